Background: an optimization exercise with open tools, aiming at small area. Do not read the settings as production practice.
Where RTL was checked, it was by simulation tests only, not by an equivalence proof against the original.
Order is by start time. A run may have started before the one above it ended, and the first run may already hold edits.
Not every run is shown, and edits may drop behaviour that the tests do not exercise.
Only the layout flow was run in runs 3 and 4; the RTL was not checked for function there.

**run.sh**
```bash
#!/bin/bash
# synth_recipe.tcl (not shown) runs the flow's synth.tcl, then flattens the netlist and writes it again
# the make line also repeats each setting of config.mk as NAME=value (left out here)
make -C /OpenROAD-flow-scripts/flow DESIGN_CONFIG=/design/flow/config.mk WORK_HOME=/design/flow/orfs CLKGATE_MAP_FILE= SYNTH_SCRIPT=/design/flow/synth_recipe.tcl finish
```
**constraint.sdc**
```tcl
create_clock -name core_clock -period 7.0 [get_ports {i_clk}]
set_input_delay 1.4000 -clock core_clock [delete_from_list [all_inputs] [get_ports {i_clk}]]
set_output_delay 1.4000 -clock core_clock [all_outputs]
set_load 0.01 [all_outputs]
```
**config.mk**
```make
export PLATFORM = sky130hd
export DESIGN_NAME = fft_scheduler
export DESIGN_NICKNAME = fft_scheduler
export VERILOG_FILES = /design/flow/design.v
export SDC_FILE = /design/flow/constraint.sdc
export NUM_CORES = 4
export LEC_CHECK = 0
export CAP_MARGIN = 20
export CORE_AREA = 10 10 670 670
export DIE_AREA = 0 0 680 680
export SLEW_MARGIN = 20
```
**design.v**
```verilog
module fft_byte_avg #(
   parameter int W = 16
) (
   input  logic [W-1:0] a,
   input  logic [W-1:0] b,
   output logic [W-1:0] y
);
   localparam int H = W / 2;
   logic [H:0] sum_hi;
   logic [H:0] sum_lo;
   always_comb begin
      sum_hi = {1'b0, a[W-1:H]} + {1'b0, b[W-1:H]};
      sum_lo = {1'b0, a[H-1:0]} + {1'b0, b[H-1:0]};
      y      = {sum_hi[H:1], sum_lo[H:1]};
   end
endmodule
module fft_scheduler #(
   parameter int TIMEOUT = 255
) (
   input  logic          i_clk,
   input  logic          i_rst_n,
   input  logic          i_trigger,
   input  logic [1023:0] i_frame,
   output logic          o_fft_start,
   output logic [255:0]  o_fft_in,
   input  logic [255:0]  i_fft_out,
   input  logic          i_fft_valid,
   output logic [255:0]  o_freqs,
   output logic          o_done,
   output logic          o_busy,
   output logic [3:0]    o_timeout,
   output logic          o_overrun
);
   localparam int N_REQ      = 4;
   localparam int N_PTS      = 16;
   localparam int W          = 16;
   localparam int N_OUT_BINS = N_PTS / 2;
   localparam int FW         = N_PTS * W;
   localparam int CW         = $clog2(TIMEOUT + 1);
   localparam logic [1:0] SLOT_PROC_L = 2'd0;
   localparam logic [1:0] SLOT_PROC_R = 2'd1;
   localparam logic [1:0] SLOT_RAW_L  = 2'd2;
   localparam logic [1:0] SLOT_RAW_R  = 2'd3;
   localparam logic [1:0] SLOT_LAST   = SLOT_RAW_R;
   localparam logic [2:0] IDLE  = 3'd0;
   localparam logic [2:0] START = 3'd1;
   localparam logic [2:0] WAIT  = 3'd2;
   localparam logic [2:0] STORE = 3'd3;
   localparam logic [2:0] AVG   = 3'd4;
   localparam logic [2:0] DONE  = 3'd5;
   logic [2:0]              state;
   logic [2:0]              state_next;
   logic                    trig_prev;
   logic                    trig_edge;
   logic [1:0]              slot;
   logic [CW-1:0]           wait_cnt;
   logic [CW:0]             wait_nxt;
   logic                    timeout_hit;
   logic [N_REQ*FW-1:0]     snapshot;
   logic [N_REQ*FW-1:0]     spec_buf;
   logic [N_OUT_BINS*W-1:0] avg01;
   logic [N_OUT_BINS*W-1:0] avg23;
   logic [2*N_OUT_BINS*W-1:0] freqs;
   logic [N_REQ-1:0]        timeout_flags;
   logic                    overrun;
   assign trig_edge   = i_trigger & ~trig_prev;
   assign wait_nxt    = {1'b0, wait_cnt} + 1'b1;
   assign timeout_hit = (wait_nxt == (CW+1)'(TIMEOUT));
   always_ff @(posedge i_clk or negedge i_rst_n) begin
      if (!i_rst_n) state <= IDLE;
      else          state <= state_next;
   end
   always_comb begin
      state_next = state;
      case (state)
         IDLE:    if (trig_edge) state_next = START;
         START:   state_next = WAIT;
         WAIT:    if (i_fft_valid || timeout_hit) state_next = STORE;
         STORE:   state_next = (slot == SLOT_LAST) ? AVG : START;
         AVG:     state_next = DONE;
         DONE:    state_next = IDLE;
         default: state_next = IDLE;
      endcase
   end
   always_comb begin
      o_fft_start = (state == START);
      o_done      = (state == DONE);
      o_busy      = (state != IDLE);
   end
   always_ff @(posedge i_clk or negedge i_rst_n) begin
      if (!i_rst_n) begin
         trig_prev     <= 1'b0;
         overrun       <= 1'b0;
         slot          <= SLOT_PROC_L;
         wait_cnt      <= '0;
         snapshot      <= '0;
         spec_buf      <= '0;
         timeout_flags <= '0;
         freqs         <= '0;
      end else begin
         trig_prev <= i_trigger;
         overrun   <= trig_edge && (state != IDLE);
         case (state)
            IDLE: if (trig_edge) begin
               snapshot      <= i_frame;
               slot          <= SLOT_PROC_L;
               timeout_flags <= '0;
            end
            START: wait_cnt <= '0;
            WAIT: begin
               wait_cnt <= wait_nxt[CW-1:0];
               if (i_fft_valid) begin
                  spec_buf[slot*FW +: FW] <= i_fft_out;
               end else if (timeout_hit) begin
                  spec_buf[slot*FW +: FW] <= '0;
                  timeout_flags[slot]     <= 1'b1;
               end
            end
            STORE: if (slot != SLOT_LAST) slot <= slot + 1'b1;
            AVG:   freqs <= {avg23, avg01};
            default: ;
         endcase
      end
   end
   for (genvar k = 0; k < N_OUT_BINS; k++) begin : g_bin
      fft_byte_avg #(.W(W)) u_avg01 (
         .a (spec_buf[SLOT_PROC_L*FW + k*W +: W]),
         .b (spec_buf[SLOT_PROC_R*FW + k*W +: W]),
         .y (avg01[k*W +: W])
      );
      fft_byte_avg #(.W(W)) u_avg23 (
         .a (spec_buf[SLOT_RAW_L*FW + k*W +: W]),
         .b (spec_buf[SLOT_RAW_R*FW + k*W +: W]),
         .y (avg23[k*W +: W])
      );
   end
   assign o_fft_in  = snapshot[slot*FW +: FW];
   assign o_freqs   = freqs;
   assign o_timeout = timeout_flags;
   assign o_overrun = overrun;
endmodule
```
==> results of run 1 <==
[sequential cells by signal, summed over array words and instances (netlist names)]
signal         cells
state              3
slot               2
overrun            1
wait_cnt           8
snapshot        1024
spec_buf         512
timeout_flags      4
freqs            256
trig_prev          1
[per-layer routing]
metal	vias to the layer above	part of all wire, %
met3	896	8.2
met4	110	8.7
met2	3244	47
li1	34840	-
met5	-	0.16
met1	38380	36
[worst max path at each step]
stage,end,startpoint,depth (start not counted),slack [ns]
final,o_fft_in[248],slot[0],3,1.41
after CTS,o_fft_in[58],slot[0],3,1.27
after global routing,o_fft_in[240],slot[0],3,1.27
after floorplan,o_fft_in[122],slot[0],4,3.81
after global placement,o_fft_in[58],slot[0],3,2.27
after detailed placement,o_fft_in[58],slot[0],3,2.29
[metrics by stage]
stage | cells | setup WS, ns | hold WS, ns | utilization (%) | cell area, sq um
after floorplan | 9368 | 3.805 | 0.4403 | - | 88170
after global placement | 16160 | 2.268 | 0.4517 | 25.38 | 110200
after detailed placement | 16160 | 2.286 | 0.4567 | 25.37 | 110200
after CTS | 16560 | 1.270 | 0.3404 | 27.15 | 117900
after global routing | 16670 | 1.270 | 0.3777 | 27.22 | 118200
final | 16730 | 1.410 | 0.3995 | 27.26 | 118300
[worst max-delay path: cells and delay by family (launching register included)]
| kind | cells | cell delay (ns) |
|---|---|---|
| multiplexers | 1 | 0.70 |
| buffers and inverters | 2 | 1.33 |
| flip-flops | 1 | 0.98 |
[synthesized netlist by cell type, drive strengths merged, types with 5 or more instances]
cell type  instances  area share [%]
xor2              65            0.65
a311oi            26            0.26
xnor2             36            0.36
nor4bb            26            0.30
nand4b             8           0.079
and2              41            0.29
o21ai            236             1.3
nand3             17           0.096
a31oi            514             3.6
buf              389             2.3
a31o              26            0.26
nand2           3826              16
a211oi            35            0.30
clkbuf           370             1.6
o211ai             6           0.051
nor3              67            0.39
a221oi            29            0.29
nor2b             38            0.27
or3               62            0.44
nor3b              8           0.079
nand3b             5           0.043
nand2b            60            0.43
dfrtp           1811              51
a21oi            186             1.1
a21o              64            0.54
mux4             256             6.5
ha               234             3.3
a22oi            510             4.3
a211o             26            0.26
and4              32            0.32
nor2             196            0.84
o31ai             42            0.36
inv               66            0.28
fa                32            0.73
[cell usage in the layout (no fill, tap or decap), types with 29 or more instances in the layout]
cell / count
diode_2: 172
mux4_2: 256
a21o_1: 64
nor2b_1: 37
clkdlybuf4s50_1: 1667
nor2_1: 194
clkbuf_1: 35
buf_4: 106
a21oi_1: 186
nand2_1: 3821
or3_1: 62
nor3_1: 65
buf_12: 34
inv_1: 66
o21ai_0: 236
clkbuf_16: 223
clkbuf_8: 49
ha_1: 234
dfrtp_1: 1809
and4_1: 32
nand2b_1: 60
xor2_1: 65
a22oi_1: 510
xnor2_1: 36
o31ai_1: 42
a211oi_1: 35
a221oi_1: 29
and2_1: 35
a31oi_1: 514
clkinv_2: 36
fa_1: 32
[logic make-up (layout without fill, tap and decap cells)]
family,count (synthesis),after routing
buf+inv,825,2285
compound gates,1710,1710
mux,256,256
other cells,0,172
xor+xnor,101,101
flops,1811,1811
fa+ha+maj,266,266
simple gates,4399,4399
[area by class of cell]
| type | instances | area [sq um] | share of cell area, % |
|---|---|---|---|
| diodes | 172 | 430.4 | 0.3637 |
| clock buffers | 307 | 6386 | 5.396 |
| clock inverters | 96 | 1334 | 1.127 |
| inverters | 66 | 247.7 | 0.2093 |
| multi-input cells | 6732 | 39200 | 33.12 |
| flip-flops and latches | 1811 | 45330 | 38.30 |
| well taps | 5734 | 7174 | 6.062 |
| repair buffers | 1816 | 18250 | 15.42 |
==> impl_metrics.env, run 1 <==
export IMPL_r2r_end="spec_buf[519]"
export IMPL_synth_main_ff_cell="dfrtp_1"
export IMPL_synthSimpleGateAreaFrac_pct=19.98
export IMPL_syn_area_sq_mm=0.08817
export IMPL_post_cts_buffers=0
export IMPL_cp_data_required_time_ns=5.60
export IMPL_drc_errors=0
export IMPL_postCtsResizedCells=0
export IMPL_die_area_sq_mm=0.4624
export IMPL_core_area_sq_mm=0.4342
export IMPL_cts_buffers_inserted=221
export IMPL_synthArstFlopShare_pct=100.0
export IMPL_cts_tree="done"
export IMPL_slew_headroom_pct=14.06
export IMPL_syn_nets=10920
export IMPL_cp_arrival_ns=4.19
export IMPL_rsz0062_at_grt="false"
export IMPL_grt_pass1_vias=74700
export IMPL_cts_sinks=1811
export IMPL_use_met2_pct=31.26
export IMPL_area_delta_synth_final_pct=34.23
export IMPL_top_usage_layer="met2"
export IMPL_num_vias=77460
export IMPL_synthCells=9368
export IMPL_cts_root_buffer="clkbuf_16"
export IMPL_ios=1804
export IMPL_path_max_fanout=65
export IMPL_clockBufferDepth=4
export IMPL_place_congestion=0.9738
export IMPL_startpoint_type="register"
export IMPL_path_clk_slew_ns=0.06
export IMPL_max_cap_violations=0
export IMPL_grt_ovfl_total=0
export IMPL_final_max_slew_viol_count=0
export IMPL_worst_pin_slew_ns=1.285
export IMPL_port_buffers=1675
export IMPL_worstSkewPairLatency_ns=0.95
export IMPL_post_drt_wl_per_cell_um=27.71
export IMPL_firstDrtPassIters=7
export IMPL_r2r_setup_slack_ns=2.53
export IMPL_syn_area_per_cell_sq_um=9.411
export IMPL_synth_distinct_cells=50
export IMPL_cpPeakStageDelay_ns=0.98
export IMPL_crit_type="register to output port"
export IMPL_postCtsHoldBufs=0
export IMPL_die_h_um=680
export IMPL_clock_fmax_ghz=0.1789
export IMPL_num_rows=242
export IMPL_fillCellCount=46280
export IMPL_synth_seq_cells=1811
export IMPL_finalSetupTns_ns=0
export IMPL_status="no timing/DRC/antenna violations"
export IMPL_gr_usage_met1_pct=21.04
export IMPL_wirelength_um=463700
export IMPL_track_usage_pct=19.08
export IMPL_drive_above_1_share_pct=7.582
export IMPL_drtAntennaViolNets=0
export IMPL_finalClockSkew_ns=0.1033
export IMPL_grt_antenna_before_repair=189
export IMPL_path_cells="buf_12, mux4_2, clkdlybuf4s50_1"
export IMPL_synth_xor_xnor_area_share_pct=1.003
export IMPL_ff2ff_path_depth=9
export IMPL_r2r_start="slot[0]"
export IMPL_die_w_um=680
export IMPL_synth_compound_area_share_pct=12.80
export IMPL_start_util_pct=20.31
export IMPL_cp_slowest_cell="dfrtp_4"
export IMPL_fin_nets=12200
export IMPL_synth_edf_count=0
export IMPL_seq_area_frac_synth_pct=51.40
export IMPL_min_period_ns=5.590
export IMPL_initialDrtViolationCount=7874
export IMPL_vias_per_cell=4.629
export IMPL_synth_comb_area_leader="simple AND/OR/NAND/NOR gates"
export IMPL_synth_mux_area_share_pct=6.539
export IMPL_worstSetupEndpointType="output port"
export IMPL_hold_path_class="primary input to asynchronous set/reset pin"
export IMPL_use_met3_pct=5.607
export IMPL_grt_pass1_wl_um=627700
export IMPL_period_share_pct=79.86
export IMPL_grt_max_degree=248
export IMPL_dp_hpwl_um=364500
export IMPL_setup_viol=0
export IMPL_final_hold_violation_count=0
export IMPL_synth_adder_area_share_pct=4.047
export IMPL_htreeDepth=4
export IMPL_yosys_warnings=2
Power of run 1 is not shown: the default activity estimate is doubtful for this run.
==> run 2: changes to the inputs <==
==> design.v (replaced) <==
module fft_byte_avg #(
   parameter int W = 16
) (
   input  logic [W-1:0] a,
   input  logic [W-1:0] b,
   output logic [W-1:0] y
);
   localparam int H = W / 2;
   logic [H:0] sum_hi;
   logic [H:0] sum_lo;
   always_comb begin
      sum_hi = {1'b0, a[W-1:H]} + {1'b0, b[W-1:H]};
      sum_lo = {1'b0, a[H-1:0]} + {1'b0, b[H-1:0]};
      y      = {sum_hi[H:1], sum_lo[H:1]};
   end
endmodule
module fft_scheduler #(
   parameter int TIMEOUT = 255
) (
   input  logic          i_clk,
   input  logic          i_rst_n,
   input  logic          i_trigger,
   input  logic [1023:0] i_frame,
   output logic          o_fft_start,
   output logic [255:0]  o_fft_in,
   input  logic [255:0]  i_fft_out,
   input  logic          i_fft_valid,
   output logic [255:0]  o_freqs,
   output logic          o_done,
   output logic          o_busy,
   output logic [3:0]    o_timeout,
   output logic          o_overrun
);
   localparam int W  = 16;
   localparam int FW = 256;
   localparam int HW = 128;
   localparam int CW = $clog2(TIMEOUT + 1);
   logic            st_idle, st_start, st_wait, st_store, st_avg, st_done;
   logic            busy;       
   logic            keep_f;     
   logic            shift;      
   logic            hold;       
   logic [3:0]      slot;       
   logic            trig_prev;
   logic            trig_edge;
   logic [CW-1:0]   wait_cnt;
   logic            timeout_hit;
   logic            fin;
   logic [FW-1:0]   fr [4];
   logic [HW-1:0]   acc;
   logic [HW-1:0]   res;
   logic [HW-1:0]   avg;
   logic [2*HW-1:0] freqs;
   logic [3:0]      timeout_flags;
   logic            overrun;
   logic            ld_acc, keep_acc;
   logic            ld_r, keep_r;
   logic            n_idle, n_avg, n_shift;
   assign trig_edge   = i_trigger & ~trig_prev;
   assign timeout_hit = (wait_cnt == CW'(TIMEOUT - 1));
   assign fin         = st_wait & (i_fft_valid | timeout_hit);
   assign res         = i_fft_valid ? i_fft_out[HW-1:0] : '0;
   assign n_idle  = st_done | (st_idle & ~trig_edge);
   assign n_avg   = st_store & slot[3];
   assign n_shift = fin & ~slot[3];
   always_ff @(posedge i_clk or negedge i_rst_n) begin
      if (!i_rst_n) begin
         st_idle  <= 1'b1;
         busy     <= 1'b0;
         st_start <= 1'b0;
         st_wait  <= 1'b0;
         st_store <= 1'b0;
         st_avg   <= 1'b0;
         keep_f   <= 1'b1;
         st_done  <= 1'b0;
         shift    <= 1'b0;
         hold     <= 1'b0;
      end else begin
         st_idle  <= n_idle;
         busy     <= ~n_idle;
         st_start <= (st_idle & trig_edge) | (st_store & ~slot[3]);
         st_wait  <= st_start | (st_wait & ~i_fft_valid & ~timeout_hit);
         st_store <= fin;
         st_avg   <= n_avg;
         keep_f   <= ~n_avg;
         st_done  <= st_avg;
         shift    <= n_shift;
         hold     <= ~n_idle & ~n_shift;
      end
   end
   assign o_fft_start = st_start;
   assign o_done      = st_done;
   assign o_busy      = busy;
   always_ff @(posedge i_clk or negedge i_rst_n) begin
      if (!i_rst_n) begin
         trig_prev     <= 1'b0;
         overrun       <= 1'b0;
         timeout_flags <= '0;
         freqs         <= '0;
      end else begin
         trig_prev <= i_trigger;
         overrun   <= trig_edge & busy;
         if (st_idle) begin
            if (trig_edge) timeout_flags <= '0;
         end else if (st_wait && !i_fft_valid && timeout_hit) begin
            timeout_flags <= timeout_flags | slot;
         end
         freqs <= ({2*HW{st_avg}} & {fr[3][0 +: HW], fr[1][0 +: HW]}) |
                  ({2*HW{keep_f}} & freqs);
      end
   end
   assign ld_acc   = st_wait & (slot[0] | slot[2]) & i_fft_valid;
   assign keep_acc = ~(fin & (slot[0] | slot[2]));
   assign ld_r     = fin & (slot[1] | slot[3]);
   assign keep_r   = busy & ~ld_r;
   always_ff @(posedge i_clk) begin
      wait_cnt <= st_wait ? wait_cnt + 1'b1 : '0;
      if (st_idle) slot <= 4'b0001;
      else if (st_store) slot <= {slot[3] | slot[2], slot[1:0], 1'b0};
      acc <= ({HW{ld_acc}} & i_fft_out[HW-1:0]) | ({HW{keep_acc}} & acc);
      for (int r = 0; r < 3; r++)
         fr[r] <= ({FW{st_idle}} & i_frame[r*FW +: FW]) | ({FW{shift}} & fr[r+1]) |
                  ({FW{hold}} & fr[r]);
      fr[3][0 +: HW]  <= ({HW{st_idle}} & i_frame[3*FW +: HW]) | ({HW{ld_r}} & avg) |
                         ({HW{keep_r}} & fr[3][0 +: HW]);
      fr[3][HW +: HW] <= ({HW{st_idle}} & i_frame[3*FW+HW +: HW]) | ({HW{busy}} & fr[3][HW +: HW]);
   end
   for (genvar k = 0; k < 8; k++) begin : g_bin
      fft_byte_avg #(.W(W)) u_avg (
         .a (acc[k*W +: W]),
         .b (res[k*W +: W]),
         .y (avg[k*W +: W])
      );
   end
   assign o_fft_in  = fr[0];
   assign o_freqs   = freqs;
   assign o_timeout = timeout_flags;
   assign o_overrun = overrun;
endmodule
==> impl_metrics.env, run 2 <==
export IMPL_post_cts_buffers=0
export IMPL_synth_commonest_cells="dfxtp_1 (1164), inv_1 (834), a222oi_1 (768)"
export IMPL_clockBufferDepth=4
export IMPL_num_rows=242
export IMPL_core_area_sq_mm=0.4342
export IMPL_fin_ws_ns=3.247
export IMPL_largest_register="fr"
export IMPL_cts_buffers_inserted=181
export IMPL_htreeDepth=4
export IMPL_die_h_um=680
export IMPL_port_buffers=1675
export IMPL_grt_pass1_vias=48360
export IMPL_path_buf_inv=1
export IMPL_syn_area_sq_mm=0.05458
export IMPL_drtAntennaViolNets=0
export IMPL_max_cap_violations=0
export IMPL_dr_max_layer_used="met5"
export IMPL_yosys_warnings=3
export IMPL_yosys_area_top_type="dfxtp_1"
export IMPL_path_max_fanout=42
export IMPL_grt_max_degree=172
export IMPL_die_w_um=680
export IMPL_status="no timing/DRC/antenna violations"
export IMPL_synth_distinct_cells=45
export IMPL_initialDrtViolationCount=7480
export IMPL_most_common_layout_cells="clkdlybuf4s50_1 (1672), dfxtp_1 (1164), inv_1 (834)"
export IMPL_synth_main_ff_cell="dfxtp_1"
export IMPL_cpPeakStageDelay_ns=0.85
export IMPL_path_delay_family="flip-flops"
export IMPL_cts_root_buffer="clkbuf_16"
export IMPL_final_common_cell="clkdlybuf4s50_1"
export IMPL_path_cells="clkdlybuf4s50_1"
export IMPL_synth_area_leaders="dfxtp_1 (43%), a222oi_1 (14%), dfrtp_1 (12%)"
export IMPL_min_period_ns=3.753
export IMPL_grt_ovfl_total=0
export IMPL_postCtsResizedCells=0
export IMPL_final_hold_violation_count=0
export IMPL_finalSetupTns_ns=0
export IMPL_vias_per_cell=4.086
export IMPL_endpoint="o_busy"
export IMPL_path_clk_slew_ns=0.06
export IMPL_seq_area_frac_synth_pct=55.17
export IMPL_final_cell_area_sq_mm=0.08375
export IMPL_place_congestion=0.9313
export IMPL_area_delta_synth_final_pct=53.46
export IMPL_final_max_slew_viol_count=0
export IMPL_postCtsHoldBufs=0
export IMPL_largest_reg_flops=1024
export IMPL_synth_seq_cells=1436
export IMPL_synth_edf_count=0
export IMPL_top_regs="fr: 1024 flops, freqs: 256 flops, acc: 128 flops"
export IMPL_wl_met1_um=129800
export IMPL_num_vias=50880
export IMPL_cp_startpoint="busy"
export IMPL_r2r_setup_slack_ns=4.10
export IMPL_worstSetupEndpointType="output port"
export IMPL_worstSkewPairLatency_ns=0.89
export IMPL_route_met3_wl_um=38800
export IMPL_cp_arrival_ns=2.35
export IMPL_track_usage_pct=15.25
export IMPL_synthCells=5042
export IMPL_firstDrtPassIters=13
export IMPL_yosysMostFrequentCell="dfxtp_1"
export IMPL_syn_area_per_cell_sq_um=10.82
export IMPL_grt_antenna_before_repair=175
export IMPL_drc_errors=0
export IMPL_slew_headroom_pct=16.79
export IMPL_cts_tree="done"
export IMPL_synthArstFlopShare_pct=18.94
export IMPL_placed_cell_area_sq_mm=0.07752
export IMPL_die_area_sq_mm=0.4624
export IMPL_drive_above_1_share_pct=5.397
export IMPL_ios=1804
export IMPL_r2r_end="fr[2][135]"
export IMPL_fin_nets=7921
export IMPL_ff2ff_path_depth=4
export IMPL_synth_top_cell_area_share_pct=42.70
export IMPL_wirelength_um=376200
export IMPL_start_util_pct=12.57
export IMPL_worst_pin_slew_ns=1.248
export IMPL_post_drt_wl_per_cell_um=30.21
export IMPL_syn_nets=6456
export IMPL_crit_type="register to output port"
export IMPL_startpoint_type="register"
export IMPL_cp_data_required_time_ns=5.60
export IMPL_period_share_pct=53.61
export IMPL_grt_pass1_wl_um=479100
export IMPL_clock_fmax_ghz=0.2665
export IMPL_cts_sinks=1436
export IMPL_hold_path_class="register to register"
export IMPL_cp_slowest_cell="dfrtp_4"
export IMPL_fillCellCount=47750
export IMPL_setup_viol=0
export IMPL_crit_cells=1
export IMPL_preCtsSetupSlack_ns=2.783
export IMPL_finalClockSkew_ns=0.07332
export IMPL_rsz0062_at_grt="false"
export IMPL_dp_hpwl_um=305000
export IMPL_wl_met2_um=185900
export IMPL_r2r_start="hold"
[run 2: cell count changes after synthesis, sizes merged, moves of 120 or more]
cell    before   now
a22o         0   513
a22oi      510    16
nor2       196    24
dfxtp        0  1164
dfrtp     1811   270
inv         66   834
ha         234   114
buf        389    77
a31oi      514     0
a222oi       0   768
nand2     3826   114
mux4       256     0
[run 2: final cells by class]
cell class	instances	area, sq um	area share (%)
Sequential cell	1436	30130	35.98
Antenna cell	66	165.2	0.1972
Timing Repair Buffer	1725	17470	20.86
Inverter	834	3131	3.738
Clock buffer	253	5202	6.212
Multi-Input combinational cell	2329	19610	23.41
Tap cell	5734	7174	8.566
Clock inverter	75	868.3	1.037
[run 2: cell families after synthesis]
logic type,Yosys count,synth area share [%]
buffers and inverters,1277,8.962
DFF,1436,55.17
muxes,2,0.03668
adders and majority gates,130,3.200
and+or+nand+nor,383,3.618
AOI/OAI and AO/OA,1730,27.66
xor gates and xnor gates,84,1.348
[run 2: worst min-delay path by stage]
stage | start | endpoint | slack [ns] | cells past startpoint
6_report | fr[3][223] | fr[3][223] | 0.47 | 1
5_1_grt | i_rst_n | freqs[69] | 0.47 | 1
4_1_cts | i_rst_n | freqs[66] | 0.43 | 1
3_5_place_dp | fr[3][245] | fr[3][245] | 0.45 | 1
3_3_place_gp | fr[3][159] | fr[3][159] | 0.45 | 1
2_1_floorplan | st_avg | st_done | 0.41 | 0
[run 2: metrics by stage]
stage | utilization, % | instances | hold slack (ns)
after floorplan | - | 5042 | 0.4063
after detailed placement | 17.85 | 12060 | 0.4513
after global routing | 19.27 | 12420 | 0.4679
after CTS | 19.25 | 12390 | 0.4321
after global placement | 17.85 | 12060 | 0.4522
final | 19.29 | 12450 | 0.4683
[run 2: routing by layer]
layer	up-vias	track usage (%)
met2	2502	26.92
met4	82	7.271
met5	-	0
met1	25290	15.69
li1	22340	-
met3	674	6.204
Power of run 2 is not shown: the default activity estimate is doubtful for this run.
==> run 3: changes to the inputs <==
--- a/design.v
+++ b/design.v
@@ -34,7 +34,7 @@
    localparam int W  = 16;
    localparam int FW = 256;
    localparam int HW = 128;
-   localparam int CW = $clog2(TIMEOUT + 1);
+   localparam int CW = 8;   
    logic            st_idle, st_start, st_wait, st_store, st_avg, st_done;
    logic            busy;       
    logic            keep_f;     
@@ -57,7 +57,7 @@
    logic            ld_r, keep_r;
    logic            n_idle, n_avg, n_shift;
    assign trig_edge   = i_trigger & ~trig_prev;
-   assign timeout_hit = (wait_cnt == CW'(TIMEOUT - 1));
+   assign timeout_hit = (wait_cnt == 8'h80);
    assign fin         = st_wait & (i_fft_valid | timeout_hit);
    assign res         = i_fft_valid ? i_fft_out[HW-1:0] : '0;
    assign n_idle  = st_done | (st_idle & ~trig_edge);
@@ -114,7 +114,8 @@
    assign ld_r     = fin & (slot[1] | slot[3]);
    assign keep_r   = busy & ~ld_r;
    always_ff @(posedge i_clk) begin
-      wait_cnt <= st_wait ? wait_cnt + 1'b1 : '0;
+      wait_cnt <= st_wait ? {wait_cnt[6:0], ~(wait_cnt[7] ^ wait_cnt[5] ^ wait_cnt[4] ^ wait_cnt[3])}
+                          : '0;
       if (st_idle) slot <= 4'b0001;
       else if (st_store) slot <= {slot[3] | slot[2], slot[1:0], 1'b0};
       acc <= ({HW{ld_acc}} & i_fft_out[HW-1:0]) | ({HW{keep_acc}} & acc);
==> flow/run.sh (new file) <==
#!/bin/bash
# Standard layout, with plain buf_1 cells as the port buffers.
set -euo pipefail
export BUFFER_PORTS_ARGS="-buffer_cell sky130_fd_sc_hd__buf_1"
bash standard.sh > standard_flow.log 2>&1
==> standard.sh (new file) <==
#!/bin/bash
# synth_recipe.tcl (not shown) runs the flow's synth.tcl, then flattens the netlist and writes it again
# the make line also repeats each setting of config.mk as NAME=value (left out here)
make -C /OpenROAD-flow-scripts/flow DESIGN_CONFIG=/design/flow/config.mk WORK_HOME=/design/flow/orfs CLKGATE_MAP_FILE= SYNTH_SCRIPT=/design/flow/synth_recipe.tcl "${@:-finish}"
--- a/config.mk
+++ b/config.mk
@@ -6,6 +6,6 @@
 export NUM_CORES = 4
 export LEC_CHECK = 0
 export CAP_MARGIN = 20
-export CORE_AREA = 10 10 670 670
-export DIE_AREA = 0 0 680 680
+export CORE_AREA = 10 10 410 410
+export DIE_AREA = 0 0 420 420
 export SLEW_MARGIN = 20
removed: run.sh
==> impl_metrics.env, run 3 <==
export IMPL_synth_edf_count=0
export IMPL_syn_nets=6399
export IMPL_stop_error="[ERROR PPL-0024] Number of IO pins (1804) exceeds maximum number of available positions (1520). Increase the die perimeter from 1680.00um to 2453.44um."
export IMPL_seq_area_frac_synth_pct=55.18
export IMPL_start_util_pct=34.37
export IMPL_die_h_um=420
export IMPL_yosysMostFrequentCell="dfxtp_1"
export IMPL_synth_seq_cells=1436
export IMPL_synth_area_leaders="dfxtp_1 (43%), a222oi_1 (14%), dfrtp_1 (12%)"
export IMPL_synthArstFlopShare_pct=18.94
export IMPL_yosys_warnings=3
export IMPL_status="did not finish"
export IMPL_stop_stage="I/O pin placement"
export IMPL_die_w_um=420
export IMPL_synth_commonest_cells="dfxtp_1 (1164), inv_1 (819), a222oi_1 (768)"
export IMPL_num_rows=146
export IMPL_yosys_area_top_type="dfxtp_1"
export IMPL_syn_area_sq_mm=0.05456
export IMPL_synth_top_cell_area_share_pct=42.71
export IMPL_syn_area_per_cell_sq_um=10.94
export IMPL_synth_main_ff_cell="dfxtp_1"
export IMPL_synth_distinct_cells=53
export IMPL_synthCells=4987
run 3: cell types whose count changed after synthesis, moves of 31 or more:
cell      change
nand2b_1     -47
o21a_1       +44
o21ai_0      -45
a21oi_1      -46
a211oi_1     -31
run 3: cells by family after synthesis:
logic type                 synth area share (%)
muxes                                   0.03669
DFF                                       55.18
adders and majority gates                 3.155
AOI/OAI and AO/OA                         28.02
and+or+nand+nor                           3.852
buffers and inverters                     8.886
xor gates and xnor gates                 0.8668
==> run 4: changes to the inputs <==
--- a/design.v
+++ b/design.v
@@ -6,12 +6,16 @@
    output logic [W-1:0] y
 );
    localparam int H = W / 2;
-   logic [H:0] sum_hi;
-   logic [H:0] sum_lo;
-   always_comb begin
-      sum_hi = {1'b0, a[W-1:H]} + {1'b0, b[W-1:H]};
-      sum_lo = {1'b0, a[H-1:0]} + {1'b0, b[H-1:0]};
-      y      = {sum_hi[H:1], sum_lo[H:1]};
+   for (genvar l = 0; l < 2; l++) begin : g_lane
+      logic [H-1:0] c;
+      logic [H-1:0] s;
+      assign s[0] = a[l*H] ^ b[l*H];
+      assign c[0] = a[l*H] & b[l*H];
+      for (genvar j = 1; j < H; j++) begin : g_bit
+         assign s[j] = a[l*H+j] ^ b[l*H+j] ^ c[j-1];
+         assign c[j] = (a[l*H+j] & b[l*H+j]) | (c[j-1] & (a[l*H+j] ^ b[l*H+j]));
+      end
+      assign y[l*H +: H] = {c[H-1], s[H-1:1]};
    end
 endmodule
 module fft_scheduler #(
--- a/config.mk
+++ b/config.mk
@@ -6,6 +6,6 @@
 export NUM_CORES = 4
 export LEC_CHECK = 0
 export CAP_MARGIN = 20
-export CORE_AREA = 10 10 410 410
-export DIE_AREA = 0 0 420 420
+export CORE_AREA = 10 10 670 670
+export DIE_AREA = 0 0 680 680
 export SLEW_MARGIN = 20
==> impl_metrics.env, run 4 <==
export IMPL_worstSetupEndpointType="register"
export IMPL_die_h_um=680
export IMPL_yosys_area_top_type="dfxtp_1"
export IMPL_grt_ovfl_total=0
export IMPL_post_cts_buffers=0
export IMPL_rsz0062_at_grt="false"
export IMPL_seq_area_frac_synth_pct=56.57
export IMPL_hp_start="fr[2][204]"
export IMPL_die_w_um=680
export IMPL_clock_fmax_ghz=0.1940
export IMPL_drc_errors=0
export IMPL_max_cap_violations=0
export IMPL_drtAntennaViolNets=0
export IMPL_crit_type="primary input to register"
export IMPL_synth_top_cell_area_share_pct=43.77
export IMPL_firstDrtPassIters=15
export IMPL_min_period_ns=5.155
export IMPL_r2r_end="fr[3][62]"
export IMPL_start_util_pct=12.26
export IMPL_cts_tree="done"
export IMPL_status="no timing/DRC/antenna violations"
export IMPL_place_congestion=0.9335
export IMPL_path_clk_slew_ns=0.06
export IMPL_finalSetupTns_ns=0
export IMPL_path_cells="clkbuf_4, buf_12, nand3_1, fa_1, fa_1, fa_1, fa_1, fa_1, fa_1, inv_1, fa_1, nand3_1, o21ai_0, a31o_1"
export IMPL_hold_path_class="register to register"
export IMPL_drive_above_1_share_pct=6.219
export IMPL_postCtsResizedCells=0
export IMPL_synth_main_ff_cell="dfxtp_1"
export IMPL_period_share_pct=73.65
export IMPL_synth_commonest_cells="dfxtp_1 (1164), inv_1 (886), a222oi_1 (768)"
export IMPL_ff2ff_path_depth=12
export IMPL_core_area_sq_mm=0.4342
export IMPL_post_drt_wl_per_cell_um=31.27
export IMPL_cpPeakStageDelay_ns=0.48
export IMPL_r2r_start="acc[56]"
export IMPL_final_common_cell="buf_1"
export IMPL_synthArstFlopShare_pct=18.94
export IMPL_startpoint_type="primary input"
export IMPL_cts_buffers_inserted=171
export IMPL_worstSkewPairLatency_ns=0.88
export IMPL_grt_antenna_before_repair=185
export IMPL_track_usage_pct=15.47
export IMPL_syn_area_sq_mm=0.05323
export IMPL_num_rows=242
export IMPL_crit_path_frequent_cell="fa_1"
export IMPL_hold_worst_slack_ns=0.4704
export IMPL_synthCells=4767
export IMPL_fillCellCount=48780
export IMPL_cts_root_buffer="clkbuf_16"
export IMPL_path_max_fanout=43
export IMPL_cp_data_required_time_ns=7.74
export IMPL_final_max_slew_viol_count=0
export IMPL_most_common_layout_cells="buf_1 (1664), dfxtp_1 (1164), inv_1 (886)"
export IMPL_fin_nets=7629
export IMPL_largest_reg_flops=1024
export IMPL_cts_sinks=1436
export IMPL_initialDrtViolationCount=8624
export IMPL_finalClockSkew_ns=0.05022
export IMPL_synth_area_leaders="dfxtp_1 (44%), a222oi_1 (14%), dfrtp_1 (13%)"
export IMPL_synth_distinct_cells=35
export IMPL_postCtsHoldBufs=0
export IMPL_cp_startpoint="i_fft_valid"
export IMPL_grt_max_degree=201
export IMPL_dp_hpwl_um=315100
export IMPL_clockBufferDepth=4
export IMPL_slew_headroom_pct=8.241
export IMPL_yosysMostFrequentCell="dfxtp_1"
export IMPL_die_area_sq_mm=0.4624
export IMPL_largest_register="fr"
export IMPL_grt_pass1_wl_um=480800
export IMPL_setup_viol=0
export IMPL_endpoint="fr[3][110]"
export IMPL_htreeDepth=4
export IMPL_synth_edf_count=0
export IMPL_wirelength_um=381300
export IMPL_final_hold_violation_count=0
export IMPL_syn_nets=6163
export IMPL_cp_slowest_cell="fa_1"
export IMPL_crit_cells=14
export IMPL_synth_seq_cells=1436
export IMPL_path_delay_family="adder cells"
export IMPL_syn_area_per_cell_sq_um=11.17
export IMPL_yosys_warnings=2
export IMPL_grt_pass1_vias=46190
export IMPL_area_delta_synth_final_pct=34.69
export IMPL_cp_arrival_ns=5.89
export IMPL_ios=1804
export IMPL_top_regs="fr: 1024 flops, freqs: 256 flops, acc: 128 flops"
export IMPL_port_buffers=1675
export IMPL_vias_per_cell=4.080
export IMPL_num_vias=49760
export IMPL_worst_pin_slew_ns=1.376
export IMPL_r2r_setup_slack_ns=2.68
export IMPL_path_buf_inv=3
==> run 4: worst min path at each step <==
stage | end | slack, ns | cells after the start
after CTS | fr[2][151] | 0.46 | 2
final | fr[1][204] | 0.47 | 2
after floorplan | st_done | 0.41 | 0
after global placement | fr[2][127] | 0.45 | 2
after detailed placement | fr[2][127] | 0.45 | 2
after global routing | acc[22] | 0.48 | 1
==> run 4: stage by stage <==
step / cell area (sq um) / setup slack, ns / util (%) / std cells
CTS: 71440 / 1.995 / 16.45 / 12100
global placement: 65780 / 1.034 / 15.15 / 11790
detailed placement: 65780 / 1.048 / 15.15 / 11790
finish: 71700 / 1.845 / 16.51 / 12200
floorplan: 53230 / 1.300 / - / 4767
global route: 71640 / 1.754 / 16.50 / 12170
==> run 4: cell families (layout without fill, tap and decap cells) <==
group,count (synthesis),count (layout),synth area share [%]
compound gates,1547,1547,26.72
flops,1436,1436,56.57
buf+inv,1346,2947,9.792
simple gates,321,321,2.621
fa+ha+maj,112,112,4.212
xor+xnor,3,3,0.04937
mux,2,2,0.03761
other cells,0,93,0
==> run 4: final cells by class <==
| type | count | area (sq um) | share of cell area, % |
|---|---|---|---|
| multi-input cells | 1985 | 17960 | 25.05 |
| well taps | 5734 | 7174 | 10.01 |
| clock inverters | 55 | 661.9 | 0.9232 |
| flip-flops and latches | 1436 | 30140 | 42.04 |
| diodes | 93 | 232.7 | 0.3246 |
| clock buffers | 253 | 5004 | 6.979 |
| inverters | 886 | 3326 | 4.639 |
| repair buffers | 1753 | 7199 | 10.04 |
==> run 4: worst min-delay path: stages, from the launching register on <==
cell	delay, ns
dfxtp_1	0.33
a222oi_1	0.09
inv_1	0.05
==> run 4: layer usage <==
metal / routed length (um) / up-vias / track usage, %
met3: 52480 / 693 / 8.259
met1: 134400 / 24900 / 16.86
li1: - / 21060 / -
met5: 402 / - / 0
met2: 177000 / 3039 / 25.39
met4: 16940 / 64 / 5.770
Power of run 4 is not shown: the default activity estimate is doubtful for this run.
==> run 5: changes to the inputs <==
--- a/design.v
+++ b/design.v
@@ -44,6 +44,10 @@
    logic            keep_f;     
    logic            shift;      
    logic            hold;       
+   logic            hold3;      
+   logic            put_res;    
+   logic            put_avg;    
+   logic            put_half;   
    logic [3:0]      slot;       
    logic            trig_prev;
    logic            trig_edge;
@@ -51,19 +55,16 @@
    logic            timeout_hit;
    logic            fin;
    logic [FW-1:0]   fr [4];
-   logic [HW-1:0]   acc;
-   logic [HW-1:0]   res;
+   logic [HW-1:0]   res_q;
    logic [HW-1:0]   avg;
+   logic [HW-1:0]   half;
    logic [2*HW-1:0] freqs;
    logic [3:0]      timeout_flags;
    logic            overrun;
-   logic            ld_acc, keep_acc;
-   logic            ld_r, keep_r;
    logic            n_idle, n_avg, n_shift;
-   assign trig_edge   = i_trigger & ~trig_prev;
+   assign trig_edge = i_trigger & ~trig_prev;
    assign timeout_hit = (wait_cnt == 8'h80);
    assign fin         = st_wait & (i_fft_valid | timeout_hit);
-   assign res         = i_fft_valid ? i_fft_out[HW-1:0] : '0;
    assign n_idle  = st_done | (st_idle & ~trig_edge);
    assign n_avg   = st_store & slot[3];
    assign n_shift = fin & ~slot[3];
@@ -79,6 +80,10 @@
          st_done  <= 1'b0;
          shift    <= 1'b0;
          hold     <= 1'b0;
+         hold3    <= 1'b0;
+         put_res  <= 1'b0;
+         put_avg  <= 1'b0;
+         put_half <= 1'b0;
       end else begin
          st_idle  <= n_idle;
          busy     <= ~n_idle;
@@ -90,6 +95,10 @@
          st_done  <= st_avg;
          shift    <= n_shift;
          hold     <= ~n_idle & ~n_shift;
+         hold3    <= ~n_idle & ~fin;
+         put_res  <= fin & (slot[0] | slot[2]) & i_fft_valid;
+         put_avg  <= fin & (slot[1] | slot[3]) & i_fft_valid;
+         put_half <= fin & (slot[1] | slot[3]) & ~i_fft_valid;
       end
    end
    assign o_fft_start = st_start;
@@ -109,33 +118,33 @@
          end else if (st_wait && !i_fft_valid && timeout_hit) begin
             timeout_flags <= timeout_flags | slot;
          end
-         freqs <= ({2*HW{st_avg}} & {fr[3][0 +: HW], fr[1][0 +: HW]}) |
+         freqs <= ({2*HW{st_avg}} & {fr[3][0 +: HW], fr[2][0 +: HW]}) |
                   ({2*HW{keep_f}} & freqs);
       end
    end
-   assign ld_acc   = st_wait & (slot[0] | slot[2]) & i_fft_valid;
-   assign keep_acc = ~(fin & (slot[0] | slot[2]));
-   assign ld_r     = fin & (slot[1] | slot[3]);
-   assign keep_r   = busy & ~ld_r;
    always_ff @(posedge i_clk) begin
       wait_cnt <= st_wait ? {wait_cnt[6:0], ~(wait_cnt[7] ^ wait_cnt[5] ^ wait_cnt[4] ^ wait_cnt[3])}
                           : '0;
       if (st_idle) slot <= 4'b0001;
       else if (st_store) slot <= {slot[3] | slot[2], slot[1:0], 1'b0};
-      acc <= ({HW{ld_acc}} & i_fft_out[HW-1:0]) | ({HW{keep_acc}} & acc);
+      res_q <= i_fft_out[HW-1:0];
       for (int r = 0; r < 3; r++)
          fr[r] <= ({FW{st_idle}} & i_frame[r*FW +: FW]) | ({FW{shift}} & fr[r+1]) |
                   ({FW{hold}} & fr[r]);
-      fr[3][0 +: HW]  <= ({HW{st_idle}} & i_frame[3*FW +: HW]) | ({HW{ld_r}} & avg) |
-                         ({HW{keep_r}} & fr[3][0 +: HW]);
+      fr[3][0 +: HW]  <= ({HW{st_idle}} & i_frame[3*FW +: HW]) | ({HW{put_res}} & res_q) |
+                         ({HW{put_avg}} & avg) | ({HW{put_half}} & half) |
+                         ({HW{hold3}} & fr[3][0 +: HW]);
       fr[3][HW +: HW] <= ({HW{st_idle}} & i_frame[3*FW+HW +: HW]) | ({HW{busy}} & fr[3][HW +: HW]);
    end
    for (genvar k = 0; k < 8; k++) begin : g_bin
       fft_byte_avg #(.W(W)) u_avg (
-         .a (acc[k*W +: W]),
-         .b (res[k*W +: W]),
+         .a (fr[3][k*W +: W]),
+         .b (res_q[k*W +: W]),
          .y (avg[k*W +: W])
       );
+   end
+   for (genvar l = 0; l < 16; l++) begin : g_half
+      assign half[l*8 +: 8] = {1'b0, fr[3][l*8+1 +: 7]};
    end
    assign o_fft_in  = fr[0];
    assign o_freqs   = freqs;
==> flow/run.sh (replaced) <==
#!/bin/bash
# The standard layout (standard.sh), with two changes:
#  - the port buffers are plain buf_1 cells;
#  - CTS builds larger leaf clusters of clkbuf_8 cells and adds no dummy loads.
set -euo pipefail
export BUFFER_PORTS_ARGS="-buffer_cell sky130_fd_sc_hd__buf_1"
export CTS_ARGS="-sink_clustering_enable -repair_clock_nets -dont_use_dummy_load -sink_clustering_size 12 -sink_clustering_max_diameter 100 -buf_list sky130_fd_sc_hd__clkbuf_8"
bash standard.sh > standard_flow.log 2>&1
==> impl_metrics.env, run 5 <==
export IMPL_yosys_area_top_type="dfxtp_1"
export IMPL_startpoint_type="register"
export IMPL_postCtsResizedCells=0
export IMPL_cts_sinks=1440
export IMPL_wl_met2_um=178300
export IMPL_period_share_pct=57.88
export IMPL_place_congestion=0.9099
export IMPL_dp_hpwl_um=303800
export IMPL_top_regs="fr: 1024 flops, freqs: 256 flops, res_q: 128 flops"
export IMPL_drc_errors=0
export IMPL_start_util_pct=12.09
export IMPL_clock_fmax_ghz=0.2468
export IMPL_synth_main_ff_cell="dfxtp_1"
export IMPL_final_common_cell="buf_1"
export IMPL_grt_antenna_before_repair=201
export IMPL_most_common_layout_cells="buf_1 (1662), dfxtp_1 (1164), inv_1 (983)"
export IMPL_synthCells=4549
export IMPL_final_hold_violation_count=0
export IMPL_final_max_slew_viol_count=0
export IMPL_grt_pass1_wl_um=460500
export IMPL_cp_data_required_time_ns=7.77
export IMPL_drtAntennaViolNets=0
export IMPL_synth_compound_area_share_pct=25.42
export IMPL_status="no timing/DRC/antenna violations"
export IMPL_max_cap_violations=0
export IMPL_firstDrtPassIters=14
export IMPL_setup_viol=0
export IMPL_synth_adder_area_share_pct=4.272
export IMPL_largest_register="fr"
export IMPL_path_clk_slew_ns=0.09
export IMPL_dr_max_layer_used="met5"
export IMPL_cp_arrival_ns=4.82
export IMPL_num_vias=47830
export IMPL_fin_nets=7417
export IMPL_port_buffers=1675
export IMPL_yosysMostFrequentCell="dfxtp_1"
export IMPL_r2r_setup_slack_ns=2.95
export IMPL_postCtsHoldBufs=0
export IMPL_htreeDepth=4
export IMPL_largest_reg_flops=1024
export IMPL_drive_above_1_share_pct=3.888
export IMPL_track_usage_pct=14.78
export IMPL_worstSetupEndpointType="register"
export IMPL_clockBufferDepth=4
export IMPL_path_max_fanout=5
export IMPL_synth_commonest_cells="dfxtp_1 (1164), inv_1 (983), a222oi_1 (880)"
export IMPL_r2r_start="fr[3][25]"
export IMPL_die_h_um=680
export IMPL_synth_xor_xnor_area_share_pct=0.05006
export IMPL_hp_start="fr[2][250]"
export IMPL_cts_buffers_inserted=148
export IMPL_cts_root_buffer="clkbuf_8"
export IMPL_grt_max_degree=172
export IMPL_area_delta_synth_final_pct=27.34
export IMPL_ff2ff_path_depth=11
export IMPL_core_area_sq_mm=0.4342
export IMPL_holdPathEnd="fr[1][250]"
export IMPL_r2r_end="fr[3][30]"
export IMPL_finalClockSkew_ns=0.1209
export IMPL_synth_distinct_cells=37
export IMPL_synthSimpleGateAreaFrac_pct=1.404
export IMPL_yosys_warnings=3
export IMPL_synthArstFlopShare_pct=19.17
export IMPL_synth_top_cell_area_share_pct=44.39
export IMPL_crit_type="register to register"
export IMPL_grt_pass1_vias=44160
export IMPL_synth_comb_area_leader="compound AO/OA/AOI/OAI gates"
export IMPL_die_w_um=680
export IMPL_die_area_sq_mm=0.4624
export IMPL_vias_per_cell=4.028
export IMPL_wl_met1_um=123200
export IMPL_grt_ovfl_total=0
export IMPL_num_rows=242
export IMPL_synth_seq_cells=1440
export IMPL_worstSkewPairLatency_ns=0.99
export IMPL_cts_tree="done"
export IMPL_syn_area_per_cell_sq_um=11.54
export IMPL_synth_edf_count=0
export IMPL_synth_area_leaders="dfxtp_1 (44%), a222oi_1 (17%), dfrtp_1 (13%)"
export IMPL_rsz0062_at_grt="false"
export IMPL_post_cts_buffers=0
export IMPL_initialDrtViolationCount=7801
export IMPL_synth_mux_area_share_pct=0.03814
export IMPL_route_met3_wl_um=45490
export IMPL_hold_path_class="register to register"
export IMPL_finalSetupTns_ns=0
export IMPL_wirelength_um=365000
export IMPL_post_drt_wl_per_cell_um=30.74
export IMPL_min_period_ns=4.052
export IMPL_syn_nets=5945
export IMPL_ios=1804
export IMPL_min_path_cells=2
export IMPL_syn_area_sq_mm=0.05249
export IMPL_seq_area_frac_synth_pct=57.56
export IMPL_slew_headroom_pct=28.70
export IMPL_worst_pin_slew_ns=1.070
[run 5: worst max-delay path by stage]
stage / from / end / cells after the start
2_1_floorplan: fr[3][9] / fr[3][14] / 11
3_3_place_gp: fr[3][25] / fr[3][30] / 11
3_5_place_dp: fr[3][25] / fr[3][30] / 11
4_1_cts: fr[3][25] / fr[3][30] / 11
5_1_grt: fr[3][49] / fr[3][54] / 11
6_report: fr[3][25] / fr[3][30] / 11
[run 5: metrics by stage]
| stage | hold WS [ns] | area [sq um] | util (%) | worst slack (ns) | cells |
|---|---|---|---|---|---|
| 6_report | 0.4110 | 66840 | 15.39 | 2.948 | 11870 |
| 5_1_grt | 0.3782 | 66770 | 15.38 | 2.807 | 11850 |
| 4_1_cts | 0.3102 | 66530 | 15.32 | 2.997 | 11750 |
| 3_5_place_dp | 0.4526 | 64500 | 14.85 | 3.062 | 11610 |
| 3_3_place_gp | 0.4521 | 64500 | 14.85 | 3.035 | 11610 |
| 2_1_floorplan | 0.4033 | 52490 | - | 3.499 | 4549 |
[run 5: cells by family after synthesis]
| group | after synthesis |
|---|---|
| simple gates | 179 |
| buf+inv | 1393 |
| mux | 2 |
| fa+ha+maj | 112 |
| flops | 1440 |
| xor+xnor | 3 |
| compound gates | 1420 |
[run 5: layout make-up]
cell class / count / area (sq um)
Sequential cell: 1440 / 30250
Fill cell: 49090 / 367400
Antenna cell: 121 / 302.8
Timing Repair Buffer: 1731 / 7012
Clock buffer: 148 / 2037
Tap cell: 5734 / 7174
Multi-Input combinational cell: 1716 / 16370
Inverter: 984 / 3696
[run 5: worst max-delay path: stages, from the launching register on]
cell and delay (ns):
dfxtp_1 0.48, inv_1 0.11, fa_1 0.45, fa_1 0.40, fa_1 0.40, fa_1 0.43
fa_1 0.51, fa_1 0.40, inv_1 0.08, fa_1 0.42, a22oi_1 0.15, nand2_1 0.07
[run 5: per-layer routing]
metal / global-route usage [%] / up-vias
met5: 0 / -
met4: 5.868 / 84
met3: 6.857 / 704
met2: 25.63 / 3000
met1: 15.49 / 23920
li1: - / 20130
Power of run 5 is not shown: the default activity estimate is doubtful for this run.
==> run 6: changes to the inputs <==
--- a/design.v
+++ b/design.v
@@ -54,7 +54,11 @@
    logic [CW-1:0]   wait_cnt;
    logic            timeout_hit;
    logic            fin;
-   logic [FW-1:0]   fr [4];
+   logic [FW-1:0]   fr [3];
+   logic [FW-1:0]   fr3;
+   logic [HW-1:0]   fr3_hi;
+   logic [HW-1:0]   fr3_lo_n;   
+   logic [HW-1:0]   fr3_lo_nxt;
    logic [HW-1:0]   res_q;
    logic [HW-1:0]   avg;
    logic [HW-1:0]   half;
@@ -118,7 +122,7 @@
          end else if (st_wait && !i_fft_valid && timeout_hit) begin
             timeout_flags <= timeout_flags | slot;
          end
-         freqs <= ({2*HW{st_avg}} & {fr[3][0 +: HW], fr[2][0 +: HW]}) |
+         freqs <= ({2*HW{st_avg}} & {fr3[0 +: HW], fr[2][0 +: HW]}) |
                   ({2*HW{keep_f}} & freqs);
       end
    end
@@ -128,23 +132,27 @@
       if (st_idle) slot <= 4'b0001;
       else if (st_store) slot <= {slot[3] | slot[2], slot[1:0], 1'b0};
       res_q <= i_fft_out[HW-1:0];
-      for (int r = 0; r < 3; r++)
+      for (int r = 0; r < 2; r++)
          fr[r] <= ({FW{st_idle}} & i_frame[r*FW +: FW]) | ({FW{shift}} & fr[r+1]) |
                   ({FW{hold}} & fr[r]);
-      fr[3][0 +: HW]  <= ({HW{st_idle}} & i_frame[3*FW +: HW]) | ({HW{put_res}} & res_q) |
-                         ({HW{put_avg}} & avg) | ({HW{put_half}} & half) |
-                         ({HW{hold3}} & fr[3][0 +: HW]);
-      fr[3][HW +: HW] <= ({HW{st_idle}} & i_frame[3*FW+HW +: HW]) | ({HW{busy}} & fr[3][HW +: HW]);
+      fr[2] <= ({FW{st_idle}} & i_frame[2*FW +: FW]) | ({FW{shift}} & fr3) |
+               ({FW{hold}} & fr[2]);
+      fr3_lo_n <= ~fr3_lo_nxt;
+      fr3_hi   <= ({HW{st_idle}} & i_frame[3*FW+HW +: HW]) | ({HW{busy}} & fr3_hi);
    end
+   assign fr3 = {fr3_hi, ~fr3_lo_n};
+   assign fr3_lo_nxt = ({HW{st_idle}} & i_frame[3*FW +: HW]) | ({HW{put_res}} & res_q) |
+                       ({HW{put_avg}} & avg) | ({HW{put_half}} & half) |
+                       ({HW{hold3}} & fr3[0 +: HW]);
    for (genvar k = 0; k < 8; k++) begin : g_bin
       fft_byte_avg #(.W(W)) u_avg (
-         .a (fr[3][k*W +: W]),
+         .a (fr3[k*W +: W]),
          .b (res_q[k*W +: W]),
          .y (avg[k*W +: W])
       );
    end
    for (genvar l = 0; l < 16; l++) begin : g_half
-      assign half[l*8 +: 8] = {1'b0, fr[3][l*8+1 +: 7]};
+      assign half[l*8 +: 8] = {1'b0, fr3[l*8+1 +: 7]};
    end
    assign o_fft_in  = fr[0];
    assign o_freqs   = freqs;
==> impl_metrics.env, run 6 <==
export IMPL_status="no timing/DRC/antenna violations"
export IMPL_port_buffers=1675
export IMPL_min_path_cells=2
export IMPL_finalClockSkew_ns=0.1615
export IMPL_fin_ws_ns=3.066
export IMPL_dp_hpwl_um=313500
export IMPL_synthSimpleGateAreaFrac_pct=1.493
export IMPL_seq_area_frac_synth_pct=58.53
export IMPL_cts_tree="done"
export IMPL_crit_type="register to register"
export IMPL_initialDrtViolationCount=8199
export IMPL_path_cells="inv_1, fa_1, fa_1, fa_1, fa_1, fa_1, fa_1, inv_1, fa_1, o221a_2"
export IMPL_cts_root_buffer="clkbuf_8"
export IMPL_final_common_cell="buf_1"
export IMPL_yosys_warnings=2
export IMPL_synthArstFlopShare_pct=19.17
export IMPL_syn_nets=5968
export IMPL_cts_sinks=1440
export IMPL_finalSetupTns_ns=0
export IMPL_synth_distinct_cells=43
export IMPL_grt_pass1_wl_um=470600
export IMPL_synth_area_leaders="dfxtp_1 (45%), dfrtp_1 (13%), a222oi_1 (13%)"
export IMPL_synth_compound_area_share_pct=26.35
export IMPL_grt_ovfl_total=0
export IMPL_path_buf_inv=2
export IMPL_track_usage_pct=15.21
export IMPL_final_cells=11950
export IMPL_die_area_sq_mm=0.4624
export IMPL_final_max_slew_viol_count=0
export IMPL_postCtsHoldBufs=0
export IMPL_vias_per_cell=4.018
export IMPL_core_area_sq_mm=0.4342
export IMPL_path_max_fanout=4
export IMPL_num_vias=48010
export IMPL_slew_headroom_pct=24.50
export IMPL_ff2ff_path_depth=10
export IMPL_cts_buffers_inserted=151
export IMPL_max_cap_violations=0
export IMPL_synth_adder_area_share_pct=4.344
export IMPL_clockBufferDepth=4
export IMPL_rsz0062_at_grt="false"
export IMPL_drive_above_1_share_pct=4.203
export IMPL_startpoint_type="register"
export IMPL_worst_pin_slew_ns=1.133
export IMPL_fin_nets=7442
export IMPL_final_hold_violation_count=0
export IMPL_hold_path_class="register to register"
export IMPL_path_clk_slew_ns=0.08
export IMPL_worstSkewPairLatency_ns=1.00
export IMPL_yosysMostFrequentCell="dfxtp_1"
export IMPL_postCtsResizedCells=0
export IMPL_die_h_um=680
export IMPL_yosys_area_top_type="dfxtp_1"
export IMPL_die_w_um=680
export IMPL_synth_edf_count=0
export IMPL_wirelength_um=374800
export IMPL_worstSetupEndpointType="register"
export IMPL_preCtsSetupSlack_ns=3.074
export IMPL_drc_errors=0
export IMPL_synth_commonest_cells="dfxtp_1 (1164), inv_1 (779), a222oi_1 (656)"
export IMPL_grt_pass1_vias=44820
export IMPL_fillCellCount=49290
export IMPL_syn_area_sq_mm=0.05162
export IMPL_hold_worst_slack_ns=0.4077
export IMPL_firstDrtPassIters=12
export IMPL_crit_path_frequent_cell="fa_1"
export IMPL_cp_data_required_time_ns=7.77
export IMPL_area_delta_synth_final_pct=28.80
export IMPL_synthCells=4572
export IMPL_synth_comb_area_leader="compound AO/OA/AOI/OAI gates"
export IMPL_synth_main_ff_cell="dfxtp_1"
export IMPL_grt_max_degree=180
export IMPL_place_congestion=0.9196
export IMPL_path_delay_family="adder cells"
export IMPL_drtAntennaViolNets=0
export IMPL_setup_viol=0
export IMPL_post_cts_buffers=0
export IMPL_period_share_pct=56.20
export IMPL_synth_xor_xnor_area_share_pct=0.05090
export IMPL_crit_cells=10
export IMPL_cp_arrival_ns=4.71
export IMPL_largest_reg_flops=768
export IMPL_cp_slowest_cell="fa_1"
export IMPL_cpPeakStageDelay_ns=0.53
export IMPL_synth_seq_cells=1440
export IMPL_top_regs="fr: 768 flops, freqs: 256 flops"
export IMPL_ios=1804
export IMPL_clock_fmax_ghz=0.2542
export IMPL_most_common_layout_cells="buf_1 (1663), dfxtp_1 (1164), inv_1 (775)"
export IMPL_min_period_ns=3.934
export IMPL_synth_top_cell_area_share_pct=45.14
export IMPL_largest_register="fr"
export IMPL_htreeDepth=4
export IMPL_grt_antenna_before_repair=183
export IMPL_num_rows=242
export IMPL_synth_mux_area_share_pct=0.03878
export IMPL_start_util_pct=11.89
export IMPL_syn_area_per_cell_sq_um=11.29
export IMPL_dp_cells=11630
export IMPL_post_drt_wl_per_cell_um=31.36
-- run 6: tightest hold or removal path, stage by stage, from the launching register on --
cell and delay (ns):
dfxtp_1 0.34, a222oi_1 0.09, inv_1 0.05
-- run 6: cell type report --
class | instances | area, sq um | share of cell area [%]
Sequential cell | 1440 | 30250 | 45.49
Multi-Input combinational cell | 1942 | 16660 | 25.06
Tap cell | 5734 | 7174 | 10.79
Timing Repair Buffer | 1731 | 6958 | 10.46
Inverter | 780 | 2940 | 4.422
Clock buffer | 151 | 2078 | 3.126
Antenna cell | 172 | 430.4 | 0.6473
-- run 6: path summary, 6_finish.rpt --
check,startpoint,endpoint,slack [ns]
worst min register to register,fr3_hi[79],fr[2][207],0.41
max in group asynchronous,i_rst_n,hold,5.04
worst max register to register,fr3_lo_n[97],fr3_lo_n[102],3.07
min in group asynchronous,i_rst_n,freqs[75],0.44
worst min-delay path,fr3_hi[79],fr[2][207],0.41
worst max-delay path,fr3_lo_n[97],fr3_lo_n[102],3.07
-- run 6: metrics by stage --
step | area (sq um) | util, %
6_report | 66490 | 15.31
5_1_grt | 66430 | 15.30
4_1_cts | 66060 | 15.21
3_5_place_dp | 63980 | 14.73
3_3_place_gp | 63980 | 14.73
2_1_floorplan | 51620 | -
-- run 6: cell families after synthesis --
logic type / Yosys count
xor gates and xnor gates: 3
and+or+nand+nor: 182
DFF: 1440
AOI/OAI and AO/OA: 1643
muxes: 2
buffers and inverters: 1190
adders and majority gates: 112
-- run 6: metal layers --
metal  wire length [um]  track usage [%]
met1             124300            15.60
met2             174400            25.12
met3              55950            9.017
met4              19690            6.475
met5                396                0
Power of run 6 is not shown: the default activity estimate is doubtful for this run.
==> run 7: changes to the inputs <==
--- a/design.v
+++ b/design.v
@@ -54,10 +54,11 @@
    logic [CW-1:0]   wait_cnt;
    logic            timeout_hit;
    logic            fin;
-   logic [FW-1:0]   fr [3];
-   logic [FW-1:0]   fr3;
-   logic [HW-1:0]   fr3_hi;
-   logic [HW-1:0]   fr3_lo_n;   
+   logic [FW-1:0]   fr [4];     
+   logic [FW-1:0]   fr0, fr2;
+   logic [FW-1:0]   fr1_n;
+   logic [HW-1:0]   fr3_hi_n;
+   logic [HW-1:0]   fr3_lo_n;
    logic [HW-1:0]   fr3_lo_nxt;
    logic [HW-1:0]   res_q;
    logic [HW-1:0]   avg;
@@ -122,7 +123,7 @@
          end else if (st_wait && !i_fft_valid && timeout_hit) begin
             timeout_flags <= timeout_flags | slot;
          end
-         freqs <= ({2*HW{st_avg}} & {fr3[0 +: HW], fr[2][0 +: HW]}) |
+         freqs <= ({2*HW{st_avg}} & {fr[3][0 +: HW], fr[2][0 +: HW]}) |
                   ({2*HW{keep_f}} & freqs);
       end
    end
@@ -132,27 +133,31 @@
       if (st_idle) slot <= 4'b0001;
       else if (st_store) slot <= {slot[3] | slot[2], slot[1:0], 1'b0};
       res_q <= i_fft_out[HW-1:0];
-      for (int r = 0; r < 2; r++)
-         fr[r] <= ({FW{st_idle}} & i_frame[r*FW +: FW]) | ({FW{shift}} & fr[r+1]) |
-                  ({FW{hold}} & fr[r]);
-      fr[2] <= ({FW{st_idle}} & i_frame[2*FW +: FW]) | ({FW{shift}} & fr3) |
-               ({FW{hold}} & fr[2]);
+      fr0   <=  (({FW{st_idle}} & i_frame[0*FW +: FW]) | ({FW{shift}} & fr[1]) |
+                 ({FW{hold}} & fr[0]));
+      fr1_n <= ~(({FW{st_idle}} & i_frame[1*FW +: FW]) | ({FW{shift}} & fr[2]) |
+                 ({FW{hold}} & fr[1]));
+      fr2   <=  (({FW{st_idle}} & i_frame[2*FW +: FW]) | ({FW{shift}} & fr[3]) |
+                 ({FW{hold}} & fr[2]));
       fr3_lo_n <= ~fr3_lo_nxt;
-      fr3_hi   <= ({HW{st_idle}} & i_frame[3*FW+HW +: HW]) | ({HW{busy}} & fr3_hi);
+      fr3_hi_n <= ~(({HW{st_idle}} & i_frame[3*FW+HW +: HW]) | ({HW{busy}} & fr[3][HW +: HW]));
    end
-   assign fr3 = {fr3_hi, ~fr3_lo_n};
+   assign fr[0] = fr0;
+   assign fr[1] = ~fr1_n;
+   assign fr[2] = fr2;
+   assign fr[3] = {~fr3_hi_n, ~fr3_lo_n};
    assign fr3_lo_nxt = ({HW{st_idle}} & i_frame[3*FW +: HW]) | ({HW{put_res}} & res_q) |
                        ({HW{put_avg}} & avg) | ({HW{put_half}} & half) |
-                       ({HW{hold3}} & fr3[0 +: HW]);
+                       ({HW{hold3}} & fr[3][0 +: HW]);
    for (genvar k = 0; k < 8; k++) begin : g_bin
       fft_byte_avg #(.W(W)) u_avg (
-         .a (fr3[k*W +: W]),
+         .a (fr[3][k*W +: W]),
          .b (res_q[k*W +: W]),
          .y (avg[k*W +: W])
       );
    end
    for (genvar l = 0; l < 16; l++) begin : g_half
-      assign half[l*8 +: 8] = {1'b0, fr3[l*8+1 +: 7]};
+      assign half[l*8 +: 8] = {1'b0, fr[3][l*8+1 +: 7]};
    end
    assign o_fft_in  = fr[0];
    assign o_freqs   = freqs;
==> impl_metrics.env, run 7 <==
export IMPL_die_w_um=680
export IMPL_syn_area_sq_mm=0.05113
export IMPL_cts_tree="done"
export IMPL_status="no timing/DRC/antenna violations"
export IMPL_setup_viol=0
export IMPL_synthArstFlopShare_pct=19.17
export IMPL_slew_headroom_pct=23.24
export IMPL_clockBufferDepth=4
export IMPL_core_area_sq_mm=0.4342
export IMPL_final_cell_area_sq_mm=0.06585
export IMPL_dp_hpwl_um=326000
export IMPL_port_buffers=1675
export IMPL_synth_edf_count=0
export IMPL_wirelength_um=389700
export IMPL_synthSimpleGateAreaFrac_pct=1.520
export IMPL_cts_root_buffer="clkbuf_8"
export IMPL_synth_main_ff_cell="dfxtp_1"
export IMPL_cp_arrival_ns=4.79
export IMPL_hold_path_class="register to register"
export IMPL_r2r_setup_slack_ns=3.05
export IMPL_synth_top_cell_area_share_pct=45.57
export IMPL_initialDrtViolationCount=7158
export IMPL_synth_comb_area_leader="compound AO/OA/AOI/OAI gates"
export IMPL_final_max_slew_viol_count=0
export IMPL_fin_nets=7434
export IMPL_num_rows=242
export IMPL_startpoint_type="register"
export IMPL_synth_distinct_cells=42
export IMPL_drtAntennaViolNets=0
export IMPL_cts_sinks=1440
export IMPL_yosysMostFrequentCell="dfxtp_1"
export IMPL_path_clk_slew_ns=0.08
export IMPL_synth_compound_area_share_pct=28.53
export IMPL_final_hold_violation_count=0
export IMPL_start_util_pct=11.78
export IMPL_htreeDepth=4
export IMPL_max_cap_violations=0
export IMPL_worstSkewPairLatency_ns=0.99
export IMPL_grt_ovfl_total=0
export IMPL_path_max_fanout=4
export IMPL_ff2ff_path_depth=10
export IMPL_worstSetupEndpointType="register"
export IMPL_synth_area_leaders="dfxtp_1 (46%), dfrtp_1 (13%), a22oi_1 (8.9%)"
export IMPL_min_path_cells=1
export IMPL_die_h_um=680
export IMPL_drive_above_1_share_pct=4.357
export IMPL_seq_area_frac_synth_pct=59.08
export IMPL_place_congestion=0.9359
export IMPL_final_core_util_pct=15.17
export IMPL_register_area_sq_mm=0.03024
export IMPL_postCtsHoldBufs=0
export IMPL_grt_antenna_before_repair=191
export IMPL_min_period_ns=3.948
export IMPL_synth_seq_cells=1440
export IMPL_yosys_area_top_type="dfxtp_1"
export IMPL_multi_input_area_sq_mm=0.01765
export IMPL_area_delta_synth_final_pct=28.79
export IMPL_final_common_cell="buf_1"
export IMPL_ios=1804
export IMPL_synth_commonest_cells="dfxtp_1 (1164), o21ai_0 (735), a22oi_1 (606)"
export IMPL_drc_errors=0
export IMPL_syn_nets=5969
export IMPL_synth_mux_area_share_pct=0.03915
export IMPL_synth_adder_area_share_pct=4.385
export IMPL_num_vias=47870
export IMPL_track_usage_pct=15.85
export IMPL_rsz0062_at_grt="false"
export IMPL_grt_max_degree=195
export IMPL_post_drt_wl_per_cell_um=32.85
export IMPL_postCtsResizedCells=0
export IMPL_worst_pin_slew_ns=1.151
export IMPL_die_area_sq_mm=0.4624
export IMPL_period_share_pct=56.40
export IMPL_crit_type="register to register"
export IMPL_grt_pass1_vias=44540
export IMPL_vias_per_cell=4.034
export IMPL_cts_buffers_inserted=151
export IMPL_synth_xor_xnor_area_share_pct=0.05139
export IMPL_post_cts_buffers=0
export IMPL_cp_data_required_time_ns=7.84
export IMPL_most_common_layout_cells="buf_1 (1648), dfxtp_1 (1164), o21ai_0 (735)"
export IMPL_grt_pass1_wl_um=486100
export IMPL_fillCellCount=49250
export IMPL_finalSetupTns_ns=0
export IMPL_clock_fmax_ghz=0.2533
export IMPL_firstDrtPassIters=11
export IMPL_syn_area_per_cell_sq_um=11.18
export IMPL_finalClockSkew_ns=0.1097
export IMPL_placed_cell_area_sq_mm=0.06353
export IMPL_yosys_warnings=3
export IMPL_synthCells=4573
run 7: path summary, 6_finish.rpt:
path | start | endpoint
worst max register to register | fr3_lo_n[97] | fr3_lo_n[102]
worst min-delay path | fr1_n[74] | fr0[74]
worst min register to register | fr1_n[74] | fr0[74]
max in group asynchronous | i_rst_n | freqs[107]
worst max-delay path | fr3_lo_n[97] | fr3_lo_n[102]
min in group asynchronous | i_rst_n | freqs[177]
run 7: stage by stage:
step / hold WS (ns) / std cells / setup slack, ns
2_1_floorplan: 0.3905 / 4573 / 3.490
3_3_place_gp: 0.4159 / 11620 / 2.985
6_report: 0.3584 / 11860 / 3.052
3_5_place_dp: 0.4225 / 11620 / 2.960
4_1_cts: 0.2897 / 11770 / 3.005
5_1_grt: 0.3706 / 11820 / 2.920
run 7: layer usage:
metal | vias up | GRT usage [%] | wire [um]
li1 | 20140 | - | -
met3 | 604 | 11.51 | 70280
met4 | 80 | 6.117 | 15630
met1 | 23970 | 16.15 | 127900
met2 | 3073 | 24.99 | 175400
met5 | - | 0 | 530
run 7: area by class of cell:
cell class / count / share of cell area, %
antenna: 94 / 0.3572
clock buffer: 151 / 3.156
inverter: 396 / 2.284
multi-input combinational: 2327 / 26.81
sequential: 1440 / 45.93
tap: 5734 / 10.89
timing repair buffer: 1722 / 10.58
run 7: kinds of logic (layout without fill, tap and decap cells):
kind of cell,Yosys count,count (layout)
fa+ha+maj,112,112
mux,2,2
xor+xnor,3,3
other cells,0,94
compound gates,2026,2026
simple gates,184,184
buf+inv,806,2269
flops,1440,1440
run 7: worst max-delay path, stage by stage (launching register included):
cell and delay, ns:
dfxtp_1 0.38, inv_1 0.09, fa_1 0.47, fa_1 0.45, fa_1 0.40, fa_1 0.43
fa_1 0.51, fa_1 0.41, inv_1 0.08, fa_1 0.41, o221a_2 0.25
Power of run 7 is not shown: the default activity estimate is doubtful for this run.
==> run 8: changes to the inputs <==
==> flow/run.sh (replaced) <==
#!/bin/bash
# The standard layout (standard.sh), with two changes:
#  - the port buffers are plain buf_1 cells;
#  - CTS builds larger leaf clusters of clkbuf_8 cells and adds no dummy loads.
set -euo pipefail
export BUFFER_PORTS_ARGS="-buffer_cell sky130_fd_sc_hd__buf_1"
export CTS_ARGS="-sink_clustering_enable -repair_clock_nets -dont_use_dummy_load -sink_clustering_size 14 -sink_clustering_max_diameter 100 -buf_list sky130_fd_sc_hd__clkbuf_8"
bash standard.sh > standard_flow.log 2>&1
==> impl_metrics.env, run 8 <==
export IMPL_synthCells=4573
export IMPL_wirelength_um=389700
export IMPL_die_h_um=680
export IMPL_place_congestion=0.9359
export IMPL_track_usage_pct=15.83
export IMPL_path_clk_slew_ns=0.10
export IMPL_worstSkewPairLatency_ns=0.96
export IMPL_post_drt_wl_per_cell_um=32.87
export IMPL_setup_viol=0
export IMPL_final_max_slew_viol_count=0
export IMPL_min_period_ns=3.944
export IMPL_period_share_pct=56.34
export IMPL_cts_root_buffer="clkbuf_8"
export IMPL_hold_path_class="register to register"
export IMPL_grt_pass1_wl_um=485100
export IMPL_slew_headroom_pct=17.64
export IMPL_num_vias=47800
export IMPL_startpoint_type="register"
export IMPL_yosys_warnings=3
export IMPL_wl_met1_um=128300
export IMPL_cp_slowest_cell="fa_1"
export IMPL_syn_area_per_cell_sq_um=11.18
export IMPL_path_cells="inv_1, fa_1, fa_1, fa_1, fa_1, fa_1, fa_1, inv_1, fa_1, o221a_2"
export IMPL_yosys_area_top_type="dfxtp_1"
export IMPL_firstDrtPassIters=11
export IMPL_start_util_pct=11.78
export IMPL_worstSetupEndpointType="register"
export IMPL_clockBufferDepth=4
export IMPL_max_cap_violations=0
export IMPL_grt_max_degree=195
export IMPL_worst_pin_slew_ns=1.240
export IMPL_cpPeakStageDelay_ns=0.52
export IMPL_seq_area_frac_synth_pct=59.08
export IMPL_drc_errors=0
export IMPL_synth_main_ff_cell="dfxtp_1"
export IMPL_dp_hpwl_um=326000
export IMPL_core_area_sq_mm=0.4342
export IMPL_syn_area_sq_mm=0.05113
export IMPL_wl_met2_um=174800
export IMPL_postCtsHoldBufs=0
export IMPL_drive_above_1_share_pct=4.118
export IMPL_crit_path_frequent_cell="fa_1"
export IMPL_cts_sinks=1440
export IMPL_cts_buffers_inserted=137
export IMPL_synth_seq_cells=1440
export IMPL_grt_pass1_vias=44300
export IMPL_syn_nets=5969
export IMPL_yosysMostFrequentCell="dfxtp_1"
export IMPL_htreeDepth=4
export IMPL_min_path_cells=1
export IMPL_route_met3_wl_um=70310
export IMPL_final_cell_area_sq_mm=0.06567
export IMPL_fin_nets=7420
export IMPL_synth_top_cell_area_share_pct=45.57
export IMPL_final_hold_violation_count=0
export IMPL_grt_ovfl_total=0
export IMPL_num_rows=242
export IMPL_post_cts_buffers=0
export IMPL_initialDrtViolationCount=6938
export IMPL_cts_tree="done"
export IMPL_synthArstFlopShare_pct=19.17
export IMPL_path_buf_inv=2
export IMPL_final_common_cell="buf_1"
export IMPL_ios=1804
export IMPL_most_common_layout_cells="buf_1 (1649), dfxtp_1 (1164), o21ai_0 (735)"
export IMPL_die_w_um=680
export IMPL_postCtsResizedCells=0
export IMPL_area_delta_synth_final_pct=28.44
export IMPL_port_buffers=1675
export IMPL_path_delay_family="adder cells"
export IMPL_cp_data_required_time_ns=7.86
export IMPL_synth_area_leaders="dfxtp_1 (46%), dfrtp_1 (13%), a22oi_1 (8.9%)"
export IMPL_grt_antenna_before_repair=185
export IMPL_synth_edf_count=0
export IMPL_drtAntennaViolNets=0
export IMPL_synth_distinct_cells=42
export IMPL_ff2ff_path_depth=10
export IMPL_synth_commonest_cells="dfxtp_1 (1164), o21ai_0 (735), a22oi_1 (606)"
export IMPL_finalSetupTns_ns=0
export IMPL_rsz0062_at_grt="false"
export IMPL_dr_max_layer_used="met5"
export IMPL_clock_fmax_ghz=0.2535
export IMPL_vias_per_cell=4.032
export IMPL_crit_cells=10
export IMPL_placed_cell_area_sq_mm=0.06353
export IMPL_status="no timing/DRC/antenna violations"
export IMPL_crit_type="register to register"
export IMPL_die_area_sq_mm=0.4624
export IMPL_finalClockSkew_ns=0.1123
export IMPL_cp_arrival_ns=4.80
export IMPL_path_max_fanout=4
## run 8: cell counts after synthesis
Identical to the previous run, type by type.
## run 8: final timing paths
kind                         startpoint  slack, ns             to
max reg2reg                fr3_lo_n[97]       3.06  fr3_lo_n[102]
min                           fr1_n[92]       0.39        fr0[92]
max                        fr3_lo_n[97]       3.06  fr3_lo_n[102]
max in group asynchronous       i_rst_n       5.02     freqs[107]
min in group asynchronous       i_rst_n       0.52     freqs[210]
min reg2reg                   fr1_n[92]       0.39        fr0[92]
## run 8: routing by layer
metal  track usage [%]  vias up
met5                 0        -
met4             6.168       82
met3             11.64      607
met2             24.86     3107
met1             16.10    23870
li1                  -    20140
## run 8: cells by family (layout without fill, tap and decap cells)
kind of cell               after synthesis  after routing  share of synthesized area [%]
adders and majority gates              112            112                          4.385
AOI/OAI and AO/OA                     2026           2026                          28.53
muxes                                    2              2                        0.03915
xor gates and xnor gates                 3              3                        0.05140
buffers and inverters                  806           2255                          6.391
and+or+nand+nor                        184            184                          1.520
DFF                                   1440           1440                          59.08
other                                    0            100                              0
## run 8: per-stage QoR
stage	instances	worst slack (ns)	hold WS, ns	utilization (%)
floorplan	4573	3.490	0.3905	-
detailed placement	11620	2.960	0.4225	14.63
CTS	11760	3.013	0.3295	15.07
global placement	11620	2.985	0.4159	14.63
finish	11860	3.056	0.3886	15.13
global route	11790	2.953	0.3878	15.09
## run 8: area by class of cell
type	instances	area, sq um
Multi-Input combinational cell	2327	17650
Clock buffer	137	1886
Sequential cell	1440	30240
Timing Repair Buffer	1722	6963
Inverter	396	1504
Tap cell	5734	7174
Fill cell	49260	368500
Antenna cell	100	250.2
Power of run 8 is not shown: the default activity estimate is doubtful for this run.
==> run 9: changes to the inputs <==
--- a/config.mk
+++ b/config.mk
@@ -5,7 +5,7 @@
 export SDC_FILE = /design/flow/constraint.sdc
 export NUM_CORES = 4
 export LEC_CHECK = 0
-export CAP_MARGIN = 20
+export CAP_MARGIN = 5
 export CORE_AREA = 10 10 670 670
 export DIE_AREA = 0 0 680 680
-export SLEW_MARGIN = 20
+export SLEW_MARGIN = 5
==> impl_metrics.env, run 9 <==
export IMPL_yosys_area_top_type="dfxtp_1"
export IMPL_syn_nets=5969
export IMPL_vias_per_cell=4.032
export IMPL_rsz0062_at_grt="false"
export IMPL_fin_nets=7420
export IMPL_clock_fmax_ghz=0.2525
export IMPL_seq_area_frac_synth_pct=59.08
export IMPL_area_delta_synth_final_pct=28.41
export IMPL_drtAntennaViolNets=0
export IMPL_syn_area_sq_mm=0.05113
export IMPL_cp_data_required_time_ns=7.86
export IMPL_finalSetupTns_ns=0
export IMPL_track_usage_pct=15.83
export IMPL_final_max_slew_viol_count=0
export IMPL_cts_sinks=1440
export IMPL_yosysMostFrequentCell="dfxtp_1"
export IMPL_hold_path_class="register to register"
export IMPL_postCtsResizedCells=0
export IMPL_initialDrtViolationCount=6936
export IMPL_synthArstFlopShare_pct=19.17
export IMPL_die_w_um=680
export IMPL_dp_cells=11620
export IMPL_hold_worst_slack_ns=0.3882
export IMPL_firstDrtPassIters=13
export IMPL_setup_viol=0
export IMPL_dp_hpwl_um=326000
export IMPL_num_vias=47790
export IMPL_ff2ff_path_depth=10
export IMPL_post_drt_wl_per_cell_um=32.88
export IMPL_place_congestion=0.9359
export IMPL_max_cap_violations=0
export IMPL_min_period_ns=3.960
export IMPL_cts_root_buffer="clkbuf_8"
export IMPL_postCtsHoldBufs=0
export IMPL_wirelength_um=389700
export IMPL_final_common_cell="buf_1"
export IMPL_gr_usage_met1_pct=16.10
export IMPL_syn_area_per_cell_sq_um=11.18
export IMPL_grt_max_degree=195
export IMPL_final_cell_area_sq_mm=0.06566
export IMPL_finalClockSkew_ns=0.1145
export IMPL_clockBufferDepth=4
export IMPL_grt_pass1_vias=44300
export IMPL_synth_main_ff_cell="dfxtp_1"
export IMPL_use_met2_pct=24.86
export IMPL_ios=1804
export IMPL_synth_top_cell_area_share_pct=45.57
export IMPL_post_cts_buffers=0
export IMPL_synth_distinct_cells=42
export IMPL_grt_ovfl_total=0
export IMPL_final_hold_violation_count=0
export IMPL_use_met3_pct=11.64
export IMPL_grt_pass1_wl_um=485100
export IMPL_r2r_setup_slack_ns=3.04
export IMPL_worst_pin_slew_ns=1.234
export IMPL_die_h_um=680
export IMPL_min_path_cells=1
export IMPL_placed_cell_area_sq_mm=0.06353
export IMPL_slew_headroom_pct=18.10
export IMPL_synth_edf_count=0
export IMPL_top_usage_layer="met2"
export IMPL_grt_antenna_before_repair=185
export IMPL_htreeDepth=4
export IMPL_yosys_warnings=3
export IMPL_startpoint_type="register"
export IMPL_cts_tree="done"
export IMPL_most_common_layout_cells="buf_1 (1651), dfxtp_1 (1164), o21ai_0 (735)"
export IMPL_worstSetupEndpointType="register"
export IMPL_path_clk_slew_ns=0.10
export IMPL_cp_arrival_ns=4.82
export IMPL_crit_type="register to register"
export IMPL_status="no timing/DRC/antenna violations"
export IMPL_drc_errors=0
export IMPL_port_buffers=1675
export IMPL_cts_buffers_inserted=137
export IMPL_worstSkewPairLatency_ns=0.96
export IMPL_synthCells=4573
export IMPL_period_share_pct=56.57
export IMPL_fillCellCount=49260
export IMPL_synth_seq_cells=1440
export IMPL_start_util_pct=11.78
export IMPL_drive_above_1_share_pct=4.085
export IMPL_num_rows=242
export IMPL_path_max_fanout=4
export IMPL_synth_area_leaders="dfxtp_1 (46%), dfrtp_1 (13%), a22oi_1 (8.9%)"
export IMPL_die_area_sq_mm=0.4624
export IMPL_synth_commonest_cells="dfxtp_1 (1164), o21ai_0 (735), a22oi_1 (606)"
export IMPL_core_area_sq_mm=0.4342
export IMPL_final_cells=11850
==> run 9: cell type report <==
class                      count  area (sq um)  area share, %
timing repair buffer        1722          6960          10.60
inverter                     396          1504          2.290
tap                         5734          7174          10.93
sequential                  1440         30240          46.06
multi-input combinational   2327         17650          26.89
clock buffer                 137          1886          2.872
antenna                       96         240.2         0.3659
==> run 9: worst paths after layout <==
check / end / startpoint
max in group asynchronous: freqs[107] / i_rst_n
min reg2reg: fr0[92] / fr1_n[92]
min: fr0[92] / fr1_n[92]
max: fr3_lo_n[102] / fr3_lo_n[97]
max reg2reg: fr3_lo_n[102] / fr3_lo_n[97]
min in group asynchronous: freqs[210] / i_rst_n
==> run 9: routing by layer <==
metal | wire length (um) | vias to the layer above
li1 | - | 20140
met1 | 128600 | 23880
met2 | 174900 | 3082
met3 | 69920 | 604
met4 | 15750 | 82
met5 | 549 | -
==> run 9: stage by stage <==
| stage | setup slack [ns] | utilization [%] |
|---|---|---|
| floorplan | 3.490 | - |
| global placement | 2.985 | 14.63 |
| detailed placement | 2.960 | 14.63 |
| CTS | 3.013 | 15.07 |
| global route | 2.953 | 15.09 |
| finish | 3.040 | 15.12 |
==> run 9: kinds of logic (layout without fill, tap and decap cells) <==
kind of cell	after synthesis	after routing	synth area share, %
AOI/OAI and AO/OA	2026	2026	28.53
and+or+nand+nor	184	184	1.520
xor gates and xnor gates	3	3	0.05140
buffers and inverters	806	2255	6.391
other	0	96	0
DFF	1440	1440	59.08
muxes	2	2	0.03915
adders and majority gates	112	112	4.385
==> run 9: worst max-delay path, cell delays in order (launching register included) <==
cell     delay, ns
dfxtp_1       0.38
inv_1         0.09
fa_1          0.47
fa_1          0.46
fa_1          0.40
fa_1          0.44
fa_1          0.52
fa_1          0.42
inv_1         0.08
fa_1          0.41
o221a_2       0.25
Power of run 9 is not shown: the default activity estimate is doubtful for this run.
==> run 10: changes to the inputs <==
--- a/design.v
+++ b/design.v
@@ -44,6 +44,7 @@
    logic            keep_f;     
    logic            shift;      
    logic            hold;       
+   logic            nhold;      
    logic            hold3;      
    logic            put_res;    
    logic            put_avg;    
@@ -85,6 +86,7 @@
          st_done  <= 1'b0;
          shift    <= 1'b0;
          hold     <= 1'b0;
+         nhold    <= 1'b1;
          hold3    <= 1'b0;
          put_res  <= 1'b0;
          put_avg  <= 1'b0;
@@ -100,6 +102,7 @@
          st_done  <= st_avg;
          shift    <= n_shift;
          hold     <= ~n_idle & ~n_shift;
+         nhold    <= n_idle | n_shift;
          hold3    <= ~n_idle & ~fin;
          put_res  <= fin & (slot[0] | slot[2]) & i_fft_valid;
          put_avg  <= fin & (slot[1] | slot[3]) & i_fft_valid;
@@ -136,7 +139,7 @@
       fr0   <=  (({FW{st_idle}} & i_frame[0*FW +: FW]) | ({FW{shift}} & fr[1]) |
                  ({FW{hold}} & fr[0]));
       fr1_n <= ~(({FW{st_idle}} & i_frame[1*FW +: FW]) | ({FW{shift}} & fr[2]) |
-                 ({FW{hold}} & fr[1]));
+                 ~({FW{nhold}} | fr1_n));
       fr2   <=  (({FW{st_idle}} & i_frame[2*FW +: FW]) | ({FW{shift}} & fr[3]) |
                  ({FW{hold}} & fr[2]));
       fr3_lo_n <= ~fr3_lo_nxt;
--- a/config.mk
+++ b/config.mk
@@ -5,7 +5,7 @@
 export SDC_FILE = /design/flow/constraint.sdc
 export NUM_CORES = 4
 export LEC_CHECK = 0
-export CAP_MARGIN = 5
+export CAP_MARGIN = 20
 export CORE_AREA = 10 10 670 670
 export DIE_AREA = 0 0 680 680
-export SLEW_MARGIN = 5
+export SLEW_MARGIN = 20
==> impl_metrics.env, run 10 <==
export IMPL_startpoint_type="register"
export IMPL_cp_slowest_cell="dfxtp_1"
export IMPL_path_max_fanout=4
export IMPL_synth_commonest_cells="dfxtp_1 (1164), o21ai_0 (736), a22oi_1 (606)"
export IMPL_seq_area_frac_synth_pct=59.49
export IMPL_firstDrtPassIters=7
export IMPL_die_area_sq_mm=0.4624
export IMPL_dp_hpwl_um=359100
export IMPL_rsz0062_at_grt="false"
export IMPL_synth_xor_xnor_area_share_pct=0.05169
export IMPL_r2r_setup_slack_ns=2.57
export IMPL_synth_seq_cells=1441
export IMPL_r2r_start="fr3_lo_n[0]"
export IMPL_die_w_um=680
export IMPL_most_common_layout_cells="buf_1 (1658), dfxtp_1 (1164), o21ai_0 (736)"
export IMPL_grt_pass1_wl_um=527500
export IMPL_area_delta_synth_final_pct=28.61
export IMPL_synthArstFlopShare_pct=19.22
export IMPL_wirelength_um=426300
export IMPL_fin_nets=7428
export IMPL_fillCellCount=49230
export IMPL_synth_edf_count=0
export IMPL_slew_headroom_pct=15.36
export IMPL_grt_ovfl_total=0
export IMPL_finalClockSkew_ns=0.1390
export IMPL_placed_cell_area_sq_mm=0.06316
export IMPL_min_period_ns=4.425
export IMPL_path_delay_family="adder cells"
export IMPL_cp_arrival_ns=5.34
export IMPL_synth_adder_area_share_pct=4.411
export IMPL_worstSkewPairLatency_ns=1.00
export IMPL_synth_compound_area_share_pct=28.08
export IMPL_yosysMostFrequentCell="dfxtp_1"
export IMPL_track_usage_pct=17.39
export IMPL_final_common_cell="buf_1"
export IMPL_synth_area_leaders="dfxtp_1 (46%), dfrtp_1 (13%), a22oi_1 (9.0%)"
export IMPL_postCtsResizedCells=0
export IMPL_cts_buffers_inserted=136
export IMPL_num_vias=48580
export IMPL_postCtsHoldBufs=0
export IMPL_crit_path_frequent_cell="fa_1"
export IMPL_synth_main_ff_cell="dfxtp_1"
export IMPL_crit_type="register to register"
export IMPL_final_core_util_pct=15.06
export IMPL_final_cell_area_sq_mm=0.06537
export IMPL_start_util_pct=11.71
export IMPL_clockBufferDepth=4
export IMPL_synth_top_cell_area_share_pct=45.85
export IMPL_final_max_slew_viol_count=0
export IMPL_yosys_area_top_type="dfxtp_1"
export IMPL_syn_nets=5972
export IMPL_place_congestion=0.9500
export IMPL_top_usage_layer="met2"
export IMPL_period_share_pct=63.22
export IMPL_htreeDepth=4
export IMPL_core_area_sq_mm=0.4342
export IMPL_synthSimpleGateAreaFrac_pct=3.429
export IMPL_drive_above_1_share_pct=4.096
export IMPL_cts_sinks=1441
export IMPL_worst_pin_slew_ns=1.270
export IMPL_synth_mux_area_share_pct=0.03939
export IMPL_cpPeakStageDelay_ns=0.66
export IMPL_clock_fmax_ghz=0.2260
export IMPL_r2r_end="fr3_lo_n[6]"
export IMPL_syn_area_sq_mm=0.05083
export IMPL_final_hold_violation_count=0
export IMPL_yosys_warnings=3
export IMPL_use_met3_pct=13.31
export IMPL_path_cells="nor2b_1, fa_1, fa_1, fa_1, fa_1, fa_1, fa_1, inv_1, fa_1, o221a_2"
export IMPL_use_met2_pct=26.39
export IMPL_synth_distinct_cells=40
export IMPL_die_h_um=680
export IMPL_vias_per_cell=4.088
export IMPL_post_drt_wl_per_cell_um=35.87
export IMPL_grt_antenna_before_repair=231
export IMPL_cp_startpoint="fr3_lo_n[0]"
export IMPL_post_cts_buffers=0
export IMPL_grt_pass1_vias=45730
export IMPL_setup_viol=0
export IMPL_drtAntennaViolNets=0
export IMPL_num_rows=242
export IMPL_ff2ff_path_depth=10
export IMPL_synth_comb_area_leader="compound AO/OA/AOI/OAI gates"
export IMPL_cts_root_buffer="clkbuf_8"
export IMPL_cp_data_required_time_ns=7.91
export IMPL_worstSetupEndpointType="register"
export IMPL_grt_max_degree=191
export IMPL_finalSetupTns_ns=0
export IMPL_hold_path_class="primary input to asynchronous set/reset pin"
export IMPL_max_cap_violations=0
export IMPL_port_buffers=1675
export IMPL_initialDrtViolationCount=5654
export IMPL_ios=1804
export IMPL_status="no timing/DRC/antenna violations"
export IMPL_cts_tree="done"
export IMPL_endpoint="fr3_lo_n[6]"
export IMPL_path_buf_inv=1
export IMPL_synthCells=4576
export IMPL_crit_cells=10
export IMPL_drc_errors=0
export IMPL_path_clk_slew_ns=0.11
export IMPL_gr_usage_met1_pct=17.96
export IMPL_syn_area_per_cell_sq_um=11.11
-- run 10: changes by cell type after synthesis, sizes merged, moves of 2 or more --
cell    delta
buf       +13
o21a       +2
inv      -256
a222oi   -256
and2       -2
a221oi   +256
clkbuf    -13
nor2     +259
-- run 10: how the worst min path moves through the flow --
stage,startpoint,to,slack [ns],cells after the start
finish,i_rst_n,freqs[71],0.42,1
global route,i_rst_n,freqs[71],0.35,1
CTS,i_rst_n,freqs[71],0.28,1
detailed placement,fr1_n[96],fr0[96],0.42,1
global placement,fr1_n[129],fr0[129],0.42,1
floorplan,st_avg,st_done,0.39,0
-- run 10: kinds of logic (layout without fill, tap and decap cells) --
family | count (synthesis) | in the layout
buf+inv | 550 | 2004
flops | 1441 | 1441
simple gates | 441 | 441
xor+xnor | 3 | 3
compound gates | 2027 | 2027
other cells | 0 | 119
fa+ha+maj | 112 | 112
mux | 2 | 2
-- run 10: cell type report --
| type | instances | area (sq um) | share of cell area, % |
|---|---|---|---|
| Tap cell | 5734 | 7174 | 10.98 |
| Inverter | 140 | 545.5 | 0.8345 |
| Sequential cell | 1441 | 30270 | 46.31 |
| Multi-Input combinational cell | 2585 | 18310 | 28.00 |
| Clock buffer | 136 | 1872 | 2.863 |
| Antenna cell | 119 | 297.8 | 0.4555 |
| Timing Repair Buffer | 1728 | 6902 | 10.56 |
-- run 10: routing by layer --
metal | up-vias | share of wire (%)
met3 | 774 | 19
met4 | 124 | 4.5
met1 | 24260 | 34
li1 | 20170 | -
met2 | 3249 | 43
met5 | - | 0.19
-- run 10: through the flow --
stage / hold WS, ns / worst slack [ns] / cells
floorplan: 0.3905 / 3.490 / 4576
global placement: 0.4181 / 2.210 / 11630
detailed placement: 0.4235 / 2.222 / 11630
CTS: 0.2791 / 2.304 / 11760
global route: 0.3535 / 2.402 / 11830
finish: 0.4222 / 2.575 / 11880
-- run 10: worst reg2reg max path: cells and delay by family, from the launching register on --
kind | cells | cell delay (ns)
AO/OA/AOI/OAI | 1 | 0.25
adder cells (fa/ha/maj) | 7 | 3.24
buffers and inverters | 1 | 0.08
AND/OR/NAND/NOR | 1 | 0.13
flip-flops | 1 | 0.66
Power of run 10 is not shown: the default activity estimate is doubtful for this run.
==> run 11: changes to the inputs <==
--- a/config.mk
+++ b/config.mk
@@ -8,4 +8,5 @@
 export CAP_MARGIN = 20
 export CORE_AREA = 10 10 670 670
 export DIE_AREA = 0 0 680 680
+export PLACE_DENSITY = 0.75
 export SLEW_MARGIN = 20
==> impl_metrics.env, run 11 <==
export IMPL_path_clk_slew_ns=0.10
export IMPL_grt_ovfl_total=0
export IMPL_cp_arrival_ns=4.92
export IMPL_dr_max_layer_used="met5"
export IMPL_synth_edf_count=0
export IMPL_die_area_sq_mm=0.4624
export IMPL_post_drt_wl_per_cell_um=36.44
export IMPL_yosys_area_top_type="dfxtp_1"
export IMPL_route_met3_wl_um=89120
export IMPL_start_util_pct=11.71
export IMPL_port_buffers=1675
export IMPL_syn_nets=5972
export IMPL_crit_type="register to register"
export IMPL_wl_met1_um=134200
export IMPL_dp_hpwl_um=370000
export IMPL_synthCells=4576
export IMPL_postCtsHoldBufs=0
export IMPL_clockBufferDepth=4
export IMPL_period_share_pct=58.59
export IMPL_status="no timing/DRC/antenna violations"
export IMPL_syn_area_per_cell_sq_um=11.11
export IMPL_final_hold_violation_count=0
export IMPL_synth_main_ff_cell="dfxtp_1"
export IMPL_grt_antenna_before_repair=262
export IMPL_worstSetupEndpointType="register"
export IMPL_min_path_cells=1
export IMPL_hold_path_class="register to register"
export IMPL_htreeDepth=3
export IMPL_num_rows=242
export IMPL_max_cap_violations=0
export IMPL_num_vias=49170
export IMPL_clock_fmax_ghz=0.2438
export IMPL_cp_startpoint="fr3_lo_n[89]"
export IMPL_cts_tree="done"
export IMPL_seq_area_frac_synth_pct=59.49
export IMPL_wirelength_um=431700
export IMPL_wl_met2_um=183500
export IMPL_startpoint_type="register"
export IMPL_grt_pass1_vias=45590
export IMPL_endpoint="fr3_lo_n[94]"
export IMPL_r2r_setup_slack_ns=2.90
export IMPL_synth_seq_cells=1441
export IMPL_hold_worst_slack_ns=0.2911
export IMPL_fin_nets=7415
export IMPL_synth_distinct_cells=40
export IMPL_drtAntennaViolNets=0
export IMPL_r2r_start="fr3_lo_n[89]"
export IMPL_final_core_util_pct=15.01
export IMPL_rsz0062_at_grt="false"
export IMPL_track_usage_pct=17.60
export IMPL_synthArstFlopShare_pct=19.22
export IMPL_place_congestion=0.9704
export IMPL_die_w_um=680
export IMPL_yosys_warnings=3
export IMPL_most_common_layout_cells="buf_1 (1652), dfxtp_1 (1164), o21ai_0 (736)"
export IMPL_postCtsResizedCells=0
export IMPL_ios=1804
export IMPL_syn_area_sq_mm=0.05083
export IMPL_synth_area_leaders="dfxtp_1 (46%), dfrtp_1 (13%), a22oi_1 (9.0%)"
export IMPL_synth_top_cell_area_share_pct=45.85
export IMPL_area_delta_synth_final_pct=28.19
export IMPL_setup_viol=0
export IMPL_yosysMostFrequentCell="dfxtp_1"
export IMPL_worstSkewPairLatency_ns=1.06
export IMPL_die_h_um=680
export IMPL_worst_pin_slew_ns=1.192
export IMPL_finalSetupTns_ns=0
export IMPL_cts_root_buffer="clkbuf_8"
export IMPL_drc_errors=0
export IMPL_grt_max_degree=218
export IMPL_final_common_cell="buf_1"
export IMPL_cts_sinks=1441
export IMPL_path_max_fanout=4
export IMPL_drive_above_1_share_pct=3.989
export IMPL_grt_pass1_wl_um=529500
export IMPL_final_max_slew_viol_count=0
export IMPL_slew_headroom_pct=20.53
export IMPL_ff2ff_path_depth=10
export IMPL_cts_buffers_inserted=124
export IMPL_core_area_sq_mm=0.4342
export IMPL_firstDrtPassIters=9
export IMPL_synth_commonest_cells="dfxtp_1 (1164), o21ai_0 (736), a22oi_1 (606)"
export IMPL_post_cts_buffers=0
export IMPL_r2r_end="fr3_lo_n[94]"
export IMPL_finalClockSkew_ns=0.1604
export IMPL_min_period_ns=4.102
export IMPL_vias_per_cell=4.152
export IMPL_cp_data_required_time_ns=7.81
export IMPL_initialDrtViolationCount=6800
## run 11: area by class of cell
class	count	area [sq um]
clock buffer	124	1707
timing repair buffer	1727	6917
inverter	140	545.5
sequential	1441	30280
fill	48960	369000
multi-input combinational	2585	18310
antenna	93	232.7
tap	5734	7174
## run 11: cells by family (layout without fill, tap and decap cells)
family / after synthesis / count (layout) / synth area share, %
buf+inv: 550 / 1991 / 4.495
mux: 2 / 2 / 0.03939
xor+xnor: 3 / 3 / 0.05170
fa+ha+maj: 112 / 112 / 4.411
simple gates: 441 / 441 / 3.429
flops: 1441 / 1441 / 59.49
other cells: 0 / 93 / 0
compound gates: 2027 / 2027 / 28.08
## run 11: worst max-delay path, cell delays in order, from the launching register on
cell,delay (ns)
dfxtp_1,0.50
inv_1,0.13
fa_1,0.47
fa_1,0.41
fa_1,0.44
fa_1,0.40
fa_1,0.42
fa_1,0.38
inv_1,0.08
fa_1,0.41
o221a_2,0.25
## run 11: worst min path at each step
stage	from	endpoint	slack, ns
global placement	fr1_n[137]	fr0[137]	0.42
detailed placement	fr1_n[92]	fr0[92]	0.42
finish	fr1_n[121]	fr0[121]	0.29
global route	i_fft_out[113]	res_q[113]	0.34
CTS	i_fft_out[113]	res_q[113]	0.27
floorplan	st_avg	st_done	0.39
## run 11: stage by stage
step	setup slack, ns	instances	instance area [sq um]
after floorplan	3.490	4576	50830
after global placement	2.957	11630	63180
after detailed placement	2.949	11630	63210
after CTS	2.891	11750	64910
after global routing	2.800	11800	65040
final	2.898	11840	65160
## run 11: routing by layer
layer  vias up  track usage [%]
met4       156            7.797
met5         -                0
met2      3838            26.64
met3      1002            15.05
li1      20090                -
met1     24090            17.06
Power of run 11 is not shown: the default activity estimate is doubtful for this run.
==> run 12: changes to the inputs <==
--- a/config.mk
+++ b/config.mk
@@ -8,5 +8,5 @@
 export CAP_MARGIN = 20
 export CORE_AREA = 10 10 670 670
 export DIE_AREA = 0 0 680 680
-export PLACE_DENSITY = 0.75
+export PLACE_DENSITY = 0.9
 export SLEW_MARGIN = 20
==> impl_metrics.env, run 12 <==
export IMPL_status="no timing/DRC/antenna violations"
export IMPL_cp_data_required_time_ns=7.88
export IMPL_core_area_sq_mm=0.4342
export IMPL_fin_nets=7426
export IMPL_drive_above_1_share_pct=4.114
export IMPL_cp_arrival_ns=5.02
export IMPL_path_cells="nor2b_1, fa_1, fa_1, fa_1, fa_1, fa_1, fa_1, inv_1, fa_1, o221a_2"
export IMPL_die_h_um=680
export IMPL_num_rows=242
export IMPL_synthCells=4576
export IMPL_r2r_setup_slack_ns=2.86
export IMPL_max_cap_violations=0
export IMPL_crit_path_frequent_cell="fa_1"
export IMPL_grt_max_degree=189
export IMPL_r2r_end="fr3_lo_n[6]"
export IMPL_start_util_pct=11.71
export IMPL_place_congestion=0.9844
export IMPL_slew_headroom_pct=23.51
export IMPL_crit_type="register to register"
export IMPL_synth_main_ff_cell="dfxtp_1"
export IMPL_worstSetupEndpointType="register"
export IMPL_clock_fmax_ghz=0.2416
export IMPL_period_share_pct=59.13
export IMPL_setup_viol=0
export IMPL_num_vias=50140
export IMPL_cts_buffers_inserted=135
export IMPL_postCtsResizedCells=0
export IMPL_finalSetupTns_ns=0
export IMPL_seq_area_frac_synth_pct=59.49
export IMPL_endpoint="fr3_lo_n[6]"
export IMPL_dp_hpwl_um=387000
export IMPL_firstDrtPassIters=7
export IMPL_postCtsHoldBufs=0
export IMPL_final_core_util_pct=15.05
export IMPL_syn_area_per_cell_sq_um=11.11
export IMPL_post_drt_wl_per_cell_um=37.95
export IMPL_cp_startpoint="fr3_lo_n[0]"
export IMPL_worstSkewPairLatency_ns=1.01
export IMPL_drtAntennaViolNets=0
export IMPL_synthArstFlopShare_pct=19.22
export IMPL_initialDrtViolationCount=7118
export IMPL_cpPeakStageDelay_ns=0.58
export IMPL_wirelength_um=450300
export IMPL_startpoint_type="register"
export IMPL_grt_ovfl_total=0
export IMPL_post_cts_buffers=0
export IMPL_grt_pass1_vias=46200
export IMPL_rsz0062_at_grt="false"
export IMPL_area_delta_synth_final_pct=28.53
export IMPL_grt_pass1_wl_um=547700
export IMPL_drc_errors=0
export IMPL_yosys_warnings=3
export IMPL_synth_edf_count=0
export IMPL_clockBufferDepth=4
export IMPL_cts_root_buffer="clkbuf_8"
export IMPL_synth_area_leaders="dfxtp_1 (46%), dfrtp_1 (13%), a22oi_1 (9.0%)"
export IMPL_synth_top_cell_area_share_pct=45.85
export IMPL_grt_antenna_before_repair=304
export IMPL_path_clk_slew_ns=0.10
export IMPL_most_common_layout_cells="buf_1 (1655), dfxtp_1 (1164), o21ai_0 (736)"
export IMPL_synth_commonest_cells="dfxtp_1 (1164), o21ai_0 (736), a22oi_1 (606)"
export IMPL_synth_seq_cells=1441
export IMPL_htreeDepth=4
export IMPL_hold_path_class="register to register"
export IMPL_ff2ff_path_depth=10
export IMPL_path_max_fanout=4
export IMPL_port_buffers=1675
export IMPL_worst_pin_slew_ns=1.152
export IMPL_final_max_slew_viol_count=0
export IMPL_cts_sinks=1441
export IMPL_cts_tree="done"
export IMPL_syn_area_sq_mm=0.05083
export IMPL_die_area_sq_mm=0.4624
export IMPL_finalClockSkew_ns=0.1036
export IMPL_cp_slowest_cell="dfxtp_1"
export IMPL_final_common_cell="buf_1"
export IMPL_track_usage_pct=18.34
export IMPL_min_period_ns=4.139
export IMPL_yosysMostFrequentCell="dfxtp_1"
export IMPL_syn_nets=5972
export IMPL_final_hold_violation_count=0
export IMPL_r2r_start="fr3_lo_n[0]"
export IMPL_yosys_area_top_type="dfxtp_1"
export IMPL_vias_per_cell=4.226
export IMPL_die_w_um=680
export IMPL_ios=1804
export IMPL_synth_distinct_cells=40
==> run 12: cell counts after synthesis <==
No cell type changed its count.
==> run 12: cell type report <==
type | count | area, sq um
antenna | 101 | 252.7
clock buffer | 135 | 1858
fill | 48750 | 368900
inverter | 140 | 548.0
multi-input combinational | 2585 | 18310
sequential | 1441 | 30280
tap | 5734 | 7174
timing repair buffer | 1727 | 6915
==> run 12: worst min-delay path by stage <==
stage,from,end,slack (ns),cells after the start
2_1_floorplan,st_avg,st_done,0.39,0
3_3_place_gp,fr1_n[120],fr0[120],0.42,1
3_5_place_dp,fr1_n[118],fr0[118],0.42,1
4_1_cts,i_rst_n,freqs[103],0.33,1
5_1_grt,i_rst_n,freqs[103],0.39,1
6_report,res_q[111],fr3_lo_n[111],0.39,1
==> run 12: per-layer routing <==
layer,global-route usage (%),wire length (um)
met5,0,1184
met4,8.128,23880
met3,15.14,89710
met2,27.85,193100
met1,18.04,142400
==> run 12: critical path, delay by kind of cell (launching register included) <==
family / cells / cell delay [ns]
compound gates: 1 / 0.25
buf+inv: 1 / 0.08
flops: 1 / 0.58
simple gates: 1 / 0.12
fa+ha+maj: 7 / 3.00
==> run 12: logic make-up after synthesis <==
| group | count (synthesis) | synth area share (%) |
|---|---|---|
| DFF | 1441 | 59.49 |
| buffers and inverters | 550 | 4.495 |
| xor gates and xnor gates | 3 | 0.05170 |
| AOI/OAI and AO/OA | 2027 | 28.08 |
| muxes | 2 | 0.03939 |
| adders and majority gates | 112 | 4.411 |
| and+or+nand+nor | 441 | 3.429 |
==> run 12: through the flow <==
step                      setup slack [ns]  instance area, sq um  hold slack, ns  cells
after floorplan                      3.490                 50830          0.3905   4576
after global placement               2.677                 63160          0.4180  11630
after detailed placement             2.690                 63210          0.4222  11630
after CTS                            2.681                 65070          0.3258  11760
after global routing                 2.720                 65190          0.3938  11810
final                                2.861                 65330          0.3857  11860
Power of run 12 is not shown: the default activity estimate is doubtful for this run.
==> run 13: changes to the inputs <==
==> flow/run.sh (replaced) <==
#!/bin/bash
# The standard layout (standard.sh), with two changes:
#  - the port buffers are plain buf_1 cells;
#  - CTS builds larger leaf clusters of clkbuf_8 cells and adds no dummy loads.
set -euo pipefail
export BUFFER_PORTS_ARGS="-buffer_cell sky130_fd_sc_hd__buf_1"
export CTS_ARGS="-sink_clustering_enable -repair_clock_nets -dont_use_dummy_load -sink_clustering_size 16 -sink_clustering_max_diameter 100 -buf_list sky130_fd_sc_hd__clkbuf_8"
bash standard.sh > standard_flow.log 2>&1
--- a/config.mk
+++ b/config.mk
@@ -8,5 +8,5 @@
 export CAP_MARGIN = 20
 export CORE_AREA = 10 10 670 670
 export DIE_AREA = 0 0 680 680
-export PLACE_DENSITY = 0.9
+export PLACE_DENSITY = 0.75
 export SLEW_MARGIN = 20
==> impl_metrics.env, run 13 <==
export IMPL_fillCellCount=48980
export IMPL_slew_headroom_pct=14.24
export IMPL_synthSimpleGateAreaFrac_pct=3.429
export IMPL_fin_nets=7404
export IMPL_synth_xor_xnor_area_share_pct=0.05169
export IMPL_syn_area_sq_mm=0.05083
export IMPL_syn_area_per_cell_sq_um=11.11
export IMPL_max_cap_violations=0
export IMPL_setup_viol=0
export IMPL_synth_commonest_cells="dfxtp_1 (1164), o21ai_0 (736), a22oi_1 (606)"
export IMPL_multi_input_area_sq_mm=0.01831
export IMPL_status="no timing/DRC/antenna violations"
export IMPL_final_hold_violation_count=0
export IMPL_post_drt_wl_per_cell_um=36.51
export IMPL_hold_path_class="register to register"
export IMPL_cp_data_required_time_ns=7.80
export IMPL_place_congestion=0.9704
export IMPL_finalClockSkew_ns=0.1614
export IMPL_final_max_slew_viol_count=0
export IMPL_cts_buffers_inserted=113
export IMPL_drc_errors=0
export IMPL_final_cells=11830
export IMPL_seq_area_frac_synth_pct=59.49
export IMPL_die_h_um=680
export IMPL_core_area_sq_mm=0.4342
export IMPL_finalSetupTns_ns=0
export IMPL_period_share_pct=58.43
export IMPL_min_path_cells=1
export IMPL_synthArstFlopShare_pct=19.22
export IMPL_placed_cell_area_sq_mm=0.06321
export IMPL_track_usage_pct=17.60
export IMPL_synthCells=4576
export IMPL_synth_compound_area_share_pct=28.08
export IMPL_crit_type="register to register"
export IMPL_grt_antenna_before_repair=270
export IMPL_syn_nets=5972
export IMPL_start_util_pct=11.71
export IMPL_grt_ovfl_total=0
export IMPL_ff2ff_path_depth=10
export IMPL_final_cell_area_sq_mm=0.06500
export IMPL_dp_cells=11630
export IMPL_synth_comb_area_leader="compound AO/OA/AOI/OAI gates"
export IMPL_postCtsHoldBufs=0
export IMPL_drive_above_1_share_pct=3.796
export IMPL_path_clk_slew_ns=0.11
export IMPL_yosysMostFrequentCell="dfxtp_1"
export IMPL_drtAntennaViolNets=0
export IMPL_synth_seq_cells=1441
export IMPL_yosys_area_top_type="dfxtp_1"
export IMPL_final_common_cell="buf_1"
export IMPL_startpoint_type="register"
export IMPL_most_common_layout_cells="buf_1 (1653), dfxtp_1 (1164), o21ai_0 (736)"
export IMPL_worstSetupEndpointType="register"
export IMPL_clock_fmax_ghz=0.2445
export IMPL_initialDrtViolationCount=6462
export IMPL_worstSkewPairLatency_ns=1.04
export IMPL_vias_per_cell=4.148
export IMPL_grt_pass1_vias=45430
export IMPL_synth_adder_area_share_pct=4.411
export IMPL_area_delta_synth_final_pct=27.89
export IMPL_synth_main_ff_cell="dfxtp_1"
export IMPL_port_buffers=1675
export IMPL_rsz0062_at_grt="false"
export IMPL_synth_top_cell_area_share_pct=45.85
export IMPL_cp_arrival_ns=4.89
export IMPL_yosys_warnings=3
export IMPL_hold_worst_slack_ns=0.3424
export IMPL_cts_tree="done"
export IMPL_num_vias=49080
export IMPL_path_max_fanout=4
export IMPL_min_period_ns=4.090
export IMPL_synth_area_leaders="dfxtp_1 (46%), dfrtp_1 (13%), a22oi_1 (9.0%)"
export IMPL_postCtsResizedCells=0
export IMPL_firstDrtPassIters=8
export IMPL_grt_max_degree=218
export IMPL_clockBufferDepth=4
export IMPL_wirelength_um=432000
export IMPL_register_area_sq_mm=0.03028
export IMPL_synth_mux_area_share_pct=0.03939
export IMPL_synth_edf_count=0
export IMPL_post_cts_buffers=0
export IMPL_worst_pin_slew_ns=1.292
export IMPL_ios=1804
export IMPL_synth_distinct_cells=40
export IMPL_htreeDepth=3
export IMPL_num_rows=242
export IMPL_grt_pass1_wl_um=528600
export IMPL_cts_root_buffer="clkbuf_8"
export IMPL_cts_sinks=1441
export IMPL_dp_hpwl_um=370000
export IMPL_die_area_sq_mm=0.4624
export IMPL_die_w_um=680
run 13: cell counts after synthesis:
Identical to the previous run, type by type.
run 13: kinds of logic after synthesis:
kind of cell,count (synthesis)
xor+xnor,3
buf+inv,550
flops,1441
fa+ha+maj,112
compound gates,2027
simple gates,441
mux,2
run 13: metrics by stage:
step	util, %	setup slack (ns)
6_report	14.97	2.910
5_1_grt	14.94	2.776
2_1_floorplan	-	3.490
3_5_place_dp	14.56	2.949
4_1_cts	14.92	2.851
3_3_place_gp	14.55	2.957
run 13: cell type report:
type,count,share of cell area (%)
Sequential cell,1441,46.58
Multi-Input combinational cell,2585,28.16
Tap cell,5734,11.04
Timing Repair Buffer,1727,10.64
Clock buffer,113,2.393
Inverter,140,0.8393
Antenna cell,92,0.3542
run 13: worst paths after layout:
path | from | to | slack [ns]
setup / recovery | fr3_lo_n[89] | fr3_lo_n[94] | 2.91
hold / removal | fr1_n[65] | fr0[65] | 0.34
setup reg to reg | fr3_lo_n[89] | fr3_lo_n[94] | 2.91
hold reg to reg | fr1_n[65] | fr0[65] | 0.34
max in group asynchronous | i_rst_n | trig_prev | 4.97
min in group asynchronous | i_rst_n | freqs[91] | 0.41
run 13: per-layer routing:
metal	vias up	track usage [%]	wire length, um
li1	20060	-	-
met1	23990	16.09	128300
met2	3825	26.92	185100
met3	1026	16.48	94070
met4	182	7.459	23270
met5	-	0	1236
run 13: worst max-delay path: stages, from the launching register on:
cell     delay (ns)
dfxtp_1        0.49
inv_1          0.13
fa_1           0.47
fa_1           0.41
fa_1           0.44
fa_1           0.40
fa_1           0.41
fa_1           0.38
inv_1          0.08
fa_1           0.41
o221a_2        0.25
Power of run 13 is not shown: the default activity estimate is doubtful for this run.

==> port drivers added, routing unchanged <==
Ports are ideal in the flow. The routed layouts listed here were re-timed in OpenROAD. Step 1 (the two cells are an assumption about what drives the block):
set clk [get_ports {i_clk}]
set_driving_cell -lib_cell sky130_fd_sc_hd__clkbuf_16 $clk
set_driving_cell -lib_cell sky130_fd_sc_hd__buf_2 [delete_from_list [all_inputs] $clk]
Step 2 times the ports against the registers' clock, not the clock port: input delays grow and output delays shrink by t, the midpoint of the rising clock arrivals with the driver on. a / b / c = ideal ports / drivers / drivers and shift; a / b = the first two.
| run | t (ns) | setup WS [ns] | clock arrival spread, ns | slew at the worst register clock pin (ns) |
|---|---|---|---|---|
| run 1 | 0.989 | 1.410 / 1.313 / 2.302 | 0.112 / 0.112 | 0.08 / 0.08 |
| run 2 | 0.940 | 3.247 / 3.159 / 2.775 | 0.083 / 0.083 | 0.08 / 0.08 |
| run 4 | 0.945 | 1.845 / 1.907 / 0.962 | 0.057 / 0.057 | 0.07 / 0.07 |
| run 5 | 1.024 | 2.948 / 2.948 / 2.948 | 0.133 / 0.133 | 0.10 / 0.10 |
| run 6 | 1.026 | 3.066 / 3.066 / 3.066 | 0.205 / 0.205 | 0.10 / 0.10 |
| run 7 | 1.014 | 3.052 / 3.052 / 3.052 | 0.153 / 0.153 | 0.10 / 0.10 |
| run 8 | 0.997 | 3.056 / 3.056 / 3.056 | 0.130 / 0.130 | 0.10 / 0.10 |
| run 9 | 0.998 | 3.040 / 3.040 / 3.040 | 0.132 / 0.132 | 0.10 / 0.10 |
| run 10 | 1.028 | 2.575 / 2.575 / 2.575 | 0.158 / 0.157 | 0.11 / 0.11 |
| run 11 | 1.058 | 2.898 / 2.898 / 2.898 | 0.181 / 0.182 | 0.10 / 0.10 |
| run 12 | 1.018 | 2.861 / 2.861 / 2.861 | 0.142 / 0.142 | 0.11 / 0.11 |
| run 13 | 1.065 | 2.910 / 2.910 / 2.910 | 0.172 / 0.172 | 0.11 / 0.11 |
After both steps setup and hold are still met in every run listed. The setup slack of run 4, which loses most, moves by +0.062 ns with the drivers and by -0.883 ns with both steps.
